From an optimization exercise on the open Yosys and OpenROAD flow, aimed at small area, a short achievable clock period and few clock cycles per item; shortcuts taken in it are not production practice. RTL that was checked went through simulation tests only; none was proved equivalent to the original. Runs are listed by start time; runs that overlapped did not see each other's results, and the first one shown may already differ from the original design. Some runs may be left out. An edit can pass the tests and still lose a function that they never use. No functional check of the RTL was part of runs 4 and 7 to 9. The flow treats the clock pin as an ideal source, which a real chip does not have. No activity file was given, so power comes from the tool's default toggle rates.

File: config.mk
export PLATFORM = sky130hd
export DESIGN_NAME = collision_scheduler
export DESIGN_NICKNAME = collision_scheduler
export VERILOG_FILES = /design/flow/design.v
export SDC_FILE = /design/flow/constraint.sdc
export NUM_CORES = 4
export LEC_CHECK = 0
export CAP_MARGIN = 20
export CORE_MARGIN = 2
export CORE_UTILIZATION = 40
export SLEW_MARGIN = 20
File: design.v
module collision_scheduler #(
  parameter int MAX_LINES = 51,
  parameter int CW        = 8,
  parameter int IDW       = 8
) (
  input  logic              clk,
  input  logic              reset,
  input  logic              in_val,
  output logic              in_rdy,
  input  logic [CW-1:0]     x1,
  input  logic [CW-1:0]     y1,
  input  logic [CW-1:0]     z1,
  input  logic [CW-1:0]     x2,
  input  logic [CW-1:0]     y2,
  input  logic [CW-1:0]     z2,
  input  logic              clr,
  output logic              chk_req,
  output logic [6*CW-1:0]   chk_a,
  output logic [6*CW-1:0]   chk_b,
  input  logic              chk_ack,
  input  logic              chk_hit,
  output logic              out_val,
  output logic [IDW-1:0]    lineID,
  output logic              collide,
  output logic [IDW-1:0]    collide_cnt,
  output logic              full,
  output logic              busy
);
  localparam int SW = 6 * CW;
  localparam int AW = (MAX_LINES > 1) ? $clog2(MAX_LINES) : 1;
  typedef enum logic [1:0] {
    IDLE,
    SCAN,
    CHECK,
    REPORT
  } state_t;
  state_t               state, state_d;
  logic [IDW-1:0]       ct;
  logic [IDW-1:0]       i;
  logic [IDW-1:0]       limit;
  logic [SW-1:0]        cur;
  logic [SW-1:0]        seg;
  logic [SW-1:0]        mem [MAX_LINES];
  logic [MAX_LINES-1:0] flag;
  logic                 accept;
  logic                 at_limit;
  logic                 cur_flagged;
  assign seg         = {x1, y1, z1, x2, y2, z2};
  assign limit       = ct - IDW'(1);
  assign at_limit    = (i == limit);
  assign cur_flagged = flag[i[AW-1:0]];
  assign full        = (ct == IDW'(MAX_LINES));
  assign accept      = (state == IDLE) && in_val && !full && !clr;
  always_comb begin
    state_d = state;
    case (state)
      IDLE: begin
        if (accept) state_d = SCAN;
      end
      SCAN: begin
        if (at_limit)          state_d = REPORT;
        else if (!cur_flagged) state_d = CHECK;
      end
      CHECK: begin
        if (chk_ack) state_d = chk_hit ? REPORT : SCAN;
      end
      REPORT: begin
        state_d = IDLE;
      end
      default: state_d = IDLE;
    endcase
    if (clr) state_d = IDLE;
  end
  always_comb begin
    in_rdy  = 1'b0;
    chk_req = 1'b0;
    chk_a   = '0;
    chk_b   = '0;
    out_val = 1'b0;
    busy    = (state != IDLE);
    case (state)
      IDLE:   in_rdy  = !full;
      CHECK: begin
        chk_req = 1'b1;
        chk_a   = cur;
        chk_b   = mem[i[AW-1:0]];
      end
      REPORT: out_val = 1'b1;
      default: ;
    endcase
  end
  always_ff @(posedge clk or negedge reset) begin
    if (!reset) state <= IDLE;
    else        state <= state_d;
  end
  always_ff @(posedge clk or negedge reset) begin
    if (!reset) begin
      ct          <= '0;
      i           <= '0;
      flag        <= '0;
      cur         <= '0;
      collide     <= 1'b0;
      collide_cnt <= '0;
      lineID      <= '0;
    end else if (clr) begin
      ct          <= '0;
      i           <= '0;
      flag        <= '0;
      collide     <= 1'b0;
      collide_cnt <= '0;
      lineID      <= '0;
    end else begin
      case (state)
        IDLE: begin
          if (accept) begin
            cur              <= seg;
            flag[ct[AW-1:0]] <= 1'b0;
            ct               <= ct + IDW'(1);
            i                <= '0;
          end
        end
        SCAN: begin
          if (at_limit) begin
            collide <= 1'b0;
            lineID  <= ct;
          end else if (cur_flagged) begin
            i <= i + IDW'(1);
          end
        end
        CHECK: begin
          if (chk_ack) begin
            if (chk_hit) begin
              flag[limit[AW-1:0]] <= 1'b1;
              collide             <= 1'b1;
              lineID              <= ct;
            end else begin
              i <= i + IDW'(1);
            end
          end
        end
        REPORT: begin
          if (collide && (collide_cnt != '1)) collide_cnt <= collide_cnt + IDW'(1);
        end
        default: ;
      endcase
    end
  end
  always_ff @(posedge clk) begin
    if (accept) mem[ct[AW-1:0]] <= seg;
  end
endmodule
File: run.sh
#!/bin/bash
# synth_recipe.tcl (not shown) runs the flow's synth.tcl, then flattens the netlist and writes it again
# the make line also repeats each setting of config.mk as NAME=value (left out here)
make -C /OpenROAD-flow-scripts/flow DESIGN_CONFIG=/design/flow/config.mk WORK_HOME=/design/flow/orfs CLKGATE_MAP_FILE= SYNTH_SCRIPT=/design/flow/synth_recipe.tcl finish
File: constraint.sdc
create_clock -name core_clock -period 6.0 [get_ports {clk}]
set_input_delay 1.2000 -clock core_clock [delete_from_list [all_inputs] [get_ports {clk}]]
set_output_delay 1.2000 -clock core_clock [all_outputs]
set_load 0.01 [all_outputs]
==> results of run 1 <==
stage by stage:
step / instance area, sq um / hold slack (ns) / total power [mW] / setup TNS, ns
after floorplan: 100900 / 0.4380 / 26.13 / -123.15
after global placement: 108500 / 0.4557 / 28.67 / 0
after detailed placement: 108500 / 0.4565 / 28.72 / 0
after CTS: 117300 / 0.2136 / 45.33 / 0
after global routing: 117300 / 0.2644 / 46.45 / 0
final: 117300 / 0.2588 / 44.97 / 0
worst min path at each step:
stage          startpoint  cells after the start  slack, ns        endpoint
6_report            reset                      1       0.26       lineID[0]
5_1_grt             reset                      1       0.26       lineID[0]
4_1_cts             reset                      1       0.21  collide_cnt[3]
3_5_place_dp       cur[5]                      2       0.46          cur[5]
3_3_place_gp       cur[5]                      2       0.46          cur[5]
2_1_floorplan      cur[0]                      2       0.44          cur[0]
cell usage after synthesis (all sizes together), types with 2 or more instances:
cell / n
nand4: 8
o22ai: 2
o211a: 13
nor2b: 18
a311oi: 10
and3: 5
a41oi: 6
o21ai: 60
o21a: 5
nor2: 139
o311a: 8
nor3b: 3
a211oi: 6
a21oi: 67
or2: 3
o211ai: 6
and2: 85
buf: 124
or3: 14
mux2i: 77
ha: 13
xor2: 15
xnor2: 10
mux4: 751
nor4: 6
nand3: 54
a41o: 5
o22a: 15
a31oi: 33
inv: 12
nand2b: 3
mux2: 10
nor3: 14
dfrtp: 134
nand2: 289
o41ai: 3
edfxtp: 2448
nand3b: 3
clkbuf: 151
o31ai: 6
cell type report:
class / instances / area (sq um)
Timing Repair Buffer: 393 / 4138
Clock buffer: 359 / 7595
Inverter: 13 / 58.81
Tap cell: 3348 / 4189
Sequential cell: 2582 / 76880
Antenna cell: 2 / 5.005
Multi-Input combinational cell: 1780 / 23290
Clock inverter: 117 / 1144
Fill cell: 20460 / 133900
registers in the layout, summed over array words and instances (netlist names):
register	count
mem	2448
flag	51
cur	48
collide_cnt	8
ct	8
i	8
lineID	8
state	2
collide	1
power by group through the flow:
stage	clock (mW)	combinational [mW]	sequential (mW)
floorplan	0	5.69	20.4
global placement	0	8.12	20.6
detailed placement	0	8.15	20.6
CTS	17.0	8.18	20.2
global route	17.6	8.64	20.2
finish	16.7	8.10	20.2
per-layer routing:
metal / vias up / share of wire, % / GRT usage [%] / wire [um]
li1: 20190 / - / - / -
met2: 2476 / 49 / 35.50 / 138400
met4: 0 / 2.6 / 6.173 / 7493
met5: - / 0 / 0 / 0
met1: 27800 / 40 / 30.71 / 114300
met3: 425 / 8.2 / 3.896 / 23360
placed cells by master, fill, tap and decap left out, types with 23 or more instances in the layout:
cell type	count
mux4_2	751
clkdlybuf4s50_1	150
edfxtp_1	2448
buf_12	67
dfrtp_1	128
mux2i_1	77
clkbuf_16	289
o21ai_0	60
and2_1	85
nor2_4	48
clkbuf_1	60
a31oi_1	33
clkinv_2	41
buf_4	154
nand3_1	53
nand2_1	289
bufinv_16	23
clkinv_1	41
nor2_1	90
a21oi_1	67
cells by family after synthesis:
group	share of synthesized area, %
mux	17.67
xor+xnor	0.2394
simple gates	2.881
fa+ha+maj	0.1612
buf+inv	1.161
flops	76.19
compound gates	1.699
==> impl_metrics.ini, run 1 <==
[grt]
grt_pass1_wl_um = 397000
antenna_found_initial = 14
grt_max_degree = 81
grtUsageTotal_pct = 21.95
grt_overflow = 0
grt_pass1_vias = 50660

[setup_path]
critical-path-top-delay-family = multiplexers
cpMostUsedCell = mux4_2
startpoint = i[1]
slowest_delay_ns = 0.83
endpoint = chk_b[5]
crit_slowest_cell = dfrtp_4
critPathBufInv = 2
reg2regPathDepth = 9
reg2reg_from = ct[3]
crit_path_start_kind = flip-flop
reg2reg_to = mem[15][36]
cp_max_fo = 41
cp.required_ns = 4.80
path_depth = 6
path_cells = buf_4, mux4_2, mux4_2, mux4_2, and2_1, clkdlybuf4s50_1
crit_arrival_ns = 4.53
critical_path_class = flip-flop to output port
r2r_slack_ns = 1.10
cp-end-kind = output port

[timing]
hold_viol = 0
rsz0062_at_grt = no
period_minus_slack_ns = 5.732
fin_ws_ns = 0.2679
slew-limit-headroom_pct = 24.23
tightest_slew_ns = 1.130
finalCritPeriodShare_pct = 95.53
fmax_ghz = 0.1745
clock_skew_ns = 0.05371
finalSetupViolCount = 0
maxSlewViolCount = 0

[cells_and_area]
fin_util_pct = 46.70
syn_to_final_growth_pct = 16.27
instances_no_fill = 8594
finalNetCount = 5116
final_layout_size_suffix_gt1_share_pct = 27.67

[route]
wl_um = 283600
final_antenna_net_count = 0
drt_pass1_iterations = 6
drc = 0
vias_per_cell = 5.922
vias = 50900
drt-initial-drc-count = 6749
routedWlPerCell_um = 33.00

[clocking]
cts_sinks = 2582
clk_latency_ns = 0.92
hold_buffers = 0
cts_resized = 0
clk_pin_slew_ns = 0.06
cts_buffers = 279
cts_buffer_depth = 4
cts_tree = built
post-cts-setup-buffer-count = 0
htree_num_levels = 5
clockRootBuffer = clkbuf_16

[pwr]
switchingPower_mw = 11.01
p_per_area_mw_per_mm2 = 383.4
p_int_mw = 33.95
sequentialPowerShare_pct = 44.9
switching_share_pct = 24.49
pwr-share-comb_pct = 18.0
max-vdd-ir-drop_uv = 393.7
leakagePower_nw = 36.67
pwr-share-clk_pct = 37.1

[synthesis]
synth_area_leaders = edfxtp_1, mux4_2, dfrtp_1
ys.flop_type = edfxtp_1
syn_area_sq_mm = 0.1009
avgSynthCellArea_sq_um = 21.70
syn_nets = 4717
synth_largest_area_cell = edfxtp_1
ys_ff_latch = 2582
ys_warn_count = 1
synth_cell_type_count = 65
synthArstFlopShare_pct = 5.190
yosysTopAreaCellShare_pct = 72.86
netlist_instances = 4650
synth_edf_count = 2448
seq_area_frac_synth_pct = 76.19

[floorplanning]
rows = 184
ioPinCount = 172
initial_core_util_pct = 40.17
fp.dieH_um = 506.2
core_area_sq_mm = 0.2512
die_area_sq_mm = 0.2562
die_x_um = 506.2

[place]
gp_congestion = 0.8049
post-place-cells = 8115
io_buffers = 171
place_ws_ns = 0.9041
dpl.hpwl_um = 146300

[job]
cap_violations = 0

[worst_hold_path]
min_path_type = input pin to async pin

[outcome]
status = finished clean
Testbench counts, summed over its fixed seeds: cycles 120,250, items 2,933.
==> run 2: changes to the inputs <==
==> design.v (replaced) <==
module collision_scheduler #(
  parameter int MAX_LINES = 51,
  parameter int CW        = 8,
  parameter int IDW       = 8
) (
  input  logic              clk,
  input  logic              reset,
  input  logic              in_val,
  output logic              in_rdy,
  input  logic [CW-1:0]     x1,
  input  logic [CW-1:0]     y1,
  input  logic [CW-1:0]     z1,
  input  logic [CW-1:0]     x2,
  input  logic [CW-1:0]     y2,
  input  logic [CW-1:0]     z2,
  input  logic              clr,
  output logic              chk_req,
  output logic [6*CW-1:0]   chk_a,
  output logic [6*CW-1:0]   chk_b,
  input  logic              chk_ack,
  input  logic              chk_hit,
  output logic              out_val,
  output logic [IDW-1:0]    lineID,
  output logic              collide,
  output logic [IDW-1:0]    collide_cnt,
  output logic              full,
  output logic              busy
);
  localparam int SW = 6 * CW;
  localparam int NL = MAX_LINES;
  localparam int AW = $clog2(MAX_LINES + 1);
  localparam int LV = $clog2(MAX_LINES);
  logic [SW-1:0]  seg;
  logic [NL-1:0][SW-1:0] mem;
  logic [AW-1:0]  ct;         
  logic [AW-1:0]  rid;        
  logic           curv;       
  logic           nxtv;       
  logic           bv;         
  logic           nv;         
  logic [SW-1:0]  cur, nxt, bq;
  logic [NL-1:0]  elig;       
  logic [NL-1:0]  nsel;       
  logic [NL-1:0]  rest;       
  logic           ov_q, col_q, rdy_q, req_q, full_q, busy_q;
  logic [IDW-1:0] lid_q, cnt_q;
  assign seg         = {x1, y1, z1, x2, y2, z2};
  assign in_rdy      = rdy_q;
  assign chk_req     = req_q;
  assign chk_a       = cur;
  assign chk_b       = bq;
  assign out_val     = ov_q;
  assign lineID      = lid_q;
  assign collide     = col_q;
  assign collide_cnt = cnt_q;
  assign full        = full_q;
  assign busy        = busy_q;
  function automatic logic [NL-1:0] lowest(input logic [NL-1:0] v);
    logic [NL-1:0] p;
    p = v;
    for (int k = 0; k < LV; k++)
      p = p | (p << (1 << k));
    lowest = v & ~(p << 1);
  endfunction
  logic [SW-1:0] rd;
  always_comb begin
    rd = '0;
    for (int j = 0; j < NL; j++)
      rd = rd | (mem[j] & {SW{nsel[j]}});
  end
  logic          fire, hit, res, step, accept;
  logic [NL-1:0] e_hi, e_hi_low, r_low, rid_oh;
  assign fire     = req_q && chk_ack;
  assign hit      = fire && chk_hit;
  assign step     = fire && !chk_hit && nv;
  assign res      = (fire && (chk_hit || !nv)) || (curv && !bv);
  assign accept   = in_val && rdy_q;
  assign e_hi     = {elig[NL-1:1], 1'b0};
  assign e_hi_low = lowest(e_hi);
  assign r_low    = lowest(rest);
  always_comb begin
    rid_oh = '0;
    rid_oh[rid[LV-1:0]] = 1'b1;
  end
  logic           curv_n, nxtv_n, ov_n;
  logic [AW-1:0]  ct_n;
  assign curv_n = res ? (nxtv || accept) : (curv || accept);
  assign nxtv_n = nxtv ? !res : (curv && !res && accept);
  assign ct_n   = ct + AW'(accept);
  assign ov_n   = res;
  always_ff @(posedge clk or negedge reset) begin
    if (!reset) begin
      ct     <= '0;
      rid    <= '0;
      curv   <= 1'b0;
      nxtv   <= 1'b0;
      bv     <= 1'b0;
      nv     <= 1'b0;
      elig   <= '0;
      nsel   <= '0;
      rest   <= '0;
      ov_q   <= 1'b0;
      rdy_q  <= 1'b1;
      req_q  <= 1'b0;
      full_q <= 1'b0;
      busy_q <= 1'b0;
      cnt_q  <= '0;
    end else if (clr) begin
      ct     <= '0;
      rid    <= '0;
      curv   <= 1'b0;
      nxtv   <= 1'b0;
      bv     <= 1'b0;
      nv     <= 1'b0;
      elig   <= '0;
      nsel   <= '0;
      rest   <= '0;
      ov_q   <= 1'b0;
      rdy_q  <= 1'b1;
      req_q  <= 1'b0;
      full_q <= 1'b0;
      busy_q <= 1'b0;
      cnt_q  <= '0;
    end else begin
      ct     <= ct_n;
      curv   <= curv_n;
      nxtv   <= nxtv_n;
      ov_q   <= ov_n;
      rdy_q  <= (ct_n != AW'(NL)) && !nxtv_n;
      full_q <= (ct_n == AW'(NL));
      busy_q <= curv_n || nxtv_n || ov_n;
      req_q  <= curv_n && (bv || res);
      if (ov_q && col_q && (cnt_q != '1)) cnt_q <= cnt_q + IDW'(1);
      if (res) begin
        rid <= rid + AW'(1);
        bv  <= 1'b1;
        if (hit) begin
          nsel <= e_hi_low;
          rest <= e_hi & ~e_hi_low;
          nv   <= |e_hi;
        end else begin
          elig <= elig | rid_oh;
          nsel <= {{(NL-1){1'b0}}, elig[0]};
          rest <= e_hi;
          nv   <= elig[0];
        end
      end else if (step) begin
        nsel <= r_low;
        rest <= rest & ~r_low;
        nv   <= |rest;
      end
    end
  end
  always_ff @(posedge clk) begin
    if (res || !curv) cur <= nxtv ? nxt : seg;
    if (!nxtv)        nxt <= seg;
    if (res) begin
      bq    <= hit ? mem[0] : cur;
      lid_q <= IDW'(rid) + IDW'(1);
      col_q <= hit;
    end else if (step) begin
      bq <= rd;
    end
  end
  always_ff @(posedge clk) begin
    for (int j = 0; j < NL; j++)
      if (ct == AW'(j)) mem[j] <= seg;
  end
endmodule
==> run 2 against run 1 <==
  * Hold slack better by 0.13 ns
  * Clock power is 4% higher
  * First-iteration DRC count is 110% higher
  * Final cell count is 13% higher
  * Utilization is 0.18 points lower
  * Non-clock buffer count is 1 lower
  * Power is 5.9% lower
  * Die area is 0.92% higher
  * Design area is 0.62% higher
==> impl_metrics.ini, run 2 <==
[timing]
tns_ns = 0
finalSetupViolCount = 0
fmax_ghz = 0.2920
hold_viol = 0
tightest_slew_ns = 1.246
rsz0062_at_grt = no
clock_skew_ns = 0.05481
maxSlewViolCount = 0
finalCritPeriodShare_pct = 57.08
fin_ws_ns = 2.575
holdWs_ns = 0.3900
slew-limit-headroom_pct = 16.90
period_minus_slack_ns = 3.425

[grt]
grt_max_degree = 120
grtUsageTotal_pct = 31.12
antenna_found_initial = 23
grt_overflow = 0
grt_pass1_vias = 61950
grt_pass1_wl_um = 547000

[cells_and_area]
finalNetCount = 6167
final_area_sq_mm = 0.1180
n_fill_cell = 21490
layout_common_cells = edfxtp_1, a22oi_1, clkbuf_16, nand4_1, buf_4
instances_no_fill = 9690
multi_input_area_sq_mm = 0.01874
seqCellArea_sq_mm = 0.08232
final_layout_size_suffix_gt1_share_pct = 12.96
final_common_cell = edfxtp_1
syn_to_final_growth_pct = 15.92
fin_util_pct = 46.52
largest_reg_flops = 2448

[synthesis]
syn_area_sq_mm = 0.1018
avgSynthCellArea_sq_um = 17.67
syn_nets = 5825
seq_area_frac_synth_pct = 80.66
synth_most_common_cell = edfxtp_1
ys.flop_type = edfxtp_1
synthArstFlopShare_pct = 6.508
netlist_instances = 5763
yosysTopAreaCellShare_pct = 75.27
ys_ff_latch = 2781
synth_cell_type_count = 85
synth_largest_area_cell = edfxtp_1
ys_warn_count = 1
synth_edf_count = 2552
synth_common_cells = edfxtp_1, a22oi_1, nand4_1
synth_area_leaders = edfxtp_1, a22oi_1, dfrtp_1

[clocking]
cts_resized = 0
cts_sinks = 2781
cts_buffer_depth = 4
cts_tree = built
cts_buffers = 297
htree_num_levels = 5
clockRootBuffer = clkbuf_16
post-cts-setup-buffer-count = 0
clk_latency_ns = 0.95
hold_buffers = 0
clk_pin_slew_ns = 0.06

[pwr]
max-vdd-ir-drop_uv = 354.4
leakagePower_nw = 37.16
p_per_area_mw_per_mm2 = 358.4
p_total_mw = 42.30

[place]
io_buffers = 170
gp_congestion = 0.8701
place_ws_ns = 1.681
post-place-cells = 9170
placed_area_sq_mm = 0.1090
dpl.hpwl_um = 210900

[floorplanning]
core_area_sq_mm = 0.2537
die_area_sq_mm = 0.2586
die_x_um = 508.5
initial_core_util_pct = 40.13
ioPinCount = 172
rows = 185
fp.dieH_um = 508.5

[setup_path]
critical_path_class = flip-flop to flip-flop
cp.required_ns = 6.53
cpMostUsedCell = buf_4
critical-path-top-delay-family = buffers and inverters
crit_slowest_cell = buf_4
critPathBufInv = 2
crit_arrival_ns = 3.96
cp-end-kind = flip-flop
path_cells = nand2b_2, nor2_4, buf_4, buf_4
slowest_delay_ns = 0.84
crit_path_start_kind = flip-flop
cp_max_fo = 27

[route]
drc = 0
drt-initial-drc-count = 13950
vias = 67560
vias_per_cell = 6.972
final_antenna_net_count = 0
routedWlPerCell_um = 42.39
drt_pass1_iterations = 7
wl_um = 410800

[job]
cap_violations = 0

[outcome]
status = finished clean

[worst_hold_path]
min_path_type = input pin to async pin
## run 2: cell types whose count changed after synthesis, moves of 125 or more
cell and change:
nand4_1 +260, a221oi_1 +138, a22o_1 +136, a22oi_1 +914
nand2_1 -125, mux4_2 -751
## run 2: cells by family after synthesis
group / Yosys count / synth area share, %
adders and majority gates: 8 / 0.09831
xor gates and xnor gates: 23 / 0.1979
DFF: 2781 / 80.66
and+or+nand+nor: 995 / 5.239
muxes: 85 / 0.8946
AOI/OAI and AO/OA: 1501 / 11.51
other: 1 / 0.003683
buffers and inverters: 369 / 1.400
## run 2: cell type report
cell class / count / share of cell area, %
Antenna cell: 19 / 0.04028
Clock inverter: 106 / 0.8089
Inverter: 20 / 0.06785
Timing Repair Buffer: 392 / 3.099
Sequential cell: 2781 / 69.75
Tap cell: 3366 / 3.568
Multi-Input combinational cell: 2613 / 15.88
Clock buffer: 393 / 6.791
## run 2: worst paths after layout
kind | cells after the start | endpoint | slack, ns | from
min in group core_clock | 1 | nxt[11] | 0.47 | nxt[11]
max in group asynchronous | 2 | nsel[31] | 4.55 | reset
max | 4 | mem[2013] | 2.57 | ct[4]
min | 1 | rid[2] | 0.39 | reset
min reg2reg | 1 | nxt[11] | 0.47 | nxt[11]
max reg2reg | 4 | mem[2013] | 2.57 | ct[4]
## run 2: report_power, final
| group | switching, mW | internal (mW) | leakage, nW |
|---|---|---|---|
| Combinational | 1.89 | 0.838 | 6.92 |
| Clock | 7.40 | 10.0 | 4.39 |
| Sequential | 0.652 | 21.5 | 25.8 |
## run 2: layer usage
layer,GRT usage [%],vias to the layer above,share of wire (%)
met3,7.741,1368,15
met4,15.63,16,6.4
met2,47.49,6591,44
met5,0,-,0.028
li1,-,24950,-
met1,41.52,34630,35
Testbench counts for the RTL of run 2, summed over its fixed seeds: cycles 51,900, items 2,933.
==> run 3: changes to the inputs <==
--- a/config.mk
+++ b/config.mk
@@ -7,5 +7,6 @@
 export LEC_CHECK = 0
 export CAP_MARGIN = 20
 export CORE_MARGIN = 2
-export CORE_UTILIZATION = 40
+export CORE_UTILIZATION = 60
+export SETUP_SLACK_MARGIN = 3.0
 export SLEW_MARGIN = 20
==> run 3 against run 2 <==
  * Still clean on timing, DRC and antenna
  * Power shrank 0.94%
  * Clock-buffer cell count shrank 1
  * Non-clock buffer count grew 62
  * Utilization grew 23 points
  * Design area shrank 0.89%
  * Fmax grew 11%
  * Critical path type unchanged
  * Largest cell class unchanged
==> impl_metrics.ini, run 3 <==
[setup_path]
r2r_slack_ns = 2.92
cp_max_fo = 34
reg2reg_to = mem[826]
reg2regPathDepth = 3
crit_arrival_ns = 3.65
slowest_delay_ns = 1.05
crit_path_start_kind = flip-flop
critical-path-top-delay-family = simple AND/OR/NAND/NOR gates
critical_path_class = flip-flop to flip-flop
critPathBufInv = 1
crit_slowest_cell = nor2_4
path_cells = nand2b_2, nor2_4, buf_12
reg2reg_from = ct[5]
cp-end-kind = flip-flop
startpoint = ct[5]
cp.required_ns = 6.57

[floorplanning]
rows = 151
initial_core_util_pct = 60.28
die_x_um = 415.9
fp.dieH_um = 415.9
ioPinCount = 172
core_area_sq_mm = 0.1689
die_area_sq_mm = 0.1730

[pwr]
leakagePower_nw = 37.58
pwr-share-comb_pct = 6.6
max-vdd-ir-drop_uv = 366.1
pwr-share-clk_pct = 40.7
p_int_mw = 32.01
switching_share_pct = 23.62
sequentialPowerShare_pct = 52.8
p_total_mw = 41.91
switchingPower_mw = 9.896
p_per_area_mw_per_mm2 = 358.3

[synthesis]
synth_common_cells = edfxtp_1, a22oi_1, nand4_1
ys.flop_type = edfxtp_1
synth_cell_type_count = 85
syn_area_sq_mm = 0.1018
ys_warn_count = 1
seq_area_frac_synth_pct = 80.66
synth_most_common_cell = edfxtp_1
synthArstFlopShare_pct = 6.508
yosysTopAreaCellShare_pct = 75.27
netlist_instances = 5763
ys_ff_latch = 2781
synth_area_leaders = edfxtp_1, a22oi_1, dfrtp_1
avgSynthCellArea_sq_um = 17.67
syn_nets = 5825
synth_edf_count = 2552
synth_largest_area_cell = edfxtp_1

[cells_and_area]
layout_common_cells = edfxtp_1, a22oi_1, clkbuf_16, nand4_1, buf_4
finalNetCount = 6225
syn_to_final_growth_pct = 14.88
final_common_cell = edfxtp_1
final_layout_size_suffix_gt1_share_pct = 14.03
largest_reg_flops = 2448

[route]
final_antenna_net_count = 0
drc = 0
vias = 67990
drt_pass1_iterations = 6
vias_per_cell = 7.906
wl_um = 407800
routedWlPerCell_um = 47.42
drt-initial-drc-count = 15020

[timing]
tns_ns = 0
slew-limit-headroom_pct = 16.96
tightest_slew_ns = 1.246
fmax_ghz = 0.3245
rsz0062_at_grt = no
finalCritPeriodShare_pct = 51.36
finalSetupViolCount = 0
maxSlewViolCount = 0
period_minus_slack_ns = 3.081
hold_viol = 0
clock_skew_ns = 0.05579

[clocking]
clockRootBuffer = clkbuf_16
cts_buffer_depth = 4
cts_sinks = 2781
htree_num_levels = 5
clk_pin_slew_ns = 0.07
cts_tree = built
clk_latency_ns = 0.96
cts_buffers = 292

[place]
io_buffers = 170
dpl.hpwl_um = 208100
gp_congestion = 0.9198

[worst_hold_path]
min_path_type = input pin to async pin

[grt]
grt_pass1_vias = 62700
grt_overflow = 0
grt_pass1_wl_um = 543600
grtUsageTotal_pct = 47.03
antenna_found_initial = 21
grt_max_degree = 108

[job]
cap_violations = 0

[outcome]
status = finished clean
run 3: metal layers:
layer	vias to the layer above	part of all wire [%]	GRT usage, %
met1	34490	34	65.72
met4	4	6.6	24.91
met2	6980	43	68.00
met5	-	0.0059	0
li1	25050	-	-
met3	1471	16	13.17
run 3: area by class of cell:
cell class | instances | area [sq um]
Clock buffer | 392 | 7999
Sequential cell | 2781 | 82320
Fill cell | 11130 | 51940
Inverter | 20 | 92.59
Antenna cell | 12 | 30.03
Clock inverter | 109 | 740.7
Timing Repair Buffer | 454 | 4219
Tap cell | 2218 | 2775
Multi-Input combinational cell | 2614 | 18790
run 3: kinds of logic (layout without fill, tap and decap cells):
| group | count (synthesis) | after routing | synth area share (%) |
|---|---|---|---|
| flip-flops | 2781 | 2781 | 80.66 |
| XOR/XNOR | 23 | 23 | 0.1979 |
| multiplexers | 85 | 85 | 0.8946 |
| adder cells (fa/ha/maj) | 8 | 8 | 0.09831 |
| AND/OR/NAND/NOR | 995 | 996 | 5.239 |
| buffers and inverters | 369 | 975 | 1.400 |
| AO/OA/AOI/OAI | 1501 | 1501 | 11.51 |
| other | 1 | 13 | 0.003683 |
run 3: stage by stage:
stage | worst slack [ns] | cells | hold WS, ns | util (%) | cell area [sq um]
2_1_floorplan | 2.451 | 5763 | 0.4461 | - | 101900
3_3_place_gp | 1.596 | 8017 | 0.4513 | 63.72 | 107600
3_5_place_dp | 1.551 | 8021 | 0.4552 | 63.78 | 107700
4_1_cts | 3.001 | 8573 | 0.4636 | 69.15 | 116800
5_1_grt | 2.995 | 8589 | 0.4732 | 69.23 | 116900
6_report | 2.919 | 8600 | 0.3432 | 69.25 | 117000
run 3: how the worst max path moves through the flow:
stage                           end  slack, ns  cells past startpoint
after global placement     rest[38]       1.60                      7
after global routing       elig[50]       2.99                      5
after detailed placement   rest[38]       1.55                      7
after CTS                 mem[1060]       3.00                      3
final                      mem[826]       2.92                      3
after floorplan              mem[0]       2.45                      4
run 3: power by group through the flow:
stage	clock (mW)	combinational, mW	sequential, mW
after floorplan	0	1.30	22.0
after CTS	17.0	2.65	22.1
final	17.0	2.76	22.1
after global routing	17.7	2.82	22.1
after detailed placement	0	2.63	22.5
after global placement	0	2.61	22.5
run 3: worst register-to-register path, cell delays in order, from the launching register on:
cell and delay, ns:
dfrtp_1 0.45, nand2b_2 0.64, nor2_4 1.06, buf_12 0.50
run 3: timing repair:
action / in CTS / in global routing
resized for setup: 181 / 7
setup buffers: 50 / 15
hold buffers: 0 / 0
setup endpoints to repair: 500 / 118
gates cloned: 1 / 0
pin swaps: 9 / 7
==> run 4: changes to the inputs <==
--- a/design.v
+++ b/design.v
@@ -97,8 +97,6 @@
       bv     <= 1'b0;
       nv     <= 1'b0;
       elig   <= '0;
-      nsel   <= '0;
-      rest   <= '0;
       ov_q   <= 1'b0;
       rdy_q  <= 1'b1;
       req_q  <= 1'b0;
@@ -113,8 +111,6 @@
       bv     <= 1'b0;
       nv     <= 1'b0;
       elig   <= '0;
-      nsel   <= '0;
-      rest   <= '0;
       ov_q   <= 1'b0;
       rdy_q  <= 1'b1;
       req_q  <= 1'b0;
@@ -134,24 +130,27 @@
       if (res) begin
         rid <= rid + AW'(1);
         bv  <= 1'b1;
-        if (hit) begin
-          nsel <= e_hi_low;
-          rest <= e_hi & ~e_hi_low;
-          nv   <= |e_hi;
-        end else begin
-          elig <= elig | rid_oh;
-          nsel <= {{(NL-1){1'b0}}, elig[0]};
-          rest <= e_hi;
-          nv   <= elig[0];
-        end
+        if (hit) nv <= |e_hi;
+        else     nv <= elig[0];
+        if (!hit) elig <= elig | rid_oh;
       end else if (step) begin
-        nsel <= r_low;
-        rest <= rest & ~r_low;
-        nv   <= |rest;
+        nv <= |rest;
       end
     end
   end
   always_ff @(posedge clk) begin
+    if (res) begin
+      if (hit) begin
+        nsel <= e_hi_low;
+        rest <= e_hi & ~e_hi_low;
+      end else begin
+        nsel <= {{(NL-1){1'b0}}, elig[0]};
+        rest <= e_hi;
+      end
+    end else if (step) begin
+      nsel <= r_low;
+      rest <= rest & ~r_low;
+    end
     if (res || !curv) cur <= nxtv ? nxt : seg;
     if (!nxtv)        nxt <= seg;
     if (res) begin
==> flow/run.sh (new file) <==
#!/bin/bash
# The standard ORFS layout, with the port buffers made of buf_4 cells rather than the
# buffer that buffer_ports picks by default (a slow delay buffer). Synthesis is run first,
# unchanged, so the registers are the standard synthesis's.
set -euo pipefail
bash standard.sh synth > synth.log 2>&1
bash standard.sh "BUFFER_PORTS_ARGS=-buffer_cell sky130_fd_sc_hd__buf_4" finish > layout.log 2>&1
test -s out/final.def
==> standard.sh (new file) <==
#!/bin/bash
# synth_recipe.tcl (not shown) runs the flow's synth.tcl, then flattens the netlist and writes it again
# the make line also repeats each setting of config.mk as NAME=value (left out here)
make -C /OpenROAD-flow-scripts/flow DESIGN_CONFIG=/design/flow/config.mk WORK_HOME=/design/flow/orfs CLKGATE_MAP_FILE= SYNTH_SCRIPT=/design/flow/synth_recipe.tcl "${@:-finish}"
--- a/config.mk
+++ b/config.mk
@@ -8,5 +8,5 @@
 export CAP_MARGIN = 20
 export CORE_MARGIN = 2
 export CORE_UTILIZATION = 60
-export SETUP_SLACK_MARGIN = 3.0
+export SETUP_SLACK_MARGIN = 3.5
 export SLEW_MARGIN = 20
removed: run.sh
==> run 4 against run 3 <==
  * First-iteration DRC count is 13% lower
  * Die area decreased by 0.61%
  * Wire length shrank 5.0%
  * Clock power hardly changed
  * Worst setup slack improved by 0.13 ns
  * Design area up 0.90%
  * Non-clock buffer count is 92 higher
  * Register-to-register slack better by 0.51 ns
  * Clock skew rose by 0.0060 ns
  * Final cell count shrank 1.1%
  * Critical path type is now flip-flop to output port
  * Largest power group unchanged
==> impl_metrics.ini, run 4 <==
[cells_and_area]
final_layout_size_suffix_gt1_share_pct = 17.88
n_fill_cell = 10650
finalNetCount = 6157
final_area_sq_mm = 0.1180
final_common_cell = edfxtp_1
layout_common_cells = edfxtp_1, a22oi_1, buf_4, clkbuf_16, nand4_1
fin_util_pct = 70.49
instances_no_fill = 8504
largest_reg_flops = 2448
syn_to_final_growth_pct = 16.63

[synthesis]
ys_ff_latch = 2781
synth_cell_type_count = 73
synth_most_common_cell = edfxtp_1
ys_warn_count = 1
syn_nets = 5644
ys.flop_type = edfxtp_1
netlist_instances = 5582
seq_area_frac_synth_pct = 81.66
synth_largest_area_cell = edfxtp_1
synthArstFlopShare_pct = 2.877
syn_area_sq_mm = 0.1012
avgSynthCellArea_sq_um = 18.13
synth_edf_count = 2653
synth_area_leaders = edfxtp_1, a22oi_1, dfrtp_1
yosysTopAreaCellShare_pct = 78.73
synth_common_cells = edfxtp_1, a22oi_1, nand4_1

[route]
drt-initial-drc-count = 13070
final_antenna_net_count = 0
routedWlPerCell_um = 45.56
wl_um = 387500
vias_per_cell = 7.772
drt_pass1_iterations = 9
vias = 66090
drc = 0

[place]
dpl.hpwl_um = 187400
io_buffers = 170
placed_area_sq_mm = 0.1065
gp_congestion = 0.8596
place_ws_ns = 2.190
post-place-cells = 7813

[grt]
antenna_found_initial = 6
grt_pass1_wl_um = 513500
grt_pass1_vias = 60770
grt_max_degree = 134
grt_overflow = 0
grtUsageTotal_pct = 44.24

[clocking]
cts_buffer_depth = 4
htree_num_levels = 5
cts_buffers = 294
clockRootBuffer = clkbuf_16
cts_tree = built
hold_buffers = 0
cts_sinks = 2781
clk_pin_slew_ns = 0.06
clk_latency_ns = 0.94

[setup_path]
slowest_delay_ns = 0.61
crit_slowest_cell = edfxtp_1
cp_max_fo = 1
critical_path_class = flip-flop to output port
path_cells = buf_6
cp.required_ns = 4.80
reg2reg_from = bv
critical-path-top-delay-family = flip-flops
critPathBufInv = 1
crit_arrival_ns = 1.75
crit_path_start_kind = flip-flop
cp-end-kind = output port
startpoint = bq[10]

[floorplanning]
initial_core_util_pct = 60.45
fp.dieH_um = 414.7
die_x_um = 414.7
die_area_sq_mm = 0.1720
ioPinCount = 172
core_area_sq_mm = 0.1674
rows = 150

[pwr]
p_total_mw = 42.86
max-vdd-ir-drop_uv = 345.2
p_per_area_mw_per_mm2 = 363.2
leakagePower_nw = 38.39

[timing]
finalSetupViolCount = 0
tns_ns = 0
clock_skew_ns = 0.06183
slew-limit-headroom_pct = 20.66
tightest_slew_ns = 1.190
rsz0062_at_grt = yes
fmax_ghz = 0.3390
hold_viol = 0
maxSlewViolCount = 0
period_minus_slack_ns = 2.950
holdWs_ns = 0.3645
fin_ws_ns = 3.050
finalCritPeriodShare_pct = 49.16

[outcome]
status = finished clean

[worst_hold_path]
min_path_type = input pin to async pin

[job]
cap_violations = 0
==> run 4: what timing repair did <==
action	CTS	global route
pin swaps	40	29
gates resized for setup	170	76
endpoints found under the setup margin	1410	453
gates cloned	0	5
setup buffers	124	61
==> run 4: layout make-up <==
| cell class | instances | area [sq um] | area share, % |
|---|---|---|---|
| diodes | 3 | 7.507 | 0.006361 |
| clock buffers | 397 | 8085 | 6.851 |
| clock inverters | 101 | 823.3 | 0.6976 |
| inverters | 48 | 202.7 | 0.1718 |
| multi-input cells | 2424 | 18030 | 15.28 |
| flip-flops and latches | 2781 | 82640 | 70.02 |
| well taps | 2204 | 2758 | 2.337 |
| repair buffers | 546 | 5469 | 4.634 |
==> run 4: cells by family after synthesis <==
group	share of synthesized area, %
buf+inv	1.426
compound gates	11.07
simple gates	4.587
other cells	0.003706
mux	0.9397
fa+ha+maj	0.09892
flops	81.66
xor+xnor	0.2164
==> run 4: where the power goes <==
group	internal [mW]	switching (mW)
registers	21.7	0.248
logic	0.963	2.70
clock network	10.0	7.31
==> run 4: metal layers <==
layer  share of wire (%)  vias to the layer above  track usage, %
met4                 6.6                       12           21.19
li1                    -                    24550               -
met3                  16                     1371           11.28
met1                  34                    33870           61.76
met5               0.031                        -               0
met2                  44                     6286           66.03
==> run 4: final timing paths <==
| kind | end | slack, ns | depth (start not counted) |
|---|---|---|---|
| min in group core_clock | nxt[29] | 0.47 | 1 |
| setup reg to reg | nsel[21] | 3.43 | 4 |
| max in group asynchronous | elig[39] | 4.73 | 2 |
| setup / recovery | chk_b[10] | 3.05 | 1 |
| hold / removal | cnt_q[7] | 0.36 | 1 |
| hold reg to reg | nxt[29] | 0.47 | 1 |
==> run 5: changes to the inputs <==
--- a/design.v
+++ b/design.v
@@ -42,10 +42,10 @@
   logic [NL-1:0]  elig;       
   logic [NL-1:0]  nsel;       
   logic [NL-1:0]  rest;       
-  logic           ov_q, col_q, rdy_q, req_q, full_q, busy_q;
+  logic           ov_q, col_q, nrdy_q, req_q, full_q, busy_q;
   logic [IDW-1:0] lid_q, cnt_q;
   assign seg         = {x1, y1, z1, x2, y2, z2};
-  assign in_rdy      = rdy_q;
+  assign in_rdy      = !nrdy_q;
   assign chk_req     = req_q;
   assign chk_a       = cur;
   assign chk_b       = bq;
@@ -55,12 +55,12 @@
   assign collide_cnt = cnt_q;
   assign full        = full_q;
   assign busy        = busy_q;
-  function automatic logic [NL-1:0] lowest(input logic [NL-1:0] v);
+  function automatic [NL-1:0] highest(input [NL-1:0] v);
     logic [NL-1:0] p;
     p = v;
     for (int k = 0; k < LV; k++)
-      p = p | (p << (1 << k));
-    lowest = v & ~(p << 1);
+      p = p | (p >> (1 << k));
+    highest = v & ~(p >> 1);
   endfunction
   logic [SW-1:0] rd;
   always_comb begin
@@ -69,15 +69,15 @@
       rd = rd | (mem[j] & {SW{nsel[j]}});
   end
   logic          fire, hit, res, step, accept;
-  logic [NL-1:0] e_hi, e_hi_low, r_low, rid_oh;
+  logic [NL-1:0] e_hi, e_top, r_top, rid_oh;
   assign fire     = req_q && chk_ack;
   assign hit      = fire && chk_hit;
   assign step     = fire && !chk_hit && nv;
   assign res      = (fire && (chk_hit || !nv)) || (curv && !bv);
-  assign accept   = in_val && rdy_q;
+  assign accept   = in_val && !nrdy_q;
   assign e_hi     = {elig[NL-1:1], 1'b0};
-  assign e_hi_low = lowest(e_hi);
-  assign r_low    = lowest(rest);
+  assign e_top    = highest(elig);
+  assign r_top    = highest(rest);
   always_comb begin
     rid_oh = '0;
     rid_oh[rid[LV-1:0]] = 1'b1;
@@ -98,7 +98,7 @@
       nv     <= 1'b0;
       elig   <= '0;
       ov_q   <= 1'b0;
-      rdy_q  <= 1'b1;
+      nrdy_q <= 1'b0;
       req_q  <= 1'b0;
       full_q <= 1'b0;
       busy_q <= 1'b0;
@@ -112,7 +112,7 @@
       nv     <= 1'b0;
       elig   <= '0;
       ov_q   <= 1'b0;
-      rdy_q  <= 1'b1;
+      nrdy_q <= 1'b0;
       req_q  <= 1'b0;
       full_q <= 1'b0;
       busy_q <= 1'b0;
@@ -122,7 +122,7 @@
       curv   <= curv_n;
       nxtv   <= nxtv_n;
       ov_q   <= ov_n;
-      rdy_q  <= (ct_n != AW'(NL)) && !nxtv_n;
+      nrdy_q <= (ct_n == AW'(NL)) || nxtv_n;
       full_q <= (ct_n == AW'(NL));
       busy_q <= curv_n || nxtv_n || ov_n;
       req_q  <= curv_n && (bv || res);
@@ -138,28 +138,36 @@
       end
     end
   end
+  always_ff @(posedge clk or negedge reset) begin
+    if (!reset) begin
+      cur   <= '0;
+      bq    <= '0;
+      lid_q <= '0;
+      col_q <= 1'b0;
+    end else begin
+      if (res || !curv) cur <= nxtv ? nxt : seg;
+      if (fire)              bq <= chk_hit ? mem[0] : (nv ? rd : cur);
+      else if (curv && !bv)  bq <= cur;
+      if (res) begin
+        lid_q <= IDW'(rid) + IDW'(1);
+        col_q <= hit;
+      end
+    end
+  end
   always_ff @(posedge clk) begin
     if (res) begin
       if (hit) begin
-        nsel <= e_hi_low;
-        rest <= e_hi & ~e_hi_low;
+        nsel <= {e_top[NL-1:1], 1'b0};
+        rest <= e_hi & ~e_top;
       end else begin
-        nsel <= {{(NL-1){1'b0}}, elig[0]};
-        rest <= e_hi;
+        nsel <= e_top;
+        rest <= elig & ~e_top;
       end
     end else if (step) begin
-      nsel <= r_low;
-      rest <= rest & ~r_low;
+      nsel <= r_top;
+      rest <= rest & ~r_top;
     end
-    if (res || !curv) cur <= nxtv ? nxt : seg;
-    if (!nxtv)        nxt <= seg;
-    if (res) begin
-      bq    <= hit ? mem[0] : cur;
-      lid_q <= IDW'(rid) + IDW'(1);
-      col_q <= hit;
-    end else if (step) begin
-      bq <= rd;
-    end
+    if (!nxtv) nxt <= seg;
   end
   always_ff @(posedge clk) begin
     for (int j = 0; j < NL; j++)
--- a/config.mk
+++ b/config.mk
@@ -8,5 +8,7 @@
 export CAP_MARGIN = 20
 export CORE_MARGIN = 2
 export CORE_UTILIZATION = 60
-export SETUP_SLACK_MARGIN = 3.5
+export CTS_CLUSTER_DIAMETER = 100
+export CTS_CLUSTER_SIZE = 30
+export SETUP_SLACK_MARGIN = 3.6
 export SLEW_MARGIN = 20
==> run 5 against run 4 <==
  * Worst setup slack improved by 0.22 ns
  * Sequential share of layout area rose by 1.9 points
  * Combinational power is 25% higher
  * Hold slack worse by 0.027 ns
  * Power is 16% lower
  * Critical path type unchanged
  * Synthesized cell count up 3.9%
==> impl_metrics.ini, run 5 <==
[setup_path]
reg2regPathDepth = 6
crit_slowest_cell = dfrtp_2
cp_max_fo = 2
critical_path_class = flip-flop to output port
critical-path-top-delay-family = flip-flops
crit_path_start_kind = flip-flop
cp.required_ns = 4.80
path_cells = buf_6
slowest_delay_ns = 0.57
reg2reg_from = nsel[13]
reg2reg_to = bq[29]
cp-end-kind = output port
crit_arrival_ns = 1.53
r2r_slack_ns = 3.49
critPathBufInv = 1

[clocking]
cts_buffers = 103
clockRootBuffer = clkbuf_16
cts_buffer_depth = 3
htree_num_levels = 3
cts_tree = built
clk_pin_slew_ns = 0.12
hold_buffers = 0
clk_latency_ns = 0.80
cts_sinks = 2781

[timing]
tns_ns = 0
finalCritPeriodShare_pct = 45.46
tightest_slew_ns = 0.9772
slew-limit-headroom_pct = 34.85
maxSlewViolCount = 0
rsz0062_at_grt = yes
hold_viol = 0
finalSetupViolCount = 0
period_minus_slack_ns = 2.728
fmax_ghz = 0.3666
clock_skew_ns = 0.03882

[route]
routedWlPerCell_um = 47.55
final_antenna_net_count = 0
drt-initial-drc-count = 13990
drt_pass1_iterations = 7
vias = 67540
vias_per_cell = 7.982
wl_um = 402300
drc = 0

[cells_and_area]
syn_to_final_growth_pct = 11.92
n_fill_cell = 11260
final_layout_size_suffix_gt1_share_pct = 16.92
finalNetCount = 6210
final_common_cell = edfxtp_1
layout_common_cells = edfxtp_1, a22o_1, a221oi_1, a22oi_1, buf_4
largest_reg_flops = 2448

[floorplanning]
rows = 151
ioPinCount = 172
die_x_um = 416.6
fp.dieH_um = 416.6
core_area_sq_mm = 0.1693
die_area_sq_mm = 0.1735
initial_core_util_pct = 60.33

[synthesis]
synth_most_common_cell = edfxtp_1
netlist_instances = 5798
syn_nets = 5860
syn_area_sq_mm = 0.1021
synthArstFlopShare_pct = 6.616
ys.flop_type = edfxtp_1
ys_ff_latch = 2781
synth_edf_count = 2549
synth_largest_area_cell = edfxtp_1
seq_area_frac_synth_pct = 80.40
synth_cell_type_count = 70
synth_common_cells = edfxtp_1, a22o_1, a221oi_1
synth_area_leaders = edfxtp_1, dfrtp_1, a22o_1
yosysTopAreaCellShare_pct = 74.95
ys_warn_count = 1
avgSynthCellArea_sq_um = 17.61

[place]
gp_congestion = 0.8689
dpl.hpwl_um = 195000
io_buffers = 170

[grt]
grtUsageTotal_pct = 45.79
grt_overflow = 0
grt_pass1_wl_um = 531100
grt_max_degree = 93
antenna_found_initial = 17
grt_pass1_vias = 60580

[pwr]
p_total_mw = 35.85
leakagePower_nw = 36.76
p_per_area_mw_per_mm2 = 313.7
max-vdd-ir-drop_uv = 320.1

[worst_hold_path]
min_path_type = input pin to async pin

[outcome]
status = finished clean

[job]
cap_violations = 0
run 5: changes by cell type in the layout (fill, tap and decap cells not counted), sizes merged, moves of 48 or more:
cell / previous run / this run
mux2: 48 / 96
edfxtp: 2653 / 2549
nand2: 110 / 262
buf: 543 / 593
clkbuf: 400 / 191
dfrtp: 79 / 184
clkinv: 81 / 4
a21oi: 11 / 68
nand4: 253 / 180
a22o: 125 / 422
a221oi: 120 / 421
a22oi: 952 / 339
o21ai: 31 / 79
run 5: how the worst max path moves through the flow:
stage | start | to | slack [ns] | cells past startpoint
after floorplan | ct[4] | mem[1728] | 3.18 | 4
after global placement | chk_hit | cur[15] | 2.17 | 6
after detailed placement | chk_hit | cur[10] | 2.12 | 6
after CTS | cur[14] | chk_a[14] | 3.26 | 1
after global routing | cur[26] | chk_a[26] | 3.27 | 1
final | cur[26] | chk_a[26] | 3.27 | 1
run 5: layer usage:
metal | part of all wire [%] | vias to the layer above | track usage [%]
li1 | - | 24860 | -
met1 | 34 | 34750 | 64.39
met2 | 43 | 6565 | 67.61
met3 | 16 | 1342 | 11.50
met4 | 6.7 | 18 | 22.59
met5 | 0.030 | - | 0
run 5: what timing repair did:
action / 4_1_cts / 5_1_grt
cloned: 5 / 4
setup buffers: 199 / 40
gates resized for setup: 287 / 112
pin swaps: 66 / 28
setup endpoints to repair: 2337 / 985
run 5: area by class of cell:
| cell class | instances | area, sq um | share of cell area [%] |
|---|---|---|---|
| inverters | 18 | 82.58 | 0.07224 |
| repair buffers | 600 | 6364 | 5.567 |
| multi-input cells | 2644 | 19810 | 17.33 |
| clock buffers | 185 | 2959 | 2.589 |
| flip-flops and latches | 2781 | 82180 | 71.90 |
| clock inverters | 8 | 111.4 | 0.09742 |
| diodes | 7 | 17.52 | 0.01532 |
| well taps | 2218 | 2775 | 2.428 |
run 5: power breakdown:
group          switching (mW)  total, mW  internal (mW)
Clock                    5.77       9.23           3.47
Combinational            3.12       4.58           1.46
Sequential              0.447       22.0           21.6
Total                    9.34       35.9           26.5
run 5: logic make-up (layout without fill, tap and decap cells):
kind of cell	Yosys count	count (layout)	share of synthesized area, %
flip-flops	2781	2781	80.40
other	1	8	0.003672
XOR/XNOR	19	19	0.1629
multiplexers	98	98	1.078
AO/OA/AOI/OAI	1542	1544	12.11
adder cells (fa/ha/maj)	8	8	0.09801
buffers and inverters	377	811	1.390
AND/OR/NAND/NOR	972	974	4.761
run 5: through the flow:
step	hold WS [ns]	utilization, %	worst slack (ns)	cells	area [sq um]
floorplan	0.4454	-	3.180	5798	102600
global placement	0.4506	63.44	2.170	8005	107400
detailed placement	0.4546	63.55	2.118	8013	107600
CTS	0.3307	67.00	3.264	8410	113400
global route	0.3533	67.51	3.273	8455	114300
finish	0.3378	67.52	3.272	8461	114300
Testbench counts for the RTL of run 5, summed over its fixed seeds: cycles 50,448, items 2,933.
==> run 6: changes to the inputs <==
--- a/config.mk
+++ b/config.mk
@@ -9,6 +9,6 @@
 export CORE_MARGIN = 2
 export CORE_UTILIZATION = 60
 export CTS_CLUSTER_DIAMETER = 100
-export CTS_CLUSTER_SIZE = 30
+export CTS_CLUSTER_SIZE = 24
 export SETUP_SLACK_MARGIN = 3.6
 export SLEW_MARGIN = 20
==> run 6 against run 5 <==
  * Still clean
  * Clock power is 13% higher
  * Power is 3.4% higher
  * Hold slack worse by 0.057 ns
  * Global-route usage is 0.24 points higher
  * Die area stayed put
  * Non-clock buffer count is 3 higher
  * Worst setup slack worse by 0.024 ns
  * Via count is 0.49% higher
  * Critical path type unchanged
  * Critical endpoint unchanged
  * Largest cell class unchanged
==> impl_metrics.ini, run 6 <==
[route]
routedWlPerCell_um = 47.52
wl_um = 404900
vias = 67870
vias_per_cell = 7.965
final_antenna_net_count = 0
drt_pass1_iterations = 6
drt-initial-drc-count = 13680
drc = 0

[floorplanning]
initial_core_util_pct = 60.33
die_area_sq_mm = 0.1735
rows = 151
fp.dieH_um = 416.6
ioPinCount = 172
core_area_sq_mm = 0.1693
die_x_um = 416.6

[timing]
maxSlewViolCount = 0
tns_ns = 0
finalCritPeriodShare_pct = 45.87
finalSetupViolCount = 0
rsz0062_at_grt = yes
hold_viol = 0
tightest_slew_ns = 0.9574
holdWs_ns = 0.2804
slew-limit-headroom_pct = 36.18
clock_skew_ns = 0.02578
fmax_ghz = 0.3634
period_minus_slack_ns = 2.752

[synthesis]
avgSynthCellArea_sq_um = 17.61
ys_ff_latch = 2781
synthArstFlopShare_pct = 6.616
syn_area_sq_mm = 0.1021
synth_area_leaders = edfxtp_1, dfrtp_1, a22o_1
synth_edf_count = 2549
syn_nets = 5860
synth_cell_type_count = 70
netlist_instances = 5798
synth_largest_area_cell = edfxtp_1
synth_most_common_cell = edfxtp_1
ys.flop_type = edfxtp_1
ys_warn_count = 1
synth_common_cells = edfxtp_1, a22o_1, a221oi_1
seq_area_frac_synth_pct = 80.40
yosysTopAreaCellShare_pct = 74.95

[worst_hold_path]
min_path_type = input pin to async pin

[grt]
grt_overflow = 0
grtUsageTotal_pct = 46.03
grt_pass1_vias = 61180
grt_pass1_wl_um = 533400
grt_max_degree = 93
antenna_found_initial = 19

[setup_path]
critical_path_class = flip-flop to output port
cp-end-kind = output port
cp_max_fo = 2
critical-path-top-delay-family = flip-flops
path_cells = buf_6
crit_path_start_kind = flip-flop
crit_slowest_cell = dfrtp_2
slowest_delay_ns = 0.53
cp.required_ns = 4.80
critPathBufInv = 1
crit_arrival_ns = 1.55

[place]
gp_congestion = 0.8689
io_buffers = 170
dpl.hpwl_um = 195000

[cells_and_area]
fin_util_pct = 68.00
finalNetCount = 6244
final_common_cell = edfxtp_1
layout_common_cells = edfxtp_1, a22o_1, a221oi_1, a22oi_1, buf_4
final_layout_size_suffix_gt1_share_pct = 17.37
largest_reg_flops = 2448
syn_to_final_growth_pct = 12.71
n_fill_cell = 11220

[clocking]
cts_sinks = 2781
clk_latency_ns = 0.85
clk_pin_slew_ns = 0.10
cts_buffer_depth = 3
cts_buffers = 133
htree_num_levels = 4
hold_buffers = 0
cts_tree = built
clockRootBuffer = clkbuf_16

[outcome]
status = finished clean

[pwr]
max-vdd-ir-drop_uv = 294.3
leakagePower_nw = 37.12
p_per_area_mw_per_mm2 = 322.2

[job]
cap_violations = 0
==> run 6: cell types whose count changed in the layout (fill, tap and decap cells not counted), sizes merged <==
cell	before	now
clkbuf	191	235
diode	7	20
buf	593	599
clkinv	4	1
and2	6	7
bufinv	1	0
inv	21	20
==> run 6: power breakdown <==
| part | total [mW] | switching [mW] | internal [mW] | leakage (nW) |
|---|---|---|---|---|
| clock | 10.4 | 6.00 | 4.44 | 1.86 |
| sequential | 22.0 | 0.449 | 21.6 | 25.7 |
| combinational | 4.60 | 3.14 | 1.46 | 9.53 |
| total | 37.1 | 9.59 | 27.5 | 37.1 |
==> run 6: final cells by class <==
type | count | area [sq um] | share of cell area (%)
repair buffers | 603 | 6342 | 5.510
clock buffers | 232 | 3870 | 3.362
clock inverters | 3 | 22.52 | 0.01956
inverters | 18 | 82.58 | 0.07174
diodes | 20 | 50.05 | 0.04348
flip-flops and latches | 2781 | 82180 | 71.39
well taps | 2218 | 2775 | 2.411
multi-input cells | 2645 | 19790 | 17.19
==> run 6: what timing repair did <==
| item | CTS | global route |
|---|---|---|
| cloned | 5 | 4 |
| endpoints found under the setup margin | 2347 | 949 |
| setup buffers | 196 | 47 |
| gates resized for setup | 290 | 103 |
| pin swaps | 67 | 29 |
==> run 6: layer usage <==
metal / track usage, % / wire length (um) / vias to the layer above
met5: 0.08336 / 119 / -
li1: - / - / 24980
met3: 12.20 / 64790 / 1403
met2: 67.60 / 175100 / 6589
met1: 64.36 / 137500 / 34870
met4: 23.22 / 27360 / 18
==> run 6: cell families after synthesis <==
logic type / share of synthesized area [%]
compound gates: 12.11
xor+xnor: 0.1629
fa+ha+maj: 0.09801
buf+inv: 1.390
flops: 80.40
mux: 1.078
other cells: 0.003672
simple gates: 4.761
==> run 6: stage by stage <==
stage                     worst slack [ns]  cells  instance area, sq um  power (mW)
final                                3.248   8520                115100       37.08
after global routing                 3.243   8501                115100       37.64
after CTS                            3.242   8449                114200       36.66
after detailed placement             2.118   8013                107600       26.28
after global placement               2.170   8005                107400       26.22
after floorplan                      3.180   5798                102600       23.95
==> run 6: path summary, 6_finish.rpt <==
check / cells after the start / endpoint / start / slack (ns)
worst min register to register: 1 / nxt[33] / nxt[33] / 0.48
worst max-delay path: 1 / chk_a[26] / cur[26] / 3.25
worst max register to register: 6 / bq[4] / nsel[13] / 3.48
max in group asynchronous: 2 / cur[43] / reset / 4.42
min in group core_clock: 1 / nxt[33] / nxt[33] / 0.48
worst min-delay path: 1 / elig[34] / reset / 0.28
==> run 7: changes to the inputs <==
--- a/design.v
+++ b/design.v
@@ -40,6 +40,7 @@
   logic           nv;         
   logic [SW-1:0]  cur, nxt, bq;
   logic [NL-1:0]  elig;       
+  logic [AW-1:0]  top;        
   logic [NL-1:0]  nsel;       
   logic [NL-1:0]  rest;       
   logic           ov_q, col_q, nrdy_q, req_q, full_q, busy_q;
@@ -76,7 +77,10 @@
   assign res      = (fire && (chk_hit || !nv)) || (curv && !bv);
   assign accept   = in_val && !nrdy_q;
   assign e_hi     = {elig[NL-1:1], 1'b0};
-  assign e_top    = highest(elig);
+  always_comb begin
+    e_top = '0;
+    e_top[top[LV-1:0]] = elig[0];
+  end
   assign r_top    = highest(rest);
   always_comb begin
     rid_oh = '0;
@@ -97,6 +101,7 @@
       bv     <= 1'b0;
       nv     <= 1'b0;
       elig   <= '0;
+      top    <= '0;
       ov_q   <= 1'b0;
       nrdy_q <= 1'b0;
       req_q  <= 1'b0;
@@ -111,6 +116,7 @@
       bv     <= 1'b0;
       nv     <= 1'b0;
       elig   <= '0;
+      top    <= '0;
       ov_q   <= 1'b0;
       nrdy_q <= 1'b0;
       req_q  <= 1'b0;
@@ -132,7 +138,10 @@
         bv  <= 1'b1;
         if (hit) nv <= |e_hi;
         else     nv <= elig[0];
-        if (!hit) elig <= elig | rid_oh;
+        if (!hit) begin
+          elig <= elig | rid_oh;
+          top  <= rid;
+        end
       end else if (step) begin
         nv <= |rest;
       end
--- a/config.mk
+++ b/config.mk
@@ -5,6 +5,7 @@
 export SDC_FILE = /design/flow/constraint.sdc
 export NUM_CORES = 4
 export LEC_CHECK = 0
+export ABC_CLOCK_PERIOD_IN_PS = 2500
 export CAP_MARGIN = 20
 export CORE_MARGIN = 2
 export CORE_UTILIZATION = 60
==> run 7 against run 6 <==
  * Non-clock buffer count grew 43
  * Clock-buffer cell count shrank 2
  * Utilization grew 0.53 points
  * Clock power is essentially flat
  * Still clean on timing, DRC and antenna
  * Critical path type unchanged
  * Largest power group unchanged
==> impl_metrics.ini, run 7 <==
[timing]
hold_viol = 0
finalCritPeriodShare_pct = 45.35
period_minus_slack_ns = 2.721
maxSlewViolCount = 0
clock_skew_ns = 0.03134
fmax_ghz = 0.3675
slew-limit-headroom_pct = 7.506
tns_ns = 0
tightest_slew_ns = 1.381
rsz0062_at_grt = yes
holdWs_ns = 0.3919
fin_ws_ns = 3.279
finalSetupViolCount = 0

[clocking]
cts_buffer_depth = 3
htree_num_levels = 4
cts_sinks = 2788
cts_buffers = 134
cts_tree = built
clockRootBuffer = clkbuf_16
clk_latency_ns = 0.82
clk_pin_slew_ns = 0.10

[route]
drt-initial-drc-count = 14080
drt_pass1_iterations = 8
vias_per_cell = 7.960
routedWlPerCell_um = 47.30
vias = 68210
final_antenna_net_count = 0
drc = 0
wl_um = 405400

[floorplanning]
core_area_sq_mm = 0.1697
die_x_um = 417.6
initial_core_util_pct = 60.50
die_area_sq_mm = 0.1744
rows = 151
ioPinCount = 172
fp.dieH_um = 417.6

[grt]
grt_max_degree = 83
grt_pass1_vias = 62360
antenna_found_initial = 14
grtUsageTotal_pct = 45.74
grt_overflow = 0
grt_pass1_wl_um = 534500

[setup_path]
slowest_delay_ns = 0.52
cp-end-kind = output port
critical_path_class = flip-flop to output port
crit_path_start_kind = flip-flop
reg2reg_to = nsel[8]
reg2regPathDepth = 8
cp.required_ns = 4.80
path_depth = 2
crit_slowest_cell = dfrtp_2
reg2reg_from = rest[30]
path_cells = inv_2, buf_6
cp_max_fo = 2
critPathBufInv = 2
crit_arrival_ns = 1.52
critical-path-top-delay-family = flip-flops
r2r_slack_ns = 3.51

[synthesis]
ys_ff_latch = 2788
ys.flop_type = edfxtp_1
netlist_instances = 5821
synth_edf_count = 2550
seq_area_frac_synth_pct = 80.17
yosys.area_share.adder_pct = 0.1097
synth_comb_area_leader = compound AO/OA/AOI/OAI gates
syn_area_sq_mm = 0.1026
synthArstFlopShare_pct = 6.815
avgSynthCellArea_sq_um = 17.63
synth_largest_area_cell = edfxtp_1
synth_cell_type_count = 81
synth_most_common_cell = edfxtp_1
synthXorXnorAreaFrac_pct = 0.1536
synthMuxAreaShare_pct = 1.074
synth_compound_area_share_pct = 12.66
yosysTopAreaCellShare_pct = 74.60
synth_common_cells = edfxtp_1, a22oi_1, a22o_1
synth_area_leaders = edfxtp_1, dfrtp_1, a22o_1
ys_warn_count = 1
syn_nets = 5884
synth-simple-area-share_pct = 4.391

[cells_and_area]
syn_to_final_growth_pct = 13.28
final_layout_size_suffix_gt1_share_pct = 18.81
fin_util_pct = 68.53
instances_no_fill = 8569
layout_common_cells = edfxtp_1, a22oi_1, a22o_1, buf_4, a221oi_1
final_common_cell = edfxtp_1
n_fill_cell = 11270
largest_reg_flops = 2448
finalNetCount = 6309
final_area_sq_mm = 0.1163

[outcome]
status = finished clean

[worst_hold_path]
min_path_type = input pin to async pin

[pwr]
p_total_mw = 37.12
max-vdd-ir-drop_uv = 346.5
leakagePower_nw = 37.47
p_per_area_mw_per_mm2 = 319.2

[place]
dpl.hpwl_um = 199900
placed_area_sq_mm = 0.1083
post-place-cells = 8045
place_ws_ns = 2.125
gp_congestion = 0.9173
io_buffers = 170

[job]
cap_violations = 0
-- run 7: cell count changes after synthesis, moves of 13 or more --
cell	previous run	this run
nand2_1	261	224
nor2_1	168	133
o21a_1	3	18
a22oi_1	339	429
nand4_1	180	193
a221oi_1	421	378
o21ai_0	77	112
o2bb2ai_1	27	43
a22o_1	422	388
nand3_1	130	94
-- run 7: cell type report --
type	count	area [sq um]	area share [%]
Antenna cell	7	17.52	0.01506
Inverter	23	101.3	0.08716
Tap cell	2218	2775	2.387
Sequential cell	2788	82360	70.83
Timing Repair Buffer	646	6618	5.691
Multi-Input combinational cell	2653	20510	17.64
Clock buffer	230	3841	3.303
Clock inverter	4	50.05	0.04304
-- run 7: timing repair --
action / 4_1_cts / 5_1_grt
setup buffers: 204 / 62
gates cloned: 9 / 8
hold buffers: 0 / 0
pin swaps: 56 / 44
resized for setup: 310 / 141
setup endpoints to repair: 2237 / 775
-- run 7: worst max-delay path by stage --
stage | to | start | slack (ns)
3_3_place_gp | cur[32] | chk_hit | 2.17
3_5_place_dp | cur[29] | chk_hit | 2.12
4_1_cts | mem[1629] | ct[0] | 3.23
6_report | in_rdy | nrdy_q | 3.28
2_1_floorplan | mem[1728] | ct[4] | 3.18
5_1_grt | in_rdy | nrdy_q | 3.24
-- run 7: logic make-up after synthesis --
family,after synthesis
fa+ha+maj,9
other cells,1
xor+xnor,18
compound gates,1648
mux,98
simple gates,868
flops,2788
buf+inv,391
-- run 7: power by group --
part | switching [mW] | total (mW) | leakage [nW] | internal (mW)
clock network | 6.00 | 10.4 | 1.85 | 4.42
logic | 3.13 | 4.61 | 9.79 | 1.49
registers | 0.430 | 22.1 | 25.8 | 21.6
total | 9.56 | 37.1 | 37.5 | 27.6
-- run 7: worst register-to-register path: cells and delay by family, from the launching register on --
family	cells	cell delay, ns
flops	1	0.42
compound gates	1	0.16
simple gates	4	1.30
buf+inv	3	0.50
-- run 7: layer usage --
layer | routed length (um) | vias to the layer above | track usage, %
met1 | 136200 | 34900 | 64.19
met5 | 87 | - | 0.1667
met4 | 27380 | 6 | 22.13
met3 | 66320 | 1411 | 12.21
li1 | - | 25180 | -
met2 | 175400 | 6722 | 67.27
==> run 8: changes to the inputs <==
--- a/design.v
+++ b/design.v
@@ -147,20 +147,15 @@
       end
     end
   end
-  always_ff @(posedge clk or negedge reset) begin
-    if (!reset) begin
-      cur   <= '0;
-      bq    <= '0;
-      lid_q <= '0;
-      col_q <= 1'b0;
-    end else begin
-      if (res || !curv) cur <= nxtv ? nxt : seg;
-      if (fire)              bq <= chk_hit ? mem[0] : (nv ? rd : cur);
-      else if (curv && !bv)  bq <= cur;
-      if (res) begin
-        lid_q <= IDW'(rid) + IDW'(1);
-        col_q <= hit;
-      end
+  logic keep_cur, keep_bq;
+  assign keep_cur = curv && !res;
+  assign keep_bq  = !fire && !(curv && !bv);
+  always_ff @(posedge clk) begin
+    if (!keep_cur) cur <= nxtv ? nxt : seg;
+    if (!keep_bq)  bq  <= fire ? (chk_hit ? mem[0] : (nv ? rd : cur)) : cur;
+    if (res) begin
+      lid_q <= IDW'(rid) + IDW'(1);
+      col_q <= hit;
     end
   end
   always_ff @(posedge clk) begin
--- a/config.mk
+++ b/config.mk
@@ -5,11 +5,10 @@
 export SDC_FILE = /design/flow/constraint.sdc
 export NUM_CORES = 4
 export LEC_CHECK = 0
-export ABC_CLOCK_PERIOD_IN_PS = 2500
 export CAP_MARGIN = 20
 export CORE_MARGIN = 2
 export CORE_UTILIZATION = 60
 export CTS_CLUSTER_DIAMETER = 100
 export CTS_CLUSTER_SIZE = 24
-export SETUP_SLACK_MARGIN = 3.6
+export SETUP_SLACK_MARGIN = 3.35
 export SLEW_MARGIN = 20
==> run 8 against run 7 <==
  * Sequential share of layout area is 2.8 points higher
  * Sequential power about the same
  * Non-clock buffer count decreased by 126
  * Clock skew down 0.00062 ns
  * Clock-buffer cell count fell by 4
  * Fmax down 4.2%
  * Worst setup slack worse by 0.12 ns
  * Highest routed layer unchanged
  * Global-route usage shrank 0.49 points
  * Area after synthesis fell by 1.4%
  * Final cell count shrank 3.1%
  * Critical path type is now input pin to flip-flop
  * Synthesized cell count is 2.6% lower
==> impl_metrics.ini, run 8 <==
[timing]
fmax_ghz = 0.3520
holdWs_ns = 0.2568
maxSlewViolCount = 0
slew-limit-headroom_pct = 31.95
rsz0062_at_grt = yes
finalSetupViolCount = 0
tightest_slew_ns = 1.021
hold_viol = 0
clock_skew_ns = 0.03072
period_minus_slack_ns = 2.841
tns_ns = 0
finalCritPeriodShare_pct = 47.34

[synthesis]
synth_edf_count = 2654
netlist_instances = 5672
synth_common_cells = edfxtp_1, a22oi_1, clkbuf_1
synth_most_common_cell = edfxtp_1
synth_area_leaders = edfxtp_1, a22oi_1, dfrtp_1
synth_largest_area_cell = edfxtp_1
ys.flop_type = edfxtp_1
ys_ff_latch = 2788
ys_warn_count = 1
syn_area_sq_mm = 0.1012
avgSynthCellArea_sq_um = 17.84
syn_nets = 5735
synth_cell_type_count = 61
seq_area_frac_synth_pct = 81.83
synthArstFlopShare_pct = 3.085
yosysTopAreaCellShare_pct = 78.75

[grt]
grt_max_degree = 65
antenna_found_initial = 15
grt_pass1_wl_um = 521300
grt_pass1_vias = 59680
grt_overflow = 0
grtUsageTotal_pct = 45.26

[cells_and_area]
largest_reg_flops = 2448
finalNetCount = 6052
instances_no_fill = 8300
final_layout_size_suffix_gt1_share_pct = 14.15
fin_util_pct = 67.15
final_common_cell = edfxtp_1
syn_to_final_growth_pct = 11.08
layout_common_cells = edfxtp_1, a22oi_1, buf_4, nand3_1, nand4_1

[floorplanning]
die_area_sq_mm = 0.1720
core_area_sq_mm = 0.1674
rows = 150
die_x_um = 414.7
fp.dieH_um = 414.7
ioPinCount = 172
initial_core_util_pct = 60.45

[pwr]
leakagePower_nw = 35.39
p_per_area_mw_per_mm2 = 320.6
p_total_mw = 36.04
max-vdd-ir-drop_uv = 368.8

[route]
routedWlPerCell_um = 47.31
vias = 65610
drt-initial-drc-count = 13710
wl_um = 392700
drc = 0
drt_pass1_iterations = 6
final_antenna_net_count = 0
vias_per_cell = 7.905

[clocking]
clk_latency_ns = 0.84
cts_buffer_depth = 3
cts_tree = built
cts_sinks = 2788
cts_buffers = 134
clockRootBuffer = clkbuf_16
htree_num_levels = 4
clk_pin_slew_ns = 0.10
hold_buffers = 0

[place]
post-place-cells = 7894
io_buffers = 170
gp_congestion = 0.9028
dpl.hpwl_um = 196200

[setup_path]
crit_arrival_ns = 3.30
crit_slowest_cell = buf_4
critical_path_class = input pin to flip-flop
critPathBufInv = 2
cpMostUsedCell = buf_4
crit_path_start_kind = input pin
path_cells = buf_4, nand2_1, nand2_4, buf_4
critical-path-top-delay-family = simple AND/OR/NAND/NOR gates
slowest_delay_ns = 0.72
cp_max_fo = 25
cp-end-kind = flip-flop
cp.required_ns = 6.46

[outcome]
status = finished clean

[worst_hold_path]
min_path_type = input pin to async pin

[job]
cap_violations = 0
[run 8: through the flow]
stage / setup slack [ns] / instance area, sq um
2_1_floorplan: 2.579 / 101600
5_1_grt: 3.117 / 112400
3_5_place_dp: 2.285 / 106400
3_3_place_gp: 2.090 / 106400
6_report: 3.159 / 112400
4_1_cts: 3.150 / 112100
[run 8: area by class of cell]
type,instances,area [sq um]
Fill cell,11320,55000
Tap cell,2204,2758
Timing Repair Buffer,520,5025
Clock inverter,11,122.6
Sequential cell,2788,82820
Antenna cell,6,15.01
Clock buffer,226,3805
Inverter,63,241.5
Multi-Input combinational cell,2482,17620
[run 8: final timing paths]
kind,startpoint,endpoint,slack [ns],cells after the start
setup / recovery,chk_ack,bq[22],3.16,4
hold / removal,reset,cnt_q[3],0.26,1
hold reg to reg,nxt[0],nxt[0],0.48,1
setup reg to reg,req_q,bq[22],3.26,4
max in group asynchronous,reset,nxtv,4.48,2
min in group core_clock,nxt[0],nxt[0],0.48,1
[run 8: logic make-up (layout without fill, tap and decap cells)]
logic type	count (synthesis)	after routing	share of synthesized area (%)
buffers and inverters	405	820	1.508
other	1	7	0.003706
adder cells (fa/ha/maj)	9	9	0.1113
flip-flops	2788	2788	81.83
AND/OR/NAND/NOR	865	866	4.435
AO/OA/AOI/OAI	1526	1528	11.31
multiplexers	54	54	0.5947
XOR/XNOR	24	24	0.2077
[run 8: where the power goes]
part | internal, mW | switching (mW) | leakage, nW | total, mW
logic | 0.915 | 2.69 | 7.85 | 3.60
clock network | 4.42 | 6.06 | 1.88 | 10.5
registers | 21.7 | 0.276 | 25.7 | 22.0
[run 8: metal layers]
layer  GRT usage [%]  part of all wire [%]  vias to the layer above
met2           66.74                    43                     6457
met5          0.1945                 0.034                        -
li1                -                     -                    24200
met4           21.08                   6.4                       14
met1           63.59                    34                    33720
met3           12.39                    16                     1224
[run 8: what timing repair did]
action / 4_1_cts / 5_1_grt
gates resized for setup: 117 / 34
gates cloned: 3 / 1
endpoints found under the setup margin: 1489 / 301
setup buffers: 141 / 18
pin swaps: 40 / 10
==> run 9: changes to the inputs <==
--- a/config.mk
+++ b/config.mk
@@ -7,8 +7,9 @@
 export LEC_CHECK = 0
 export CAP_MARGIN = 20
 export CORE_MARGIN = 2
-export CORE_UTILIZATION = 60
+export CORE_UTILIZATION = 72
 export CTS_CLUSTER_DIAMETER = 100
 export CTS_CLUSTER_SIZE = 24
-export SETUP_SLACK_MARGIN = 3.35
+export PLACE_DENSITY = 0.72
+export SETUP_SLACK_MARGIN = 3.6
 export SLEW_MARGIN = 20
==> run 9 against run 8 <==
  * Register-to-register slack lost 0.02 ns
  * Worst setup slack gained 0.044 ns
  * Sequential cell count is the same
  * Fmax grew 1.6%
  * Via count grew 3.1%
  * Clock power is essentially flat
  * First-iteration DRC count grew 11%
  * Critical path type is now flip-flop to output port
  * Largest cell class unchanged
  * Highest routed layer unchanged
==> impl_metrics.ini, run 9 <==
[outcome]
status = finished clean

[synthesis]
synthArstFlopShare_pct = 3.085
synth_most_common_cell = edfxtp_1
ys_ff_latch = 2788
avgSynthCellArea_sq_um = 17.84
synth_largest_area_cell = edfxtp_1
syn_nets = 5735
synth_cell_type_count = 61
seq_area_frac_synth_pct = 81.83
syn_area_sq_mm = 0.1012
synth_edf_count = 2654
ys_warn_count = 1
synth_area_leaders = edfxtp_1, a22oi_1, dfrtp_1
netlist_instances = 5672
yosysTopAreaCellShare_pct = 78.75
ys.flop_type = edfxtp_1
synth_common_cells = edfxtp_1, a22oi_1, clkbuf_1

[place]
post-place-cells = 7566
gp_congestion = 0.9378
dpl.hpwl_um = 185200
io_buffers = 170

[grt]
grtUsageTotal_pct = 52.53
grt_pass1_vias = 61960
grt_max_degree = 79
grt_pass1_wl_um = 500200
grt_overflow = 0
antenna_found_initial = 29

[setup_path]
cp-end-kind = output port
critical-path-top-delay-family = flip-flops
cp.required_ns = 4.80
path_cells = buf_6
reg2regPathDepth = 5
crit_slowest_cell = edfxtp_1
path_depth = 1
crit_path_start_kind = flip-flop
critical_path_class = flip-flop to output port
cp_max_fo = 2
crit_arrival_ns = 1.60
critPathBufInv = 1
slowest_delay_ns = 0.57

[pwr]
max-vdd-ir-drop_uv = 312.9
p_per_area_mw_per_mm2 = 315.9
leakagePower_nw = 36.10
p_total_mw = 35.92

[clocking]
cts_sinks = 2788
cts_buffer_depth = 3
clockRootBuffer = clkbuf_16
clk_pin_slew_ns = 0.11
clk_latency_ns = 0.83
htree_num_levels = 4
cts_tree = built
cts_buffers = 134

[floorplanning]
rows = 137
ioPinCount = 172
die_x_um = 378.9
initial_core_util_pct = 72.53
fp.dieH_um = 378.9
core_area_sq_mm = 0.1395
die_area_sq_mm = 0.1436

[cells_and_area]
instances_no_fill = 8049
syn_to_final_growth_pct = 12.33
fin_util_pct = 81.47
layout_common_cells = edfxtp_1, a22oi_1, buf_4, nand3_1, buf_6
largest_reg_flops = 2448
finalNetCount = 6124
final_common_cell = edfxtp_1
final_layout_size_suffix_gt1_share_pct = 16.32

[timing]
fmax_ghz = 0.3576
finalCritPeriodShare_pct = 46.60
rsz0062_at_grt = yes
hold_viol = 0
tightest_slew_ns = 1.183
period_minus_slack_ns = 2.796
slew-limit-headroom_pct = 21.14
maxSlewViolCount = 0
tns_ns = 0
finalSetupViolCount = 0
clock_skew_ns = 0.03020

[worst_hold_path]
min_path_type = input pin to async pin

[route]
drc = 0
vias = 67670
vias_per_cell = 8.407
drt_pass1_iterations = 9
wl_um = 379300
drt-initial-drc-count = 15180
final_antenna_net_count = 0
routedWlPerCell_um = 47.12

[job]
cap_violations = 0
-- run 9: cell types whose count changed in the layout (fill, tap and decap cells not counted), moves of 10 or more --
cell | before | now
nor4_1 | 54 | 39
buf_6 | 80 | 159
buf_4 | 374 | 330
o21ai_0 | 56 | 45
buf_8 | 2 | 14
nand2_1 | 104 | 93
nor3_1 | 95 | 85
diode_2 | 6 | 21
-- run 9: power by group --
group / switching [mW] / internal, mW / leakage (nW)
Sequential: 0.283 / 21.7 / 25.7
Clock: 5.86 / 4.38 / 1.84
Combinational: 2.71 / 1.00 / 8.61
Total: 8.85 / 27.1 / 36.1
-- run 9: cell type report --
cell class                      count  area [sq um]
Sequential cell                  2788         82830
Clock buffer                      223          3794
Fill cell                        7002         25850
Clock inverter                      4         46.29
Inverter                           63         244.0
Antenna cell                       21         52.55
Multi-Input combinational cell   2486         18170
Tap cell                         1876          2347
Timing Repair Buffer              588          6193
-- run 9: final timing paths --
check                         start         to  slack, ns
max in group asynchronous     reset      req_q       4.58
min                           reset      ct[3]       0.16
max                         cur[14]  chk_a[14]       3.20
min in group core_clock     nxt[19]    nxt[19]       0.48
min reg2reg                 nxt[19]    nxt[19]       0.48
max reg2reg                rest[14]    rest[6]       3.24
-- run 9: kinds of logic (layout without fill, tap and decap cells) --
group           Yosys count  count (layout)  share of synthesized area (%)
compound gates         1526            1529                          11.31
xor+xnor                 24              24                         0.2077
fa+ha+maj                 9               9                         0.1113
buf+inv                 405             878                          1.508
flops                  2788            2788                          81.83
mux                      54              54                         0.5947
other cells               1              22                       0.003706
simple gates            865             869                          4.435
-- run 9: repair_timing --
action,CTS,global route
resized for setup,288,140
setup buffers,147,77
setup endpoints to repair,2104,1562
hold buffers,0,0
pin swaps,39,36
gates cloned,5,6
hold endpoints to repair,0,0
-- run 9: layer usage --
layer	global-route usage, %	share of wire (%)	up-vias
met4	32.52	9.0	36
met2	72.59	41	8339
met3	22.85	21	2180
met1	69.03	29	32750
met5	3.019	0.078	-
li1	-	-	24370
-- run 9: metrics by stage --
step | area, sq um | setup slack [ns] | hold slack, ns
after CTS | 112300 | 3.228 | 0.1792
after floorplan | 101600 | 3.179 | 0.4461
after detailed placement | 106000 | 2.169 | 0.4590
final | 113700 | 3.204 | 0.1583
after global routing | 113600 | 3.203 | 0.1565
after global placement | 105900 | 2.234 | 0.4512
==> run 10: changes to the inputs <==
--- a/design.v
+++ b/design.v
@@ -40,7 +40,6 @@
   logic           nv;         
   logic [SW-1:0]  cur, nxt, bq;
   logic [NL-1:0]  elig;       
-  logic [AW-1:0]  top;        
   logic [NL-1:0]  nsel;       
   logic [NL-1:0]  rest;       
   logic           ov_q, col_q, nrdy_q, req_q, full_q, busy_q;
@@ -77,10 +76,7 @@
   assign res      = (fire && (chk_hit || !nv)) || (curv && !bv);
   assign accept   = in_val && !nrdy_q;
   assign e_hi     = {elig[NL-1:1], 1'b0};
-  always_comb begin
-    e_top = '0;
-    e_top[top[LV-1:0]] = elig[0];
-  end
+  assign e_top    = highest(elig);
   assign r_top    = highest(rest);
   always_comb begin
     rid_oh = '0;
@@ -101,7 +97,6 @@
       bv     <= 1'b0;
       nv     <= 1'b0;
       elig   <= '0;
-      top    <= '0;
       ov_q   <= 1'b0;
       nrdy_q <= 1'b0;
       req_q  <= 1'b0;
@@ -116,7 +111,6 @@
       bv     <= 1'b0;
       nv     <= 1'b0;
       elig   <= '0;
-      top    <= '0;
       ov_q   <= 1'b0;
       nrdy_q <= 1'b0;
       req_q  <= 1'b0;
@@ -138,24 +132,26 @@
         bv  <= 1'b1;
         if (hit) nv <= |e_hi;
         else     nv <= elig[0];
-        if (!hit) begin
-          elig <= elig | rid_oh;
-          top  <= rid;
-        end
+        if (!hit) elig <= elig | rid_oh;
       end else if (step) begin
         nv <= |rest;
       end
     end
   end
-  logic keep_cur, keep_bq;
-  assign keep_cur = curv && !res;
-  assign keep_bq  = !fire && !(curv && !bv);
-  always_ff @(posedge clk) begin
-    if (!keep_cur) cur <= nxtv ? nxt : seg;
-    if (!keep_bq)  bq  <= fire ? (chk_hit ? mem[0] : (nv ? rd : cur)) : cur;
-    if (res) begin
-      lid_q <= IDW'(rid) + IDW'(1);
-      col_q <= hit;
+  always_ff @(posedge clk or negedge reset) begin
+    if (!reset) begin
+      cur   <= '0;
+      bq    <= '0;
+      lid_q <= '0;
+      col_q <= 1'b0;
+    end else begin
+      if (res || !curv) cur <= nxtv ? nxt : seg;
+      if (fire)              bq <= chk_hit ? mem[0] : (nv ? rd : cur);
+      else if (curv && !bv)  bq <= cur;
+      if (res) begin
+        lid_q <= IDW'(rid) + IDW'(1);
+        col_q <= hit;
+      end
     end
   end
   always_ff @(posedge clk) begin
--- a/config.mk
+++ b/config.mk
@@ -7,9 +7,8 @@
 export LEC_CHECK = 0
 export CAP_MARGIN = 20
 export CORE_MARGIN = 2
-export CORE_UTILIZATION = 72
+export CORE_UTILIZATION = 66
 export CTS_CLUSTER_DIAMETER = 100
 export CTS_CLUSTER_SIZE = 24
-export PLACE_DENSITY = 0.72
 export SETUP_SLACK_MARGIN = 3.6
 export SLEW_MARGIN = 20
==> run 10 against run 9 <==
  * Highest routed layer unchanged
  * Wire length increased by 1.3%
  * Utilization decreased by 6.8 points
  * Critical path depth increased by 5
  * Hold slack improved by 0.19 ns
  * Sequential cell count decreased by 7
  * Area after synthesis increased by 0.92%
  * Clock skew decreased by 0.0050 ns
  * Combinational power increased by 25%
==> impl_metrics.ini, run 10 <==
[synthesis]
synth_comb_area_leader = compound AO/OA/AOI/OAI gates
syn_nets = 5860
netlist_instances = 5798
synth_compound_area_share_pct = 12.11
ys_warn_count = 1
synthMuxAreaShare_pct = 1.078
avgSynthCellArea_sq_um = 17.61
seq_area_frac_synth_pct = 80.40
synthArstFlopShare_pct = 6.616
synth_largest_area_cell = edfxtp_1
ys.flop_type = edfxtp_1
synthXorXnorAreaFrac_pct = 0.1629
synth_area_leaders = edfxtp_1, dfrtp_1, a22o_1
ys_ff_latch = 2781
synth-simple-area-share_pct = 4.761
synth_common_cells = edfxtp_1, a22o_1, a221oi_1
synth_most_common_cell = edfxtp_1
yosys.area_share.adder_pct = 0.09801
synth_cell_type_count = 70
syn_area_sq_mm = 0.1021
synth_edf_count = 2549
yosysTopAreaCellShare_pct = 74.95

[setup_path]
crit_arrival_ns = 3.40
crit_slowest_cell = nor4_4
reg2reg_to = bq[45]
critical_path_class = flip-flop to flip-flop
critPathBufInv = 1
r2r_slack_ns = 3.28
crit_path_start_kind = flip-flop
startpoint = nsel[12]
path_cells = buf_4, a22o_1, a221oi_1, nand4_1, nor4_4, o21ai_0
slowest_delay_ns = 0.70
critical-path-top-delay-family = simple AND/OR/NAND/NOR gates
cp_max_fo = 24
endpoint = bq[45]
path_depth = 6
reg2regPathDepth = 6
cp.required_ns = 6.68
reg2reg_from = nsel[12]
cp-end-kind = flip-flop

[floorplanning]
fp.dieH_um = 397.4
die_x_um = 397.4
initial_core_util_pct = 66.38
rows = 144
core_area_sq_mm = 0.1539
ioPinCount = 172
die_area_sq_mm = 0.1579

[route]
wl_um = 384100
vias = 67740
wl_met3_um = 68290
wl_met2_um = 164000
routedWlPerCell_um = 45.99
top_layer = met5
wl_met1_um = 123100
final_antenna_net_count = 0
drt_pass1_iterations = 7
drt-initial-drc-count = 13220
vias_per_cell = 8.111
drc = 0

[timing]
finalCritPeriodShare_pct = 45.41
maxSlewViolCount = 0
rsz0062_at_grt = yes
tns_ns = 0
period_minus_slack_ns = 2.725
hold_viol = 0
fin_ws_ns = 3.275
slew-limit-headroom_pct = 22.22
tightest_slew_ns = 1.167
holdWs_ns = 0.3470
fmax_ghz = 0.3670
clock_skew_ns = 0.02517
finalSetupViolCount = 0

[grt]
grt_pass1_vias = 61350
grt_pass1_wl_um = 510600
grtUsageTotal_pct = 48.33
grt_max_degree = 111
grt_overflow = 0
antenna_found_initial = 13

[cells_and_area]
largest_reg_flops = 2448
layout_common_cells = edfxtp_1, a22o_1, a221oi_1, buf_4, a22oi_1
final_common_cell = edfxtp_1
final_layout_size_suffix_gt1_share_pct = 17.78
fin_util_pct = 74.71
finalNetCount = 6259
syn_to_final_growth_pct = 12.56

[pwr]
p_per_area_mw_per_mm2 = 320.8
switchingPower_mw = 9.427
p_int_mw = 27.46
sequentialPowerShare_pct = 59.7
pwr-share-clk_pct = 27.8
p_total_mw = 36.88
leakagePower_nw = 37.16
max-vdd-ir-drop_uv = 302.0
switching_share_pct = 25.56
pwr-share-comb_pct = 12.5

[clocking]
clockRootBuffer = clkbuf_16
hold_buffers = 0
clk_pin_slew_ns = 0.10
cts_tree = built
cts_sinks = 2781
cts_buffers = 133
clk_latency_ns = 0.83
htree_num_levels = 4
cts_buffer_depth = 3

[place]
gp_congestion = 0.8820
dpl.hpwl_um = 189400
io_buffers = 170
place_ws_ns = 2.160

[job]
cap_violations = 0

[worst_hold_path]
min_path_type = input pin to async pin

[outcome]
status = finished clean
## run 10: cell type report
| type | instances | area [sq um] |
|---|---|---|
| clock inverters | 4 | 38.79 |
| fillers | 9056 | 38910 |
| repair buffers | 617 | 6292 |
| well taps | 2044 | 2557 |
| inverters | 18 | 96.34 |
| flip-flops and latches | 2781 | 82180 |
| repair inverters | 1 | 11.26 |
| multi-input cells | 2645 | 19960 |
| diodes | 13 | 32.53 |
| clock buffers | 228 | 3791 |
## run 10: power by group through the flow
stage               registers [mW]  clock network, mW  logic (mW)
detailed placement            22.5                  0        3.72
finish                        22.0               10.2        4.62
global route                  22.0               10.8        4.63
floorplan                     22.3                  0        1.66
CTS                           22.0               10.2        4.23
global placement              22.4                  0        3.67
## run 10: how the worst min path moves through the flow
stage                     startpoint  slack [ns]  endpoint
after floorplan              nxt[47]        0.45   nxt[47]
after global placement       nxt[18]        0.45   nxt[18]
after detailed placement     nxt[13]        0.46   nxt[13]
after CTS                      reset        0.36  elig[42]
after global routing           reset        0.40  elig[42]
final                          reset        0.35  elig[42]
## run 10: kinds of logic after synthesis
| group | count (synthesis) |
|---|---|
| compound gates | 1542 |
| xor+xnor | 19 |
| fa+ha+maj | 8 |
| buf+inv | 377 |
| flops | 2781 |
| mux | 98 |
| other cells | 1 |
| simple gates | 972 |
## run 10: timing repair
item                                    4_1_cts  5_1_grt
gates resized for setup                     297      141
setup buffers                               186       64
endpoints found under the hold margin         0        0
pin swaps                                    43       39
endpoints found under the setup margin     2098     1036
gates cloned                                  5        3
## run 10: routing by layer
layer	GRT usage, %	vias to the layer above
li1	-	25020
met1	66.98	33940
met2	69.80	7165
met3	14.60	1599
met4	26.19	12
met5	0	-
## run 10: metrics by stage
step                cell area (sq um)  cells
finish                         115000   8351
global route                   114900   8340
CTS                            113700   8271
detailed placement             107200   7848
global placement               107100   7844
floorplan                      102600   5798
Testbench counts for the RTL of run 10, summed over its fixed seeds: cycles 50,448, items 2,933.
==> run 11: changes to the inputs <==
--- a/config.mk
+++ b/config.mk
@@ -7,8 +7,8 @@
 export LEC_CHECK = 0
 export CAP_MARGIN = 20
 export CORE_MARGIN = 2
-export CORE_UTILIZATION = 66
+export CORE_UTILIZATION = 60
 export CTS_CLUSTER_DIAMETER = 100
 export CTS_CLUSTER_SIZE = 24
-export SETUP_SLACK_MARGIN = 3.6
+export SETUP_SLACK_MARGIN = 3.5
 export SLEW_MARGIN = 20
==> run 11 against run 10 <==
  * First-iteration DRC count rose by 4.5%
  * Worst setup slack improved by 0.018 ns
  * Area after synthesis did not move
  * Power rose by 0.50%
==> impl_metrics.ini, run 11 <==
[cells_and_area]
final_area_sq_mm = 0.1143
final_layout_size_suffix_gt1_share_pct = 16.51
syn_to_final_growth_pct = 11.96
finalNetCount = 6206
multi_input_area_sq_mm = 0.01969
n_fill_cell = 11480
largest_reg_flops = 2448
instances_no_fill = 8467
final_common_cell = edfxtp_1
seqCellArea_sq_mm = 0.08218
layout_common_cells = edfxtp_1, a22o_1, a221oi_1, buf_4, a22oi_1
fin_util_pct = 67.55

[worst_hold_path]
min_path_type = input pin to async pin

[route]
drt_pass1_iterations = 6
drc = 0
drt-initial-drc-count = 13820
final_antenna_net_count = 0
wl_um = 403900
vias = 67400
routedWlPerCell_um = 47.70
vias_per_cell = 7.960

[synthesis]
synthXorXnorAreaFrac_pct = 0.1629
syn_area_sq_mm = 0.1021
synth_cell_type_count = 70
seq_area_frac_synth_pct = 80.40
netlist_instances = 5798
avgSynthCellArea_sq_um = 17.61
yosys.area_share.adder_pct = 0.09801
synth_common_cells = edfxtp_1, a22o_1, a221oi_1
synthMuxAreaShare_pct = 1.078
yosysTopAreaCellShare_pct = 74.95
synth_compound_area_share_pct = 12.11
synth_edf_count = 2549
synth_area_leaders = edfxtp_1, dfrtp_1, a22o_1
ys_ff_latch = 2781
syn_nets = 5860
ys_warn_count = 1
synth_largest_area_cell = edfxtp_1
synth_comb_area_leader = compound AO/OA/AOI/OAI gates
synth-simple-area-share_pct = 4.761
ys.flop_type = edfxtp_1
synth_most_common_cell = edfxtp_1
synthArstFlopShare_pct = 6.616

[floorplanning]
fp.dieH_um = 416.6
initial_core_util_pct = 60.33
rows = 151
ioPinCount = 172
die_x_um = 416.6
core_area_sq_mm = 0.1693
die_area_sq_mm = 0.1735

[setup_path]
cp-end-kind = output port
critical-path-top-delay-family = flip-flops
crit_arrival_ns = 1.51
cp_max_fo = 2
critical_path_class = flip-flop to output port
cp.required_ns = 4.80
critPathBufInv = 1
crit_path_start_kind = flip-flop
slowest_delay_ns = 0.52
crit_slowest_cell = dfrtp_2
path_cells = buf_6

[timing]
hold_viol = 0
period_minus_slack_ns = 2.707
tightest_slew_ns = 0.9849
finalSetupViolCount = 0
finalCritPeriodShare_pct = 45.12
fmax_ghz = 0.3694
clock_skew_ns = 0.03501
tns_ns = 0
maxSlewViolCount = 0
rsz0062_at_grt = yes
slew-limit-headroom_pct = 34.34

[place]
gp_congestion = 0.8659
io_buffers = 170
dpl.hpwl_um = 199100
post-place-cells = 8020
placed_area_sq_mm = 0.1075

[outcome]
status = finished clean

[grt]
grt_overflow = 0
grt_max_degree = 85
grtUsageTotal_pct = 46.25
grt_pass1_wl_um = 534800
antenna_found_initial = 17
grt_pass1_vias = 60940

[pwr]
sequentialPowerShare_pct = 59.4
pwr-share-clk_pct = 28.2
leakagePower_nw = 36.80
p_per_area_mw_per_mm2 = 324.2
pwr-share-comb_pct = 12.3
switching_share_pct = 25.89
switchingPower_mw = 9.596
max-vdd-ir-drop_uv = 335.0
p_total_mw = 37.07
p_int_mw = 27.47

[clocking]
htree_num_levels = 4
clockRootBuffer = clkbuf_16
clk_pin_slew_ns = 0.10
clk_latency_ns = 0.83
cts_sinks = 2781
cts_tree = built
cts_buffers = 134
cts_buffer_depth = 3
hold_buffers = 0

[job]
cap_violations = 0
==> run 11: cell counts after synthesis <==
No cell type changed its count.
==> run 11: layout make-up <==
class                      count  area share (%)
sequential                  2781           71.87
inverter                      18         0.07003
tap                         2218           2.427
clock inverter                 5         0.04486
timing repair buffer         565           4.975
multi-input combinational   2644           17.22
antenna                        5         0.01094
clock buffer                 231           3.381
==> run 11: worst paths after layout <==
kind | from | end | slack, ns | cells after the start
worst max register to register | rest[49] | rest[5] | 3.35 | 7
worst max-delay path | bq[47] | chk_b[47] | 3.29 | 1
min in group core_clock | nxt[24] | nxt[24] | 0.48 | 1
worst min-delay path | reset | elig[41] | 0.34 | 1
max in group asynchronous | reset | bq[31] | 4.28 | 2
worst min register to register | nxt[24] | nxt[24] | 0.48 | 1
==> run 11: power groups by stage <==
stage               Clock [mW]  Sequential, mW  Combinational (mW)
finish                    10.5            22.0                4.57
global placement             0            22.5                3.78
CTS                       10.4            22.0                4.29
global route              11.0            22.1                4.58
detailed placement           0            22.5                3.81
floorplan                    0            22.3                1.64
==> run 11: repair_timing <==
action                                  in CTS  in global routing
gates cloned                                 4                  1
gates resized for setup                    241                 73
pin swaps                                   48                 15
setup buffers                              176                 25
hold endpoints to repair                     0                  0
endpoints found under the setup margin    1608                460
==> run 11: routing by layer <==
layer	vias to the layer above	routed length [um]	global-route usage (%)
li1	24880	-	-
met1	34560	136300	64.62
met2	6549	175700	68.42
met3	1386	64570	12.13
met4	24	27140	22.68
met5	-	149	0
==> run 11: metrics by stage <==
step           worst slack [ns]  hold slack, ns
2_1_floorplan             3.069          0.4454
4_1_cts                   3.277          0.3555
6_report                  3.293          0.3397
3_3_place_gp              2.318          0.4509
3_5_place_dp              2.264          0.4546
5_1_grt                   3.283          0.3804
==> run 11: cell families (layout without fill, tap and decap cells) <==
| logic type | count (synthesis) | in the layout |
|---|---|---|
| and+or+nand+nor | 972 | 973 |
| muxes | 98 | 98 |
| xor gates and xnor gates | 19 | 19 |
| DFF | 2781 | 2781 |
| other | 1 | 6 |
| adders and majority gates | 8 | 8 |
| AOI/OAI and AO/OA | 1542 | 1545 |
| buffers and inverters | 377 | 819 |
==> run 12: changes to the inputs <==
==> flow/run.sh (replaced) <==
#!/bin/bash
# The standard ORFS layout, with two changes after synthesis: the port buffers are buf_4
# cells rather than the buffer that buffer_ports picks by default (a slow delay buffer), and
# after CTS the flip-flops that drive output ports are sized up (flow/post_cts.tcl).
# Synthesis is run first, unchanged, so the registers are the standard synthesis's.
set -euo pipefail
here=$(pwd)
bash standard.sh synth > synth.log 2>&1
bash standard.sh "BUFFER_PORTS_ARGS=-buffer_cell sky130_fd_sc_hd__buf_4" \
  "POST_CTS_TCL=$here/flow/post_cts.tcl" finish > layout.log 2>&1
test -s out/final.def
==> flow/post_cts.tcl (new file) <==
# Runs at the end of ORFS's CTS step (POST_CTS_TCL). Sizes up each flip-flop that drives an
# output port's buffer to the _4 drive strength of the same cell type, then legalizes.
set db [ord::get_db]
set block [ord::get_db_block]
set n 0
foreach bterm [$block getBTerms] {
  if {[$bterm getIoType] ne "OUTPUT"} continue
  set net [$bterm getNet]
  if {$net eq "NULL"} continue
  foreach it [$net getITerms] {
    if {![$it isOutputSignal]} continue
    set buf [$it getInst]
    foreach bit [$buf getITerms] {
      if {![$bit isInputSignal]} continue
      set n2 [$bit getNet]
      if {$n2 eq "NULL"} continue
      foreach dit [$n2 getITerms] {
        if {![$dit isOutputSignal]} continue
        set drv [$dit getInst]
        set m [[$drv getMaster] getName]
        if {[regexp {^(sky130_fd_sc_hd__df[a-z]+)_[12]$} $m -> base]} {
          set nm [$db findMaster ${base}_4]
          if {$nm ne "NULL"} {
            $drv swapMaster $nm
            incr n
          }
        }
      }
    }
  }
}
puts "post_cts: sized up $n flip-flops that drive output ports"
detailed_placement
check_placement -verbose
==> run 12 against run 11 <==
  * Still clean on timing, DRC and antenna
  * Fmax down 1.7%
  * Sequential power about the same
  * Global-route usage about the same
  * Critical path type unchanged
  * Largest power group unchanged
==> impl_metrics.ini, run 12 <==
[floorplanning]
rows = 151
die_area_sq_mm = 0.1735
fp.dieH_um = 416.6
core_area_sq_mm = 0.1693
die_x_um = 416.6
ioPinCount = 172
initial_core_util_pct = 60.33

[timing]
slew-limit-headroom_pct = 33.88
finalSetupViolCount = 0
hold_viol = 0
maxSlewViolCount = 0
finalCritPeriodShare_pct = 45.91
period_minus_slack_ns = 2.754
clock_skew_ns = 0.03368
fmax_ghz = 0.3630
rsz0062_at_grt = yes
tns_ns = 0
tightest_slew_ns = 0.9917
holdWs_ns = 0.3706

[clocking]
cts_tree = built
cts_sinks = 2781
clk_latency_ns = 0.83
clk_pin_slew_ns = 0.10

[cells_and_area]
layout_common_cells = edfxtp_1, a22o_1, a221oi_1, a22oi_1, buf_4
multi_input_area_sq_mm = 0.01969
seqCellArea_sq_mm = 0.08256
final_common_cell = edfxtp_1
final_layout_size_suffix_gt1_share_pct = 17.46
n_fill_cell = 11410
syn_to_final_growth_pct = 12.21
finalNetCount = 6192
largest_reg_flops = 2448
final_area_sq_mm = 0.1146

[grt]
antenna_found_initial = 17
grt_max_degree = 85
grtUsageTotal_pct = 46.30
grt_pass1_vias = 61010
grt_pass1_wl_um = 535200
grt_overflow = 0

[pwr]
p_per_area_mw_per_mm2 = 324.3
max-vdd-ir-drop_uv = 334.7
switching_share_pct = 25.86
sequentialPowerShare_pct = 59.6
pwr-share-comb_pct = 12.2
pwr-share-clk_pct = 28.2
switchingPower_mw = 9.609
p_total_mw = 37.16
leakagePower_nw = 36.63
p_int_mw = 27.55

[setup_path]
crit_slowest_cell = dfrtp_4
path_cells = buf_6
cp_max_fo = 2
reg2reg_from = rest[46]
cp-end-kind = output port
cp.required_ns = 4.80
critical-path-top-delay-family = flip-flops
r2r_slack_ns = 3.35
crit_arrival_ns = 1.55
critPathBufInv = 1
reg2regPathDepth = 7
reg2reg_to = rest[5]
critical_path_class = flip-flop to output port
slowest_delay_ns = 0.58
crit_path_start_kind = flip-flop

[place]
io_buffers = 170
placed_area_sq_mm = 0.1075
gp_congestion = 0.8659
dpl.hpwl_um = 199100

[route]
wl_met1_um = 136700
top_layer = met5
drc = 0
drt-initial-drc-count = 13350
wl_met2_um = 175400
drt_pass1_iterations = 8
vias_per_cell = 7.978
vias = 67510
wl_um = 403700
routedWlPerCell_um = 47.71
wl_met3_um = 64850
final_antenna_net_count = 0

[job]
cap_violations = 0

[synthesis]
ys_ff_latch = 2781
seq_area_frac_synth_pct = 80.40
ys.flop_type = edfxtp_1
synth_most_common_cell = edfxtp_1
synth_edf_count = 2549
synthArstFlopShare_pct = 6.616
netlist_instances = 5798
ys_warn_count = 1
synth_common_cells = edfxtp_1, a22o_1, a221oi_1
synth_largest_area_cell = edfxtp_1
avgSynthCellArea_sq_um = 17.61
yosysTopAreaCellShare_pct = 74.95
syn_nets = 5860
synth_cell_type_count = 70
synth_area_leaders = edfxtp_1, dfrtp_1, a22o_1
syn_area_sq_mm = 0.1021

[worst_hold_path]
min_path_type = input pin to async pin

[outcome]
status = finished clean
-- run 12: changes by cell type in the layout (fill, tap and decap cells not counted), sizes merged --
cell    previous run  this run
clkbuf           232       231
buf              564       551
diode              5        13
-- run 12: how the worst max path moves through the flow --
| stage | depth (start not counted) | startpoint | end |
|---|---|---|---|
| 2_1_floorplan | 4 | ct[5] | mem[192] |
| 3_3_place_gp | 6 | chk_hit | cur[22] |
| 3_5_place_dp | 6 | chk_hit | cur[38] |
| 5_1_grt | 1 | bq[47] | chk_b[47] |
| 6_report | 1 | bq[47] | chk_b[47] |
-- run 12: per-stage QoR --
stage | utilization [%] | worst slack (ns) | std cells
after global placement | 63.47 | 2.318 | 8018
final | 67.70 | 3.246 | 8461
after floorplan | - | 3.069 | 5798
after detailed placement | 63.49 | 2.264 | 8020
after global routing | 67.68 | 3.242 | 8450
-- run 12: cell families (layout without fill, tap and decap cells) --
kind of cell | after synthesis | after routing | share of synthesized area, %
flops | 2781 | 2781 | 80.40
fa+ha+maj | 8 | 8 | 0.09801
xor+xnor | 19 | 19 | 0.1629
mux | 98 | 98 | 1.078
simple gates | 972 | 973 | 4.761
buf+inv | 377 | 805 | 1.390
compound gates | 1542 | 1545 | 12.11
other cells | 1 | 14 | 0.003672
-- run 12: power groups by stage --
stage,sequential [mW],combinational (mW),clock (mW)
final,22.1,4.54,10.5
after global placement,22.5,3.78,0
after detailed placement,22.5,3.81,0
after floorplan,22.3,1.64,0
after global routing,22.2,4.55,11.0
-- run 12: final cells by class --
class / instances / share of cell area, %
Sequential cell: 2781 / 72.04
Multi-Input combinational cell: 2644 / 17.18
Timing Repair Buffer: 551 / 4.850
Clock buffer: 231 / 3.374
Tap cell: 2218 / 2.422
Inverter: 18 / 0.06987
Clock inverter: 5 / 0.04476
Antenna cell: 13 / 0.02839
-- run 12: routing by layer --
metal	vias to the layer above	track usage, %
met5	-	0
met4	14	22.73
met3	1348	12.22
met2	6670	68.34
met1	34620	64.75
li1	24860	-

what the ideal ports hide:
Ports are ideal in the flow. The routed layouts listed here were re-timed in OpenROAD. Step 1 assumes that a clkbuf_16 drives the clock port and a buf_2 every other input. Step 2 also shifts input and output timing later by t, the mid clock arrival at the registers, as if the neighbouring blocks saw the same clock. a / b / c = ideal / step 1 / step 2; a / b = the first two.
run | shift t [ns] | setup slack, ns | worst slew at a driven data input, ns
run 1 | 1.002 | 0.268 / 0.170 / 0.814 | 0.16
run 2 | 1.035 | 2.575 / 2.473 / 1.661 | 0.25
run 3 | 1.018 | 2.919 / 2.915 / 2.174 | 0.29
run 4 | 1.000 | 3.050 / 2.961 / 2.607 | 0.23
run 5 | 0.882 | 3.272 / 3.176 / 2.804 | 0.19
run 6 | 0.933 | 3.248 / 3.151 / 2.682 | 0.18
run 7 | 0.903 | 3.279 / 3.187 / 2.688 | 0.17
run 8 | 0.906 | 3.159 / 3.083 / 2.283 | 0.31
run 9 | 0.903 | 3.204 / 3.116 / 2.711 | 0.36
run 10 | 0.910 | 3.275 / 3.225 / 2.684 | 0.23
run 11 | 0.901 | 3.293 / 3.204 / 2.646 | 0.27
run 12 | 0.899 | 3.246 / 3.156 / 2.632 | 0.27
After both steps setup and hold are still met in every run listed. For run 2, which loses most, drivers alone change the setup slack by -0.102 ns; drivers and shift together by -0.914 ns.
